This is an optimization exercise on Yosys and OpenROAD, whose aim is small area, not a production implementation. The RTL was checked by simulation tests, not by an equivalence proof against the original design. Order is by start time. A run may have started before the one above it ended, and the first run may already hold edits. Some runs may be left out. An edit can pass the tests and still lose a function that they never use. Power figures rest on the tool's default switching activity, not on a simulated workload.

**flow/design.v**
```verilog
module regfile_param #(
  parameter int unsigned DATA_W   = 32,
  parameter int unsigned ADDR_W   = 5,
  parameter bit          ZERO_REG = 1'b1,
  parameter bit          BYPASS   = 1'b1,
  parameter bit          READ_REG = 1'b0
) (
  input  logic              clock,
  input  logic              ctrl_reset,
  input  logic              ctrl_writeEnable,
  input  logic [ADDR_W-1:0] ctrl_writeReg,
  input  logic [DATA_W-1:0] data_writeReg,
  input  logic [ADDR_W-1:0] ctrl_readRegA,
  input  logic [ADDR_W-1:0] ctrl_readRegB,
  input  logic              ctrl_clear,
  output logic [DATA_W-1:0] data_readRegA,
  output logic [DATA_W-1:0] data_readRegB,
  output logic              status_busy,
  output logic              status_writeDropped
);
  localparam int unsigned DEPTH = 1 << ADDR_W;
  localparam logic [0:0] ST_IDLE  = 1'b0;
  localparam logic [0:0] ST_CLEAR = 1'b1;
  localparam logic [ADDR_W-1:0] PTR_FIRST = ZERO_REG ? ADDR_W'(1) : ADDR_W'(0);
  localparam logic [ADDR_W-1:0] PTR_LAST  = ADDR_W'(DEPTH - 1);
  logic [DATA_W-1:0] r_mem [DEPTH];
  logic [0:0]        r_state;
  logic [0:0]        w_state_nxt;
  logic [ADDR_W-1:0] r_ptr;
  logic [ADDR_W-1:0] w_ptr_nxt;
  logic              r_dropped;
  logic              w_busy;
  logic              w_wr_acc;
  logic              w_wr_en;
  logic [DATA_W-1:0] w_rd_a;
  logic [DATA_W-1:0] w_rd_b;
  assign w_busy   = (r_state == ST_CLEAR);
  assign w_wr_acc = ctrl_writeEnable && !w_busy && !ctrl_reset;
  assign w_wr_en  = w_wr_acc && !(ZERO_REG && (ctrl_writeReg == '0));
  always_ff @(posedge clock) begin
    if (ctrl_reset) begin
      r_state <= ST_IDLE;
      r_ptr   <= '0;
    end else begin
      r_state <= w_state_nxt;
      r_ptr   <= w_ptr_nxt;
    end
  end
  always_comb begin
    w_state_nxt = r_state;
    w_ptr_nxt   = r_ptr;
    case (r_state)
      ST_IDLE: begin
        if (ctrl_clear) begin
          w_state_nxt = ST_CLEAR;
          w_ptr_nxt   = PTR_FIRST;
        end
      end
      ST_CLEAR: begin
        w_ptr_nxt = r_ptr + ADDR_W'(1);
        if (r_ptr == PTR_LAST) begin
          w_state_nxt = ST_IDLE;
        end
      end
      default: begin
        w_state_nxt = ST_IDLE;
      end
    endcase
  end
  always_ff @(posedge clock) begin
    if (ctrl_reset) begin
      for (int i = 0; i < DEPTH; i++) begin
        r_mem[i] <= '0;
      end
    end else begin
      if (w_wr_en) begin
        r_mem[ctrl_writeReg] <= data_writeReg;
      end
      if (w_busy) begin
        r_mem[r_ptr] <= '0;
      end
    end
  end
  always_ff @(posedge clock) begin
    if (ctrl_reset) begin
      r_dropped <= 1'b0;
    end else begin
      r_dropped <= ctrl_writeEnable && w_busy;
    end
  end
  always_comb begin
    w_rd_a = r_mem[ctrl_readRegA];
    if (BYPASS && w_wr_en && (ctrl_readRegA == ctrl_writeReg)) begin
      w_rd_a = data_writeReg;
    end
    if (ZERO_REG && (ctrl_readRegA == '0)) begin
      w_rd_a = '0;
    end
  end
  always_comb begin
    w_rd_b = r_mem[ctrl_readRegB];
    if (BYPASS && w_wr_en && (ctrl_readRegB == ctrl_writeReg)) begin
      w_rd_b = data_writeReg;
    end
    if (ZERO_REG && (ctrl_readRegB == '0)) begin
      w_rd_b = '0;
    end
  end
  generate
    if (READ_REG) begin : g_rd_reg
      logic [DATA_W-1:0] r_rd_a;
      logic [DATA_W-1:0] r_rd_b;
      always_ff @(posedge clock) begin
        if (ctrl_reset) begin
          r_rd_a <= '0;
          r_rd_b <= '0;
        end else begin
          r_rd_a <= w_rd_a;
          r_rd_b <= w_rd_b;
        end
      end
      assign data_readRegA = r_rd_a;
      assign data_readRegB = r_rd_b;
    end else begin : g_rd_comb
      assign data_readRegA = w_rd_a;
      assign data_readRegB = w_rd_b;
    end
  endgenerate
  assign status_busy         = w_busy;
  assign status_writeDropped = r_dropped;
endmodule
```
**flow/run.sh**
```bash
#!/bin/bash
# synth_recipe.tcl (not shown) runs the flow's synth.tcl, then flattens the netlist and writes it again
# the make line also repeats each setting of config.mk as NAME=value (left out here)
make -C /OpenROAD-flow-scripts/flow DESIGN_CONFIG=/design/flow/config.mk WORK_HOME=/design/flow/orfs CLKGATE_MAP_FILE= SYNTH_SCRIPT=/design/flow/synth_recipe.tcl finish
```
**flow/config.mk**
```make
export PLATFORM = sky130hd
export DESIGN_NAME = regfile_param
export DESIGN_NICKNAME = regfile_param
export VERILOG_FILES = /design/flow/design.v
export SDC_FILE = /design/flow/constraint.sdc
export NUM_CORES = 4
export LEC_CHECK = 0
export CAP_MARGIN = 20
export CORE_MARGIN = 2
export CORE_UTILIZATION = 40
export SLEW_MARGIN = 20
```
**flow/constraint.sdc**
```tcl
create_clock -name core_clock -period 7.0 [get_ports {clock}]
set_input_delay 1.4000 -clock core_clock [delete_from_list [all_inputs] [get_ports {clock}]]
set_output_delay 1.4000 -clock core_clock [all_outputs]
set_load 0.01 [all_outputs]
```
==> results of run 1 <==
[per-layer routing]
metal  part of all wire  up-vias  track usage
li1                   -    15400            -
met1               0.38    19700        0.375
met2               0.44     2844        0.420
met3               0.13      581       0.0837
met4              0.054       16        0.129
met5            0.00052        -            0
[worst max-delay path by stage]
| stage | endpoint | depth (start not counted) |
|---|---|---|
| 3_3_place_gp | data_readRegA[20] | 8 |
| 6_report | data_readRegA[20] | 8 |
| 4_1_cts | data_readRegA[20] | 8 |
| 5_1_grt | data_readRegA[20] | 8 |
| 3_5_place_dp | data_readRegA[20] | 8 |
| 2_1_floorplan | data_readRegB[24] | 9 |
[worst max-delay path, cell delays in order]
cell and delay [ns]:
clkdlybuf4s50_1 0.55, or4_4 0.62, o21ai_4 0.30, or4_2 0.51
buf_4 0.40, nor2_1 0.09, a31oi_1 0.60, clkdlybuf4s50_1 0.68
[synth_stat cells (all sizes together) (46+ instances only)]
master     n
mux4     381
o21ai     50
nand2b    50
a211oi    63
mux2      58
edfxtp  1024
clkbuf   178
o22ai     46
nand2    115
mux2i    289
a221oi    83
buf      246
a21oi     47
nor2    1117
[where the power goes]
part	switching [W]	internal (W)	total, W
clock	0.00249	0.00304	0.00553
combinational	0.00127	0.000762	0.00203
sequential	0.000123	0.00703	0.00715
total	0.00389	0.0108	0.0147
[logic make-up (layout without fill, tap and decap cells)]
kind of cell	Yosys count	count (layout)	synth area share
and+or+nand+nor	1405	1405	0.106
DFF	1031	1031	0.566
muxes	728	728	0.222
AOI/OAI and AO/OA	424	424	0.0586
other	1	34	0.0000687
xor gates and xnor gates	11	11	0.00177
buffers and inverters	431	517	0.0443
adders and majority gates	2	2	0.000459
[state kept, by name (all words and copies together), names as in the netlist]
name and flops:
r_ptr 5, r_state 1, r_dropped 1, r_mem 1024
[per-stage QoR]
step / instance area [um^2] / std cells / util
after floorplan: 54700 / 4064 / -
after global placement: 57600 / 5734 / 0.425
after detailed placement: 57600 / 5738 / 0.426
after CTS: 60900 / 5931 / 0.450
after global routing: 60900 / 5931 / 0.450
final: 60900 / 5933 / 0.450
[final cells by class]
class / instances / area share
repair buffers: 317 / 0.0478
flip-flops and latches: 1031 / 0.507
clock inverters: 59 / 0.00688
inverters: 7 / 0.000431
multi-input cells: 2602 / 0.355
diodes: 2 / 0.0000822
well taps: 1781 / 0.0366
clock buffers: 134 / 0.0467
==> results.py, run 1 <==
metrics = {
    "floorplanning": {
        "fp.coreArea_mm2": 0.135,
        "fp.dieArea_mm2": 0.139,
        "rows": 135,
        "die_w_um": 373,
        "die_h_um": 373,
        "num_io_pins": 117,
        "start_util": 0.403,
    },
    "global_routing": {
        "grt_pass1_vias": 38000,
        "grt_pass1_wl_um": 279000,
        "gr-total-overflow": 0,
        "grt_usage": 0.280,
        "grt_max_degree": 70,
        "grt_antenna_before_repair": 11,
    },
    "route": {
        "antenna_left": 0,
        "drt_iter0_drc": 5695,
        "routed_via_density": 6.49,
        "drc": 0,
        "routedWlPerCell_um": 33.5,
        "vias": 38500,
        "dr.pass1.iters": 6,
        "totalWireLength_um": 199000,
    },
    "placement": {
        "port_buffers": 116,
        "dpl_worst_slack_ns": 0.717,
        "gp_congestion": 0.914,
        "hpwl_um": 125000,
    },
    "layout": {
        "synthToLayoutAreaGrowth_pct": 11.7,
        "layout_commonest_cell": "nor2_1",
        "seq_area_mm2": 0.0309,
        "multi_input_area_mm2": 0.0216,
        "fillCellCount": 12200,
        "finalNetCount": 4120,
        "final_layout_size_suffix_gt1_frac": 0.220,
        "final_cell_mix": "nor2_1, edfxtp_1, mux4_2",
    },
    "yosys": {
        "ys_async_sr_fraction": 0,
        "post_synth.cell_area_avg_um2": 13.5,
        "ys_ff_latch": 1031,
        "ys_seq_area_frac": 0.566,
        "synthTopCellsByArea": "edfxtp_1, mux4_2, nor2_1",
        "synth_top_area_cell": "edfxtp_1",
        "synth_top_area_share": 0.564,
        "synth_area_mm2": 0.0546,
        "synth_edf_count": 1024,
        "synth_cells": 4033,
        "ys_types": 82,
        "synth-main-ff-cell": "edfxtp_1",
        "ys.warnings.count": 1,
    },
    "clock_tree": {
        "cts.sinks": 1031,
        "cts_root_buf": "clkbuf_16",
        "clockBufferDepth": 3,
        "clk_latency_ns": 0.74,
        "cts_setup_buffers": 0,
        "cts_tree": "done",
        "post_cts_resized": 0,
        "cts.clk_slew.worst_paths_ns": 0.06,
        "hold_buffers": 0,
        "cts.htree.levels": 3,
        "cts_buffers": 108,
    },
    "hold_path": {
        "hold-path-endpoint": "r_ptr[0]",
        "holdPathStages": 1,
        "hp-start": "r_ptr[0]",
        "hold_path_class": "register to register",
    },
    "setup_path": {
        "reg2reg_to": "r_mem[24][11]",
        "worst-path-max-fanout": 24,
        "r2r_setup_slack_ns": 2.67,
        "reg2reg_depth": 7,
        "worstSetupPathType": "input port to output port",
        "rr_startpoint": "r_state",
        "worstPathRequired_ns": 5.60,
        "cp-start-kind": "input port",
        "end_kind": "output port",
        "startpoint": "ctrl_writeReg[4]",
        "arrival_ns": 5.16,
    },
    "timing": {
        "rsz0062_at_grt": "false",
        "fin_tns_setup_ns": 0,
        "worst_hold_slack_ns": 0.564,
        "worst_pin_slew_ns": 1.15,
        "finClkSkew_ns": 0.0288,
        "period_needed_ns": 6.56,
        "drv_slew": 0,
        "finalCritPeriodShare": 0.937,
        "setup_slack_ns": 0.441,
        "slew_headroom": 0.236,
        "finalSetupViolCount": 0,
        "hold_viol_final": 0,
        "fmax_mhz": 152,
    },
    "power_and_ir_drop": {
        "power_w": 0.0147,
        "pwr_density_cell_mw_per_mm2": 242,
        "p_leak_nw": 21.4,
        "ir_drop_mv": 0.211,
    },
    "status": {
        "status": "timing/DRC/antenna clean",
    },
    "run": {
        "cap_violations": 0,
    },
}
==> run 2: changes to the inputs <==
==> flow/design.v (replaced) <==
module rf_next (
  input  logic q,
  input  logic set,
  input  logic col,
  input  logic hold,
  output logic d
);
  assign d = (q | set) & (col | hold);
endmodule
module rf_aoi3 (
  input  logic a0, s0, a1, s1, a2, s2,
  output logic y_n
);
  assign y_n = !((a0 & s0) | (a1 & s1) | (a2 & s2));
endmodule
module rf_aoi2 (
  input  logic a0, s0, a1, s1,
  output logic y_n
);
  assign y_n = !((a0 & s0) | (a1 & s1));
endmodule
module rf_sel32 (
  input  logic [31:0] a,
  input  logic [31:0] s,
  output logic        y
);
  logic [10:0] p_n;
  for (genvar g = 0; g < 10; g++) begin : g_t
    rf_aoi3 u_t (.a0(a[3*g]), .s0(s[3*g]), .a1(a[3*g+1]), .s1(s[3*g+1]),
                 .a2(a[3*g+2]), .s2(s[3*g+2]), .y_n(p_n[g]));
  end
  rf_aoi2 u_t10 (.a0(a[30]), .s0(s[30]), .a1(a[31]), .s1(s[31]), .y_n(p_n[10]));
  assign y = !(&p_n);
endmodule
module regfile_param #(
  parameter int unsigned DATA_W   = 32,
  parameter int unsigned ADDR_W   = 5,
  parameter bit          ZERO_REG = 1'b1,
  parameter bit          BYPASS   = 1'b1,
  parameter bit          READ_REG = 1'b0
) (
  input  logic              clock,
  input  logic              ctrl_reset,
  input  logic              ctrl_writeEnable,
  input  logic [ADDR_W-1:0] ctrl_writeReg,
  input  logic [DATA_W-1:0] data_writeReg,
  input  logic [ADDR_W-1:0] ctrl_readRegA,
  input  logic [ADDR_W-1:0] ctrl_readRegB,
  input  logic              ctrl_clear,
  output logic [DATA_W-1:0] data_readRegA,
  output logic [DATA_W-1:0] data_readRegB,
  output logic              status_busy,
  output logic              status_writeDropped
);
  localparam int unsigned DEPTH = 1 << ADDR_W;
  logic [DATA_W-1:0] r_mem [1:DEPTH-1];
  logic [DATA_W-1:0] w_mem_nxt [1:DEPTH-1];
  logic [ADDR_W-1:0] r_ptr;
  logic              r_dropped;
  logic              w_busy;
  logic              w_wr_en;
  logic [ADDR_W-1:0] w_addr;
  logic              w_go;
  logic [DATA_W-1:0] w_col;
  logic [DEPTH-1:1]  w_set;
  logic [DEPTH-1:1]  w_hold;
  logic              w_hit_a;
  logic              w_hit_b;
  logic [DEPTH-1:0]  w_sel_a;
  logic [DEPTH-1:0]  w_sel_b;
  assign w_busy = |r_ptr;
  always_ff @(posedge clock) begin
    if (ctrl_reset) begin
      r_ptr <= '0;
    end else if (w_busy) begin
      r_ptr <= r_ptr + ADDR_W'(1);
    end else begin
      r_ptr <= {{(ADDR_W-1){1'b0}}, ctrl_clear};
    end
  end
  always_ff @(posedge clock) begin
    r_dropped <= !ctrl_reset && ctrl_writeEnable && w_busy;
  end
  assign w_wr_en = ctrl_writeEnable && !w_busy && !ctrl_reset && (ctrl_writeReg != '0);
  assign w_addr = w_busy ? r_ptr : ctrl_writeReg;
  assign w_go   = w_busy || ctrl_writeEnable;
  assign w_col  = data_writeReg & {DATA_W{!(w_busy || ctrl_reset)}};
  for (genvar k = 1; k < DEPTH; k++) begin : g_row
    assign w_set[k]  = w_go && (w_addr == ADDR_W'(k));
    assign w_hold[k] = !(w_set[k] || ctrl_reset);
    for (genvar b = 0; b < DATA_W; b++) begin : g_b
      rf_next u_nxt (
        .q(r_mem[k][b]), .set(w_set[k]), .col(w_col[b]), .hold(w_hold[k]), .d(w_mem_nxt[k][b])
      );
    end
    always_ff @(posedge clock) begin
      r_mem[k] <= w_mem_nxt[k];
    end
  end
  assign w_hit_a = w_wr_en && (ctrl_readRegA == ctrl_writeReg);
  assign w_hit_b = w_wr_en && (ctrl_readRegB == ctrl_writeReg);
  assign w_sel_a[0] = w_hit_a;
  assign w_sel_b[0] = w_hit_b;
  for (genvar k = 1; k < DEPTH; k++) begin : g_sel
    assign w_sel_a[k] = !w_hit_a && (ctrl_readRegA == ADDR_W'(k));
    assign w_sel_b[k] = !w_hit_b && (ctrl_readRegB == ADDR_W'(k));
  end
  for (genvar b = 0; b < DATA_W; b++) begin : g_bit
    logic [DEPTH-1:0] w_col_bits;
    assign w_col_bits[0] = data_writeReg[b];
    for (genvar k = 1; k < DEPTH; k++) begin : g_k
      assign w_col_bits[k] = r_mem[k][b];
    end
    rf_sel32 u_rd_a (.a(w_col_bits), .s(w_sel_a), .y(data_readRegA[b]));
    rf_sel32 u_rd_b (.a(w_col_bits), .s(w_sel_b), .y(data_readRegB[b]));
  end
  assign status_busy         = w_busy;
  assign status_writeDropped = r_dropped;
endmodule
--- a/flow/config.mk
+++ b/flow/config.mk
@@ -11 +11,3 @@
 export SLEW_MARGIN = 20
+export SYNTH_HIERARCHICAL = 1
+export SYNTH_MINIMUM_KEEP_SIZE = 0
==> run 2 against run 1 <==
Net effect:
- now fails the layout checks on negative setup slack
- via count up 5.1%
- utilization up 6.2 points
- synthesized cell count down 18%
- count of clock-buffer cells in the layout up 15
- final area down 19%
- critical endpoint is now data_readRegB[23]
- largest cell class is now multi-input gates
==> results.py, run 2 <==
metrics = {
    "status": {
        "status": "complete, but fails checks",
        "violatedChecks": "negative setup slack",
    },
    "setup_path": {
        "critical_path.top_delay_family": "simple AND/OR/NAND/NOR gates",
        "worstPathCellList": "clkdlybuf4s50_1, or4_4, o211ai_4, buf_4, nor4_4, buf_12, buf_12, buf_4, nor2_4, a222oi_1, nand4_1, or3_1, clkdlybuf4s50_1",
        "crit_slowest_cell": "nor2_4",
        "critPathMaxStageDelay_ns": 0.95,
        "worstPathBufferInverterCount": 6,
        "worstSetupPathType": "input port to output port",
        "worst-path-max-fanout": 28,
        "end_kind": "output port",
        "cp-start-kind": "input port",
        "worstPathRequired_ns": 5.60,
        "arrival_ns": 5.62,
    },
    "hold_path": {
        "hold_path_class": "register to register",
    },
    "yosys": {
        "ys_ff_latch": 998,
        "yosys-top-cells-count": "dfxtp_1, o22a_1, a222oi_1, nand4_1, nor2_1",
        "synth-main-ff-cell": "dfxtp_1",
        "post_synth.cell_area_avg_um2": 11.9,
        "yosysMostFrequentCell": "dfxtp_1",
        "synth_top_area_cell": "dfxtp_1",
        "synth_cells": 3290,
        "ys_types": 43,
        "synth_top_area_share": 0.509,
        "ys.warnings.count": 10,
        "synthTopCellsByArea": "dfxtp_1, o22a_1, a222oi_1",
        "synth_edf_count": 0,
        "ys_async_sr_fraction": 0,
        "ys_seq_area_frac": 0.509,
        "synth_area_mm2": 0.0393,
    },
    "timing": {
        "fmax_mhz": 142,
        "worst_hold_slack_ns": 0.500,
        "finalSetupViolCount": 1,
        "drv_slew": 0,
        "setup_slack_ns": -0.0182,
        "finClkSkew_ns": 0.0284,
        "worst_pin_slew_ns": 1.29,
        "hold_viol_final": 0,
        "finalCritPeriodShare": 1.00,
        "rsz0062_at_grt": "false",
        "period_needed_ns": 7.02,
        "fin_tns_setup_ns": -0.0182,
        "slew_headroom": 0.142,
    },
    "global_routing": {
        "grt_max_degree": 40,
        "grt_pass1_vias": 37600,
        "gr-total-overflow": 0,
        "grt_antenna_before_repair": 5,
        "grt_pass1_wl_um": 264000,
        "grt_usage": 0.357,
    },
    "route": {
        "drc": 0,
        "routedWlPerCell_um": 36.5,
        "vias": 40500,
        "routed_via_density": 7.86,
        "totalWireLength_um": 188000,
        "drt_iter0_drc": 8058,
        "dr.pass1.iters": 14,
        "antenna_left": 0,
    },
    "floorplanning": {
        "num_io_pins": 117,
        "fp.coreArea_mm2": 0.0970,
        "start_util": 0.405,
        "die_w_um": 317,
        "fp.dieArea_mm2": 0.101,
        "die_h_um": 317,
        "rows": 114,
    },
    "layout": {
        "final_cell_mix": "dfxtp_1, o22a_1, a222oi_1",
        "largest_reg_flops": 992,
        "finalNetCount": 3839,
        "top_register": "r_mem",
        "final_layout_size_suffix_gt1_frac": 0.175,
        "synthToLayoutAreaGrowth_pct": 26.3,
        "reg_top3": "r_mem x992, r_ptr x5, r_dropped x1",
        "layout_commonest_cell": "dfxtp_1",
    },
    "clock_tree": {
        "cts.sinks": 998,
        "cts.htree.levels": 3,
        "clk_latency_ns": 0.70,
        "cts_tree": "done",
        "cts_buffers": 103,
        "cts_root_buf": "clkbuf_16",
        "clockBufferDepth": 3,
        "cts.clk_slew.worst_paths_ns": 0.06,
    },
    "placement": {
        "port_buffers": 116,
        "gp_congestion": 0.935,
        "hpwl_um": 112000,
    },
    "power_and_ir_drop": {
        "pwr_density_cell_mw_per_mm2": 263,
        "p_leak_nw": 22.5,
        "ir_drop_mv": 0.191,
    },
    "run": {
        "cap_violations": 0,
    },
}
run 2: cell count changes after synthesis, moves of 286 or more:
cell / change
a222oi_1: +640
dfxtp_1: +991
edfxtp_1: -1024
mux2i_1: -286
mux4_2: -381
nor2_1: -1027
o22a_1: +988
run 2: area by class of cell:
class / count / area [um^2]
clock inverter: 39 / 449
multi-input combinational: 2257 / 20100
fill: 8789 / 47400
tap: 1276 / 1600
clock buffer: 149 / 3050
inverter: 7 / 26.3
antenna: 5 / 12.5
sequential: 998 / 20000
timing repair buffer: 419 / 4330
run 2: logic make-up (layout without fill, tap and decap cells):
kind of cell,count (synthesis),in the layout,share of synthesized area
AOI/OAI and AO/OA,1741,1741,0.412
DFF,998,998,0.509
and+or+nand+nor,494,497,0.0695
xor gates and xnor gates,13,13,0.00290
muxes,4,4,0.00108
buffers and inverters,38,614,0.00513
other,0,5,0
adders and majority gates,2,2,0.000637
run 2: modules after synthesis, one instance, submodules excluded:
module | cell area, um^2 | cells | copies in the design | flops+latches
regfile_param | 21800 | 1338 | 1 | 998
rf_sel32 | 23.8 | 4 | 64 | 0
rf_aoi2 | 12.5 | 1 | 64 | 0
rf_aoi3 | 10.0 | 1 | 640 | 0
rf_next | 8.76 | 1 | 992 | 0
run 2: timing repair:
item	CTS	global route
setup buffers	0	8
hold endpoints to repair	0	0
hold buffers	0	0
gates resized for setup	0	1
setup endpoints to repair	0	2
run 2: worst paths after layout:
kind | from | end | slack, ns | depth (start not counted)
worst min register to register | r_mem[28][21] | r_mem[28][21] | 0.50 | 1
worst max-delay path | ctrl_writeReg[4] | data_readRegB[23] | -0.02 | 13
worst min-delay path | r_mem[28][21] | r_mem[28][21] | 0.50 | 1
worst max register to register | r_ptr[0] | r_mem[4][12] | 2.64 | 9
run 2: where the power goes:
part	switching, W	internal (W)	total [W]	leakage, nW
sequential	0.000184	0.00591	0.00610	8.07
clock	0.00240	0.00329	0.00569	1.73
combinational	0.000827	0.000442	0.00127	12.7
total	0.00341	0.00965	0.0131	22.5
run 2: metrics by stage:
| step | setup WS (ns) | instance area [um^2] | utilization | total power, W | instances |
|---|---|---|---|---|---|
| final | -0.0182 | 49600 | 0.511 | 0.0131 | 5150 |
| after global routing | 0.0238 | 49600 | 0.511 | 0.0133 | 5145 |
| after CTS | 0.173 | 49200 | 0.507 | 0.0130 | 5122 |
| after detailed placement | 0.202 | 45700 | 0.471 | 0.00742 | 4934 |
| after global placement | -0.291 | 45600 | 0.470 | 0.00740 | 4929 |
| after floorplan | 0.323 | 39300 | - | 0.00678 | 3290 |
run 2: metal layers:
metal	vias up	GRT usage	wire (um)	part of all wire
li1	16300	-	-	-
met1	20200	0.475	71700	0.38
met2	3320	0.514	77700	0.41
met3	626	0.0946	26200	0.14
met4	2	0.222	12200	0.065
met5	-	0.00331	10	0.000053
==> run 3: changes to the inputs <==
--- a/flow/design.v
+++ b/flow/design.v
@@ -15,7 +15,7 @@
 endmodule
-module rf_aoi2 (
-  input  logic a0, s0, a1, s1,
+module rf_nand2 (
+  input  logic a, s,
   output logic y_n
 );
-  assign y_n = !((a0 & s0) | (a1 & s1));
+  assign y_n = !(a & s);
 endmodule
@@ -26,3 +26,3 @@
 );
-  logic [10:0] p_n;
+  logic [11:0] p_n;
   for (genvar g = 0; g < 10; g++) begin : g_t
@@ -31,4 +31,28 @@
   end
-  rf_aoi2 u_t10 (.a0(a[30]), .s0(s[30]), .a1(a[31]), .s1(s[31]), .y_n(p_n[10]));
+  rf_nand2 u_t10 (.a(a[30]), .s(s[30]), .y_n(p_n[10]));
+  rf_nand2 u_t11 (.a(a[31]), .s(s[31]), .y_n(p_n[11]));
   assign y = !(&p_n);
+endmodule
+module rf_dec_lo (
+  input  logic [1:0] a,
+  output logic [3:0] y_n
+);
+  for (genvar j = 0; j < 4; j++) begin : g_j
+    assign y_n[j] = !(a == 2'(j));
+  end
+endmodule
+module rf_dec_hi (
+  input  logic [2:0] a,
+  input  logic       en,
+  output logic [7:0] y_n
+);
+  for (genvar j = 0; j < 8; j++) begin : g_j
+    assign y_n[j] = !(en && (a == 3'(j)));
+  end
+endmodule
+module rf_nor2 (
+  input  logic a, b,
+  output logic y
+);
+  assign y = !(a || b);
 endmodule
@@ -70,2 +94,4 @@
   logic [DEPTH-1:0]  w_sel_b;
+  logic [3:0]        w_wlo_n, w_alo_n, w_blo_n;
+  logic [7:0]        w_whi_n, w_ahi_n, w_bhi_n;
   assign w_busy = |r_ptr;
@@ -87,5 +113,7 @@
   assign w_col  = data_writeReg & {DATA_W{!(w_busy || ctrl_reset)}};
+  rf_dec_lo u_wdec_lo (.a(w_addr[1:0]), .y_n(w_wlo_n));
+  rf_dec_hi u_wdec_hi (.a(w_addr[4:2]), .en(w_go), .y_n(w_whi_n));
   for (genvar k = 1; k < DEPTH; k++) begin : g_row
-    assign w_set[k]  = w_go && (w_addr == ADDR_W'(k));
-    assign w_hold[k] = !(w_set[k] || ctrl_reset);
+    rf_nor2 u_set  (.a(w_wlo_n[k%4]), .b(w_whi_n[k/4]), .y(w_set[k]));
+    rf_nor2 u_hold (.a(w_set[k]), .b(ctrl_reset), .y(w_hold[k]));
     for (genvar b = 0; b < DATA_W; b++) begin : g_b
@@ -103,5 +131,9 @@
   assign w_sel_b[0] = w_hit_b;
+  rf_dec_lo u_adec_lo (.a(ctrl_readRegA[1:0]), .y_n(w_alo_n));
+  rf_dec_hi u_adec_hi (.a(ctrl_readRegA[4:2]), .en(!w_hit_a), .y_n(w_ahi_n));
+  rf_dec_lo u_bdec_lo (.a(ctrl_readRegB[1:0]), .y_n(w_blo_n));
+  rf_dec_hi u_bdec_hi (.a(ctrl_readRegB[4:2]), .en(!w_hit_b), .y_n(w_bhi_n));
   for (genvar k = 1; k < DEPTH; k++) begin : g_sel
-    assign w_sel_a[k] = !w_hit_a && (ctrl_readRegA == ADDR_W'(k));
-    assign w_sel_b[k] = !w_hit_b && (ctrl_readRegB == ADDR_W'(k));
+    rf_nor2 u_sel_a (.a(w_alo_n[k%4]), .b(w_ahi_n[k/4]), .y(w_sel_a[k]));
+    rf_nor2 u_sel_b (.a(w_blo_n[k%4]), .b(w_bhi_n[k/4]), .y(w_sel_b[k]));
   end
--- a/flow/config.mk
+++ b/flow/config.mk
@@ -10,2 +10,3 @@
 export CORE_UTILIZATION = 40
+export SETUP_SLACK_MARGIN = 0.1
 export SLEW_MARGIN = 20
==> run 3 against run 2 <==
Net effect:
- now clean on timing, DRC and antenna
- power grew 2.2%
- register-to-register slack gained 0.51 ns
- clock power is 3% higher
- final area is 1.2% lower
- count of clock-buffer cells in the layout rose by 4
- synthesized area down 2.0%
- clock skew is 0.014 ns higher
- largest power group unchanged
- highest routed layer unchanged
==> results.py, run 3 <==
metrics = {
    "status": {
        "status": "timing/DRC/antenna clean",
    },
    "timing": {
        "worst_pin_slew_ns": 1.29,
        "finalSetupViolCount": 0,
        "finClkSkew_ns": 0.0426,
        "worst_hold_slack_ns": 0.497,
        "drv_slew": 0,
        "fmax_mhz": 144,
        "hold_viol_final": 0,
        "period_needed_ns": 6.95,
        "slew_headroom": 0.138,
        "finalCritPeriodShare": 0.993,
        "rsz0062_at_grt": "false",
    },
    "global_routing": {
        "grt_pass1_vias": 36700,
        "grt_max_degree": 34,
        "grt_usage": 0.367,
        "gr-total-overflow": 0,
        "grt_antenna_before_repair": 5,
        "grt_pass1_wl_um": 265000,
    },
    "hold_path": {
        "hp-start": "r_mem[30][14]",
        "holdPathStages": 1,
        "hold_path_class": "register to register",
    },
    "floorplanning": {
        "rows": 113,
        "die_h_um": 314,
        "start_util": 0.404,
        "num_io_pins": 117,
        "die_w_um": 314,
        "fp.dieArea_mm2": 0.0987,
        "fp.coreArea_mm2": 0.0952,
    },
    "layout": {
        "finalNetCount": 3796,
        "layout_commonest_cell": "dfxtp_1",
        "top_register": "r_mem",
        "final_layout_size_suffix_gt1_frac": 0.156,
        "largest_reg_flops": 992,
        "fillCellCount": 8459,
        "synthToLayoutAreaGrowth_pct": 27.4,
        "reg_top3": "r_mem x992, r_ptr x5, r_dropped x1",
        "final_cell_mix": "dfxtp_1, o22a_1, a222oi_1",
        "utilization": 0.515,
        "fin_area_mm2": 0.0490,
    },
    "placement": {
        "port_buffers": 116,
        "hpwl_um": 105000,
        "gp_congestion": 0.965,
        "place_area_mm2": 0.0441,
    },
    "setup_path": {
        "startpoint": "ctrl_writeReg[1]",
        "reg2reg_depth": 10,
        "worstSetupPathType": "input port to output port",
        "cp-start-kind": "input port",
        "end_kind": "output port",
        "worstPathRequired_ns": 5.60,
        "rr_startpoint": "r_ptr[0]",
        "worst-path-max-fanout": 12,
        "arrival_ns": 5.55,
    },
    "yosys": {
        "ys.warnings.count": 10,
        "synth_adder_area_share": 0.000650,
        "synth_edf_count": 0,
        "post_synth.cell_area_avg_um2": 11.8,
        "ys_ff_latch": 998,
        "synth_xor_area_frac": 0.00296,
        "synth_top_area_cell": "dfxtp_1",
        "synth_area_mm2": 0.0385,
        "yosys-top-cells-count": "dfxtp_1, o22a_1, a222oi_1, nand4_1, nand2_1",
        "synthTopCellsByArea": "dfxtp_1, o22a_1, a222oi_1",
        "synth_compound_area_frac": 0.394,
        "synth_cells": 3257,
        "ys_types": 31,
        "ys_async_sr_fraction": 0,
        "synth_comb_area_leader": "compound AO/OA/AOI/OAI gates",
        "ys_seq_area_frac": 0.519,
        "yosysMostFrequentCell": "dfxtp_1",
        "synth_top_area_share": 0.519,
        "synthSimpleGateAreaFrac": 0.0826,
        "synth-main-ff-cell": "dfxtp_1",
        "synthMuxAreaShare": 0,
    },
    "route": {
        "highest_layer": "met5",
        "drt-met1-wl_um": 71000,
        "wl_met3_um": 30600,
        "antenna_left": 0,
        "totalWireLength_um": 192000,
        "dr.pass1.iters": 14,
        "routed_via_density": 7.85,
        "drt_iter0_drc": 8886,
        "vias": 40000,
        "met2_length_um": 76400,
        "drc": 0,
        "routedWlPerCell_um": 37.7,
    },
    "power_and_ir_drop": {
        "p_sw_w": 0.00349,
        "seqPwrFrac": 0.461,
        "share_comb_of_total_power": 0.101,
        "p_int_w": 0.00984,
        "switching_share": 0.262,
        "ir_drop_mv": 0.187,
        "pwr-share-clk": 0.438,
        "pwr_density_cell_mw_per_mm2": 272,
        "p_leak_nw": 22.0,
    },
    "clock_tree": {
        "cts_tree": "done",
        "hold_buffers": 0,
        "clockBufferDepth": 3,
        "cts_root_buf": "clkbuf_16",
        "cts.htree.levels": 3,
        "cts_buffers": 104,
        "cts.clk_slew.worst_paths_ns": 0.06,
        "cts.sinks": 998,
        "clk_latency_ns": 0.71,
    },
    "run": {
        "cap_violations": 0,
    },
}
[run 3: cell count changes after synthesis, moves of 31 or more]
| cell | delta |
|---|---|
| nand3_1 | -65 |
| nor2_1 | +42 |
| nand2_1 | +74 |
| and2_1 | +31 |
| a22oi_2 | -64 |
| nand4_1 | +67 |
| and3_1 | -33 |
[run 3: worst paths after layout]
kind / slack [ns] / endpoint
worst max-delay path: 0.05 / data_readRegA[27]
worst min-delay path: 0.50 / r_mem[30][14]
worst max register to register: 3.15 / r_mem[26][26]
worst min register to register: 0.50 / r_mem[30][14]
[run 3: final cells by class]
type	instances	area, um^2	share of cell area
clock buffers	153	3120	0.0636
multi-input cells	2281	19800	0.405
well taps	1265	1580	0.0323
diodes	1	2.50	0.0000510
repair buffers	355	4010	0.0818
inverters	3	11.3	0.000230
flip-flops and latches	998	20000	0.408
clock inverters	37	472	0.00962
[run 3: modules after synthesis (local to each module, per instance)]
module         area [um^2]  cells inside  times used  flip-flops and latches
rf_dec_lo             22.5             4           3                       0
regfile_param        20500          1081           1                     998
rf_next               8.76             1         992                       0
rf_nor2               3.75             1         124                       0
rf_aoi3               10.0             1         640                       0
rf_nand2              3.75             1         128                       0
rf_dec_hi             76.3             8           3                       0
rf_sel32              25.0             4          64                       0
[run 3: worst max-delay path, cell delays in order]
cell and delay (ns):
clkdlybuf4s50_1 0.46, or4_1 0.54, o211ai_2 0.21, or4_4 0.19, buf_4 0.14, nand4bb_1 0.12
buf_6 0.18, nor2_2 0.94, a222oi_1 0.21, nand4_1 0.38, or3_4 0.23, clkdlybuf4s50_1 0.53
[run 3: cell families after synthesis]
logic type / count (synthesis)
flops: 998
xor+xnor: 13
compound gates: 1639
buf+inv: 8
simple gates: 597
fa+ha+maj: 2
[run 3: metrics by stage]
stage	setup WS [ns]	instances	setup TNS [ns]	total power, W
after CTS	0.0528	5044	0	0.0132
after global placement	-0.164	4797	-1.43	0.00742
after floorplan	0.871	3257	0	0.00682
final	0.0504	5093	0	0.0133
after global routing	0.0955	5092	0	0.0136
after detailed placement	-0.112	4816	-1.03	0.00747
[run 3: timing repair]
item / 4_1_cts / 5_1_grt
setup endpoints to repair: 64 / 63
resized for setup: 16 / 49
setup buffers: 15 / 31
cloned: 23 / 7
pin swaps: 31 / 44
[run 3: power groups by stage]
stage	registers, W	logic, W	clock network (W)
4_1_cts	0.00614	0.00124	0.00586
3_5_place_dp	0.00626	0.00121	0
5_1_grt	0.00618	0.00136	0.00609
2_1_floorplan	0.00621	0.000602	0
6_report	0.00615	0.00135	0.00584
3_3_place_gp	0.00625	0.00117	0
[run 3: layer usage]
metal | vias up | GRT usage
met5 | - | 0.0106
met2 | 3464 | 0.506
met4 | 9 | 0.238
met1 | 19700 | 0.485
met3 | 730 | 0.123
li1 | 16100 | -
==> run 4: changes to the inputs <==
==> flow/flow/run.sh (new file) <==
#!/bin/bash
# The standard layout (standard.sh, unchanged synthesis, floorplan, power grid
# and tap cells), with two changes passed to ORFS:
#  - clock tree synthesis without dummy loads, built from clkbuf_8;
#  - port buffers made with buf_2 instead of the default delay buffer.
# The make output goes to flow_make.log; ORFS writes each step's log under orfs/logs.
set -euo pipefail
bash standard.sh \
  "CTS_ARGS=-sink_clustering_enable -repair_clock_nets -dont_use_dummy_load -buf_list sky130_fd_sc_hd__clkbuf_8" \
  "BUFFER_PORTS_ARGS=-buffer_cell sky130_fd_sc_hd__buf_2" \
  finish > flow_make.log 2>&1
==> flow/standard.sh (new file) <==
#!/bin/bash
# synth_recipe.tcl (not shown) runs the flow's synth.tcl, then flattens the netlist and writes it again
# the make line also repeats each setting of config.mk as NAME=value (left out here)
make -C /OpenROAD-flow-scripts/flow DESIGN_CONFIG=/design/flow/config.mk WORK_HOME=/design/flow/orfs CLKGATE_MAP_FILE= SYNTH_SCRIPT=/design/flow/synth_recipe.tcl "${@:-finish}"
removed: flow/run.sh
==> run 4 against run 3 <==
Net effect:
- final cell count fell by 2.5%
- clock power fell by 28%
- final area decreased by 7.1%
- maximum frequency increased by 1.5%
- largest cell class unchanged
- count of clock-buffer cells in the layout increased by 11
- combinational power shrank 12%
- synthesized area stayed put
- first-iteration DRC count decreased by 4.1%
- via count down 2.3%
- clock skew grew 0.025 ns
- critical path depth fell by 2
==> results.py, run 4 <==
metrics = {
    "yosys": {
        "synthSimpleGateAreaFrac": 0.0826,
        "ys.warnings.count": 10,
        "synth_edf_count": 0,
        "synth_compound_area_frac": 0.394,
        "synth_top_area_cell": "dfxtp_1",
        "synthTopCellsByArea": "dfxtp_1, o22a_1, a222oi_1",
        "synth-main-ff-cell": "dfxtp_1",
        "ys_async_sr_fraction": 0,
        "post_synth.cell_area_avg_um2": 11.8,
        "synth_comb_area_leader": "compound AO/OA/AOI/OAI gates",
        "synth_cells": 3257,
        "synth_xor_area_frac": 0.00296,
        "synth_top_area_share": 0.519,
        "ys_types": 31,
        "ys_seq_area_frac": 0.519,
        "ys_ff_latch": 998,
        "synth_adder_area_share": 0.000650,
        "yosysMostFrequentCell": "dfxtp_1",
        "synthMuxAreaShare": 0,
        "yosys-top-cells-count": "dfxtp_1, o22a_1, a222oi_1, nand4_1, nand2_1",
        "synth_area_mm2": 0.0385,
    },
    "clock_tree": {
        "cts_setup_buffers": 0,
        "cts_buffers": 164,
        "cts.sinks": 998,
        "post_cts_resized": 0,
        "cts_root_buf": "clkbuf_8",
        "clockBufferDepth": 3,
        "clk_latency_ns": 0.88,
        "cts.clk_slew.worst_paths_ns": 0.05,
        "cts_tree": "done",
        "cts.htree.levels": 4,
        "hold_buffers": 0,
    },
    "route": {
        "dr.pass1.iters": 14,
        "antenna_left": 0,
        "routed_via_density": 7.87,
        "routedWlPerCell_um": 35.9,
        "drc": 0,
        "totalWireLength_um": 178000,
        "drt_iter0_drc": 8518,
        "vias": 39100,
    },
    "setup_path": {
        "crit_slowest_cell": "nor2_4",
        "r2r_setup_slack_ns": 3.15,
        "reg2reg_to": "r_mem[14][29]",
        "reg2reg_depth": 10,
        "worstPathBufferInverterCount": 2,
        "critPathMaxStageDelay_ns": 0.92,
        "cp-start-kind": "input port",
        "worstPathCellList": "buf_2, or4_1, o211ai_2, or4_1, or4b_1, nor2_4, a222oi_1, nand4_1, or3_1, buf_2",
        "critical_path.top_delay_family": "simple AND/OR/NAND/NOR gates",
        "worstSetupPathType": "input port to output port",
        "worst-path-max-fanout": 24,
        "arrival_ns": 5.45,
        "end_kind": "output port",
        "worstPathRequired_ns": 5.60,
        "rr_startpoint": "r_ptr[0]",
    },
    "layout": {
        "top_register": "r_mem",
        "synthToLayoutAreaGrowth_pct": 18.4,
        "finalNetCount": 3748,
        "final_layout_size_suffix_gt1_frac": 0.156,
        "layout_commonest_cell": "dfxtp_1",
        "final_cell_mix": "dfxtp_1, o22a_1, a222oi_1",
        "largest_reg_flops": 992,
        "reg_top3": "r_mem x992, r_ptr x5, r_dropped x1",
        "utilization": 0.479,
    },
    "global_routing": {
        "gr-total-overflow": 0,
        "grt_pass1_wl_um": 256000,
        "grt_antenna_before_repair": 6,
        "grt_pass1_vias": 36600,
        "grt_max_degree": 34,
        "grt_usage": 0.349,
    },
    "floorplanning": {
        "die_h_um": 314,
        "rows": 113,
        "num_io_pins": 117,
        "fp.coreArea_mm2": 0.0952,
        "die_w_um": 314,
        "fp.dieArea_mm2": 0.0987,
        "start_util": 0.404,
    },
    "power_and_ir_drop": {
        "share_comb_of_total_power": 0.104,
        "switching_share": 0.271,
        "p_int_w": 0.00841,
        "p_sw_w": 0.00313,
        "ir_drop_mv": 0.162,
        "power_w": 0.0115,
        "pwr_density_cell_mw_per_mm2": 253,
        "p_leak_nw": 20.9,
        "pwr-share-clk": 0.363,
        "seqPwrFrac": 0.533,
    },
    "timing": {
        "hold_viol_final": 0,
        "slew_headroom": 0.184,
        "fmax_mhz": 146,
        "rsz0062_at_grt": "false",
        "finClkSkew_ns": 0.0676,
        "finalCritPeriodShare": 0.978,
        "worst_pin_slew_ns": 1.22,
        "finalSetupViolCount": 0,
        "drv_slew": 0,
        "period_needed_ns": 6.85,
        "fin_tns_setup_ns": 0,
        "worst_hold_slack_ns": 0.495,
    },
    "run": {
        "cap_violations": 0,
    },
    "placement": {
        "hpwl_um": 105000,
        "port_buffers": 116,
        "gp_congestion": 0.924,
    },
    "hold_path": {
        "hold-path-endpoint": "r_mem[30][28]",
        "hp-start": "r_mem[30][28]",
        "hold_path_class": "register to register",
        "holdPathStages": 1,
    },
    "status": {
        "status": "timing/DRC/antenna clean",
    },
}
## run 4: layout make-up
class | instances | area (um^2)
inverters | 3 | 11.3
repair buffers | 277 | 2300
fillers | 8856 | 49600
diodes | 7 | 17.5
clock buffers | 164 | 2260
multi-input cells | 2251 | 19400
flip-flops and latches | 998 | 20000
well taps | 1265 | 1580
## run 4: kinds of logic (layout without fill, tap and decap cells)
group | after synthesis | after routing
AOI/OAI and AO/OA | 1639 | 1639
DFF | 998 | 998
and+or+nand+nor | 597 | 597
xor gates and xnor gates | 13 | 13
buffers and inverters | 8 | 444
adders and majority gates | 2 | 2
other | 0 | 7
## run 4: power groups by stage
stage	Clock (W)	Sequential (W)	Combinational [W]
2_1_floorplan	0	0.00621	0.000602
3_3_place_gp	0	0.00625	0.00111
3_5_place_dp	0	0.00626	0.00114
4_1_cts	0.00423	0.00614	0.00114
6_report	0.00419	0.00615	0.00119
5_1_grt	0.00447	0.00618	0.00122
## run 4: worst max-delay path by stage
stage                  endpoint  slack [ns]        startpoint  depth (start not counted)
2_1_floorplan  data_readRegA[0]        0.87        ctrl_reset                          7
3_3_place_gp   data_readRegB[3]        0.44  ctrl_writeReg[2]                         10
4_1_cts        data_readRegB[8]        0.37  ctrl_writeReg[2]                         10
3_5_place_dp   data_readRegB[8]        0.39  ctrl_writeReg[2]                         10
6_report       data_readRegA[3]        0.15  ctrl_writeReg[2]                         10
5_1_grt        data_readRegA[3]        0.20  ctrl_writeReg[2]                         10
## run 4: modules after synthesis, one instance, submodules excluded
module	copies in the design	cells inside
rf_dec_lo	3	4
rf_nor2	124	1
rf_sel32	64	4
rf_dec_hi	3	8
rf_next	992	1
regfile_param	1	1081
rf_aoi3	640	1
rf_nand2	128	1
## run 4: layer usage
metal,global-route usage,vias up,routed length [um],share of wire
li1,-,15900,-,-
met1,0.467,19400,68800,0.39
met2,0.498,3139,73500,0.41
met3,0.102,588,25100,0.14
met4,0.199,6,10800,0.060
met5,0.00193,-,42,0.00024
## run 4: through the flow
step           setup WS, ns  std cells  instance area (um^2)
2_1_floorplan         0.871       3257                 38500
3_3_place_gp          0.440       4781                 43000
3_5_place_dp          0.385       4787                 43100
4_1_cts               0.374       4951                 45400
5_1_grt               0.202       4960                 45600
6_report              0.154       4965                 45600
## run 4: worst register-to-register path: stages, from the launching register on
cell and delay [ns]:
dfxtp_1 0.38, inv_1 0.07, ha_1 0.20, nor4b_4 0.13, buf_4 0.18, o21ai_0 0.34, nand2b_1 0.80, nor2_4 0.02
buf_4 0.31, nor2_4 1.05, o22a_1 0.28
==> run 5: changes to the inputs <==
==> flow/flow/run.sh (replaced) <==
#!/bin/bash
# The standard layout (standard.sh, unchanged synthesis, floorplan, power grid
# and tap cells), with two changes passed to ORFS:
#  - clock tree synthesis without dummy loads, built from clkbuf_8 with sink
#    clusters of at most 15 flops within 60 um;
#  - port buffers made with buf_2 instead of the default delay buffer.
# The make output goes to flow_make.log; ORFS writes each step's log under orfs/logs.
set -euo pipefail
bash standard.sh \
  "CTS_ARGS=-sink_clustering_enable -repair_clock_nets -dont_use_dummy_load -buf_list sky130_fd_sc_hd__clkbuf_8 -sink_clustering_size 15 -sink_clustering_max_diameter 60" \
  "BUFFER_PORTS_ARGS=-buffer_cell sky130_fd_sc_hd__buf_2" \
  finish > flow_make.log 2>&1
==> run 5 against run 4 <==
Net effect:
- sequential power hardly changed
- power is 10% lower
- sequential cell count stayed put
- combinational power hardly changed
- final area is 2.4% lower
- synthesized cell count stayed put
- via count is 1.2% lower
- non-clock buffer count stayed put
- clock skew is 0.0080 ns lower
- hold slack better by 0.0025 ns
- largest power group unchanged
- highest routed layer unchanged
==> results.py, run 5 <==
metrics = {
    "yosys": {
        "yosys-top-cells-count": "dfxtp_1, o22a_1, a222oi_1, nand4_1, nand2_1",
        "synth_comb_area_leader": "compound AO/OA/AOI/OAI gates",
        "synth_xor_area_frac": 0.00296,
        "synth_edf_count": 0,
        "synth_compound_area_frac": 0.394,
        "post_synth.cell_area_avg_um2": 11.8,
        "ys.warnings.count": 10,
        "synthSimpleGateAreaFrac": 0.0826,
        "synth_top_area_cell": "dfxtp_1",
        "yosysMostFrequentCell": "dfxtp_1",
        "ys_seq_area_frac": 0.519,
        "ys_ff_latch": 998,
        "synth_area_mm2": 0.0385,
        "ys_async_sr_fraction": 0,
        "ys_types": 31,
        "synthTopCellsByArea": "dfxtp_1, o22a_1, a222oi_1",
        "synth-main-ff-cell": "dfxtp_1",
        "synth_top_area_share": 0.519,
        "synthMuxAreaShare": 0,
        "synth_adder_area_share": 0.000650,
        "synth_cells": 3257,
    },
    "timing": {
        "fin_tns_setup_ns": 0,
        "period_needed_ns": 6.73,
        "worst_pin_slew_ns": 1.19,
        "hold_viol_final": 0,
        "drv_slew": 0,
        "finalCritPeriodShare": 0.962,
        "finalSetupViolCount": 0,
        "finClkSkew_ns": 0.0597,
        "slew_headroom": 0.205,
        "rsz0062_at_grt": "false",
        "fmax_mhz": 149,
        "setup_slack_ns": 0.267,
    },
    "clock_tree": {
        "cts.clk_slew.worst_paths_ns": 0.06,
        "cts_tree": "done",
        "clk_latency_ns": 0.78,
        "cts_root_buf": "clkbuf_8",
        "cts.sinks": 998,
        "clockBufferDepth": 3,
        "cts.htree.levels": 3,
        "post_cts_resized": 0,
        "hold_buffers": 0,
        "cts_buffers": 86,
        "cts_setup_buffers": 0,
    },
    "floorplanning": {
        "start_util": 0.404,
        "rows": 113,
        "fp.coreArea_mm2": 0.0952,
        "fp.dieArea_mm2": 0.0987,
        "num_io_pins": 117,
        "die_w_um": 314,
        "die_h_um": 314,
    },
    "layout": {
        "synthToLayoutAreaGrowth_pct": 15.6,
        "fin_cells": 4887,
        "top_register": "r_mem",
        "largest_reg_flops": 992,
        "layout_commonest_cell": "dfxtp_1",
        "final_layout_size_suffix_gt1_frac": 0.137,
        "reg_top3": "r_mem x992, r_ptr x5, r_dropped x1",
        "finalNetCount": 3670,
        "final_cell_mix": "dfxtp_1, o22a_1, a222oi_1",
    },
    "setup_path": {
        "arrival_ns": 5.33,
        "r2r_setup_slack_ns": 3.20,
        "rr_startpoint": "r_ptr[0]",
        "end_kind": "output port",
        "cp-start-kind": "input port",
        "reg2reg_to": "r_mem[17][30]",
        "worst-path-max-fanout": 32,
        "worstPathRequired_ns": 5.60,
        "worstSetupPathType": "input port to output port",
        "reg2reg_depth": 10,
    },
    "global_routing": {
        "grt-busiest-layer": "met2",
        "grt_usage": 0.345,
        "grtUsageMet2": 0.495,
        "grt_pass1_vias": 35900,
        "grt_antenna_before_repair": 6,
        "gr-total-overflow": 0,
        "grt_pass1_wl_um": 254000,
        "grt_max_degree": 34,
        "met3_usage": 0.0910,
        "met1_usage": 0.470,
    },
    "placement": {
        "hpwl_um": 105000,
        "dpl_worst_slack_ns": 0.385,
        "port_buffers": 116,
        "gp_congestion": 0.924,
        "dp.cells": 4787,
    },
    "hold_path": {
        "holdPathStages": 1,
        "hp-start": "r_mem[30][14]",
        "hold_path_class": "register to register",
        "hold-path-endpoint": "r_mem[30][14]",
    },
    "route": {
        "routed_via_density": 7.90,
        "drt_iter0_drc": 8712,
        "antenna_left": 0,
        "dr.pass1.iters": 13,
        "routedWlPerCell_um": 36.1,
        "drc": 0,
        "totalWireLength_um": 176000,
        "vias": 38600,
    },
    "power_and_ir_drop": {
        "p_leak_nw": 20.4,
        "pwr_density_cell_mw_per_mm2": 232,
        "ir_drop_mv": 0.131,
        "power_w": 0.0103,
    },
    "run": {
        "cap_violations": 0,
    },
    "status": {
        "status": "timing/DRC/antenna clean",
    },
}
[run 5: layout make-up]
class	instances	area, um^2
Antenna cell	7	17.5
Sequential cell	998	20000
Inverter	3	11.3
Multi-Input combinational cell	2251	19400
Tap cell	1265	1580
Clock buffer	86	1180
Fill cell	8921	50700
Timing Repair Buffer	277	2290
[run 5: logic make-up after synthesis]
group / Yosys count
buf+inv: 8
fa+ha+maj: 2
flops: 998
simple gates: 597
compound gates: 1639
xor+xnor: 13
[run 5: critical path, cell delays in order]
cell and delay [ns]:
buf_2 0.13, or4_1 0.54, o211ai_2 0.25, or4_1 0.28, buf_4 0.17, nand4b_1 0.43, nor2_4 1.06, a222oi_1 0.24
nand4_1 0.28, or3_1 0.31, buf_2 0.19
[run 5: worst max-delay path by stage]
stage | endpoint | start | cells past startpoint | slack [ns]
after floorplan | data_readRegA[0] | ctrl_reset | 7 | 0.87
after global placement | data_readRegB[3] | ctrl_writeReg[2] | 10 | 0.44
after detailed placement | data_readRegB[8] | ctrl_writeReg[2] | 10 | 0.39
after CTS | data_readRegB[8] | ctrl_writeReg[2] | 10 | 0.37
after global routing | data_readRegA[3] | ctrl_writeReg[2] | 10 | 0.26
final | data_readRegA[2] | ctrl_writeReg[2] | 11 | 0.27
[run 5: routing by layer]
metal  vias up  routed length (um)
li1      15700                   -
met2      3004               72900
met4         6               10900
met5         -                  41
met1     19300               69000
met3       570               23600
[run 5: Yosys stat by module (local to each module, per instance)]
module,times used,flops+latches
rf_nand2,128,0
rf_aoi3,640,0
rf_next,992,0
regfile_param,1,998
rf_sel32,64,0
rf_dec_hi,3,0
rf_nor2,124,0
rf_dec_lo,3,0
[run 5: through the flow]
| step | area, um^2 | util | hold WS [ns] |
|---|---|---|---|
| floorplan | 38500 | - | 0.466 |
| global placement | 43000 | 0.452 | 0.475 |
| detailed placement | 43100 | 0.453 | 0.483 |
| CTS | 44300 | 0.466 | 0.499 |
| global route | 44500 | 0.467 | 0.509 |
| finish | 44500 | 0.467 | 0.498 |
[run 5: where the power goes]
part / switching (W) / total [W] / internal (W)
Combinational: 0.000786 / 0.00119 / 0.000403
Sequential: 0.000203 / 0.00614 / 0.00594
Clock: 0.00191 / 0.00300 / 0.00110
==> run 6: changes to the inputs <==
--- a/flow/design.v
+++ b/flow/design.v
@@ -37,6 +37,6 @@
   input  logic [1:0] a,
-  output logic [3:0] y_n
+  output logic [3:0] y
 );
   for (genvar j = 0; j < 4; j++) begin : g_j
-    assign y_n[j] = !(a == 2'(j));
+    assign y[j] = (a == 2'(j));
   end
@@ -46,13 +46,21 @@
   input  logic       en,
-  output logic [7:0] y_n
+  output logic [7:0] y
 );
   for (genvar j = 0; j < 8; j++) begin : g_j
-    assign y_n[j] = !(en && (a == 3'(j)));
+    assign y[j] = en && (a == 3'(j));
   end
 endmodule
-module rf_nor2 (
-  input  logic a, b,
+module rf_inv (
+  input  logic a,
   output logic y
 );
-  assign y = !(a || b);
+  assign y = !a;
+endmodule
+module rf_and2_line (
+  input  logic a, b,
+  output logic y_n,
+  output logic y
+);
+  rf_nand2 u_n (.a(a), .s(b), .y_n(y_n));
+  rf_inv   u_i (.a(y_n), .y(y));
 endmodule
@@ -94,4 +102,10 @@
   logic [DEPTH-1:0]  w_sel_b;
-  logic [3:0]        w_wlo_n, w_alo_n, w_blo_n;
-  logic [7:0]        w_whi_n, w_ahi_n, w_bhi_n;
+  logic [3:0]        w_wlo, w_alo, w_blo;
+  logic [7:0]        w_whi, w_ahi, w_bhi;
+  logic [DEPTH-1:1]  w_set_n;
+  logic [DEPTH-1:1]  w_hold_n;
+  logic [DEPTH-1:1]  w_sel_a_n;
+  logic [DEPTH-1:1]  w_sel_b_n;
+  logic [DATA_W-1:0] w_col_n;
+  logic              w_col_en;
   assign w_busy = |r_ptr;
@@ -112,8 +126,11 @@
   assign w_go   = w_busy || ctrl_writeEnable;
-  assign w_col  = data_writeReg & {DATA_W{!(w_busy || ctrl_reset)}};
-  rf_dec_lo u_wdec_lo (.a(w_addr[1:0]), .y_n(w_wlo_n));
-  rf_dec_hi u_wdec_hi (.a(w_addr[4:2]), .en(w_go), .y_n(w_whi_n));
+  assign w_col_en = !(w_busy || ctrl_reset);
+  for (genvar b = 0; b < DATA_W; b++) begin : g_col
+    rf_and2_line u_col (.a(data_writeReg[b]), .b(w_col_en), .y_n(w_col_n[b]), .y(w_col[b]));
+  end
+  rf_dec_lo u_wdec_lo (.a(w_addr[1:0]), .y(w_wlo));
+  rf_dec_hi u_wdec_hi (.a(w_addr[4:2]), .en(w_go), .y(w_whi));
   for (genvar k = 1; k < DEPTH; k++) begin : g_row
-    rf_nor2 u_set  (.a(w_wlo_n[k%4]), .b(w_whi_n[k/4]), .y(w_set[k]));
-    rf_nor2 u_hold (.a(w_set[k]), .b(ctrl_reset), .y(w_hold[k]));
+    rf_and2_line u_set  (.a(w_wlo[k%4]), .b(w_whi[k/4]), .y_n(w_set_n[k]), .y(w_set[k]));
+    rf_and2_line u_hold (.a(w_set_n[k]), .b(!ctrl_reset), .y_n(w_hold_n[k]), .y(w_hold[k]));
     for (genvar b = 0; b < DATA_W; b++) begin : g_b
@@ -131,9 +148,9 @@
   assign w_sel_b[0] = w_hit_b;
-  rf_dec_lo u_adec_lo (.a(ctrl_readRegA[1:0]), .y_n(w_alo_n));
-  rf_dec_hi u_adec_hi (.a(ctrl_readRegA[4:2]), .en(!w_hit_a), .y_n(w_ahi_n));
-  rf_dec_lo u_bdec_lo (.a(ctrl_readRegB[1:0]), .y_n(w_blo_n));
-  rf_dec_hi u_bdec_hi (.a(ctrl_readRegB[4:2]), .en(!w_hit_b), .y_n(w_bhi_n));
+  rf_dec_lo u_adec_lo (.a(ctrl_readRegA[1:0]), .y(w_alo));
+  rf_dec_hi u_adec_hi (.a(ctrl_readRegA[4:2]), .en(!w_hit_a), .y(w_ahi));
+  rf_dec_lo u_bdec_lo (.a(ctrl_readRegB[1:0]), .y(w_blo));
+  rf_dec_hi u_bdec_hi (.a(ctrl_readRegB[4:2]), .en(!w_hit_b), .y(w_bhi));
   for (genvar k = 1; k < DEPTH; k++) begin : g_sel
-    rf_nor2 u_sel_a (.a(w_alo_n[k%4]), .b(w_ahi_n[k/4]), .y(w_sel_a[k]));
-    rf_nor2 u_sel_b (.a(w_blo_n[k%4]), .b(w_bhi_n[k/4]), .y(w_sel_b[k]));
+    rf_and2_line u_sel_a (.a(w_alo[k%4]), .b(w_ahi[k/4]), .y_n(w_sel_a_n[k]), .y(w_sel_a[k]));
+    rf_and2_line u_sel_b (.a(w_blo[k%4]), .b(w_bhi[k/4]), .y_n(w_sel_b_n[k]), .y(w_sel_b[k]));
   end
==> run 6 against run 5 <==
Net effect:
- still clean on timing, DRC and antenna
- count of clock-buffer cells in the layout increased by 3
- sequential cell count unchanged
- worst setup slack got worse by 0.17 ns
- die area increased by 1.4%
- sequential power about the same
- combinational power decreased by 3%
- wire length increased by 4.3%
- sequential share of layout area increased by 0.61 points
- clock power increased by 3%
- global-route usage increased by 0.76 points
==> results.py, run 6 <==
metrics = {
    "timing": {
        "worst_pin_slew_ns": 1.23,
        "hold_viol_final": 0,
        "rsz0062_at_grt": "false",
        "finalSetupViolCount": 0,
        "drv_slew": 0,
        "finClkSkew_ns": 0.0443,
        "slew_headroom": 0.179,
        "finalCritPeriodShare": 0.986,
        "period_needed_ns": 6.90,
        "fin_tns_setup_ns": 0,
        "fmax_mhz": 145,
    },
    "route": {
        "totalWireLength_um": 184000,
        "routed_via_density": 7.74,
        "drc": 0,
        "routedWlPerCell_um": 36.2,
        "antenna_left": 0,
        "drt_iter0_drc": 8119,
        "vias": 39300,
        "dr.pass1.iters": 15,
    },
    "placement": {
        "hpwl_um": 112000,
        "gp_congestion": 0.949,
        "dp.cells": 4981,
        "port_buffers": 116,
    },
    "yosys": {
        "post_synth.cell_area_avg_um2": 11.4,
        "ys.warnings.count": 10,
        "synth-main-ff-cell": "dfxtp_1",
        "yosys-top-cells-count": "dfxtp_1, o22a_1, a222oi_1, nand2_1, nand4_1",
        "yosysMostFrequentCell": "dfxtp_1",
        "ys_types": 30,
        "synth_area_mm2": 0.0390,
        "ys_seq_area_frac": 0.512,
        "synth_top_area_cell": "dfxtp_1",
        "ys_async_sr_fraction": 0,
        "ys_ff_latch": 998,
        "synthTopCellsByArea": "dfxtp_1, o22a_1, a222oi_1",
        "synth_edf_count": 0,
        "synth_cells": 3409,
        "synth_top_area_share": 0.512,
    },
    "floorplanning": {
        "start_util": 0.404,
        "rows": 114,
        "num_io_pins": 117,
        "fp.coreArea_mm2": 0.0967,
        "fp.dieArea_mm2": 0.100,
        "die_h_um": 316,
        "die_w_um": 316,
    },
    "layout": {
        "largest_reg_flops": 992,
        "final_cell_mix": "dfxtp_1, o22a_1, a222oi_1",
        "fillCellCount": 9392,
        "reg_top3": "r_mem x992, r_ptr x5, r_dropped x1",
        "final_layout_size_suffix_gt1_frac": 0.112,
        "layout_commonest_cell": "dfxtp_1",
        "top_register": "r_mem",
        "finalNetCount": 3849,
        "fin_cells": 5079,
        "synthToLayoutAreaGrowth_pct": 12.4,
    },
    "global_routing": {
        "grt_pass1_wl_um": 259000,
        "grt_max_degree": 34,
        "grt_pass1_vias": 36300,
        "grt_usage": 0.352,
        "grt_antenna_before_repair": 17,
        "gr-total-overflow": 0,
    },
    "clock_tree": {
        "cts.htree.levels": 3,
        "clockBufferDepth": 3,
        "hold_buffers": 0,
        "cts_root_buf": "clkbuf_8",
        "cts_tree": "done",
        "cts_buffers": 89,
        "cts.sinks": 998,
        "clk_latency_ns": 0.76,
        "cts.clk_slew.worst_paths_ns": 0.06,
    },
    "power_and_ir_drop": {
        "p_leak_nw": 21.7,
        "pwr_density_cell_mw_per_mm2": 236,
        "ir_drop_mv": 0.136,
    },
    "setup_path": {
        "worstSetupPathType": "input port to output port",
        "cp-start-kind": "input port",
        "r2r_setup_slack_ns": 3.34,
        "worst-path-max-fanout": 21,
        "end_kind": "output port",
        "worstPathRequired_ns": 5.60,
        "reg2reg_to": "r_mem[13][21]",
        "reg2reg_depth": 11,
        "arrival_ns": 5.50,
        "rr_startpoint": "r_ptr[0]",
    },
    "hold_path": {
        "hold-path-endpoint": "r_mem[6][5]",
        "hp-start": "r_mem[6][5]",
        "holdPathStages": 1,
        "hold_path_class": "register to register",
    },
    "status": {
        "status": "timing/DRC/antenna clean",
    },
    "run": {
        "cap_violations": 0,
    },
}
run 6: cell types whose count changed after synthesis, sizes merged, moves of 5 or more:
| cell | previous run | this run |
|---|---|---|
| nand2b | 7 | 1 |
| nand2 | 133 | 286 |
| clkbuf | 5 | 0 |
| nand4b | 9 | 0 |
| and4 | 0 | 5 |
| nand4bb | 9 | 0 |
| and2 | 32 | 3 |
| inv | 3 | 160 |
| and4bb | 0 | 9 |
| and4b | 0 | 9 |
| nor2 | 128 | 7 |
run 6: timing repair:
item	CTS	global route
setup buffers	0	0
resized for setup	0	1
setup endpoints to repair	0	18
run 6: per-stage QoR:
| stage | utilization | total power (W) | cell area (um^2) | hold slack, ns | setup slack, ns |
|---|---|---|---|---|---|
| 4_1_cts | 0.453 | 0.0103 | 43900 | 0.499 | 0.502 |
| 6_report | 0.454 | 0.0104 | 43900 | 0.503 | 0.101 |
| 2_1_floorplan | - | 0.00682 | 39000 | 0.461 | 1.72 |
| 3_5_place_dp | 0.441 | 0.00737 | 42600 | 0.483 | 0.523 |
| 3_3_place_gp | 0.441 | 0.00735 | 42600 | 0.475 | 0.549 |
| 5_1_grt | 0.454 | 0.0106 | 43900 | 0.513 | 0.190 |
run 6: worst max path at each step:
| stage | slack (ns) | cells past startpoint | from | end |
|---|---|---|---|---|
| after floorplan | 1.72 | 9 | ctrl_reset | data_readRegA[0] |
| after CTS | 0.50 | 12 | ctrl_writeReg[2] | data_readRegB[11] |
| final | 0.10 | 12 | ctrl_readRegA[4] | data_readRegA[9] |
| after global routing | 0.19 | 12 | ctrl_readRegA[4] | data_readRegA[9] |
| after global placement | 0.55 | 12 | ctrl_writeReg[2] | data_readRegB[11] |
| after detailed placement | 0.52 | 12 | ctrl_writeReg[2] | data_readRegB[11] |
run 6: metal layers:
| layer | wire [um] | share of wire | global-route usage |
|---|---|---|---|
| met1 | 70300 | 0.38 | 0.466 |
| met2 | 75800 | 0.41 | 0.507 |
| met3 | 26400 | 0.14 | 0.113 |
| met4 | 11400 | 0.062 | 0.194 |
| met5 | 92 | 0.00050 | 0 |
run 6: power breakdown:
group,total (W),switching (W),leakage (nW),internal [W]
sequential,0.00614,0.000204,8.07,0.00594
clock,0.00308,0.00194,0.640,0.00113
combinational,0.00115,0.000778,13.0,0.000377
total,0.0104,0.00292,21.7,0.00745
run 6: cell families after synthesis:
logic type | share of synthesized area
AND/OR/NAND/NOR | 0.0808
XOR/XNOR | 0.00292
flip-flops | 0.512
adder cells (fa/ha/maj) | 0.000641
AO/OA/AOI/OAI | 0.388
buffers and inverters | 0.0156
run 6: cell type report:
cell class | instances | area [um^2] | share of cell area
inverters | 160 | 604 | 0.0138
repair buffers | 297 | 2000 | 0.0456
well taps | 1276 | 1600 | 0.0364
flip-flops and latches | 998 | 20000 | 0.455
multi-input cells | 2250 | 18500 | 0.420
diodes | 9 | 22.5 | 0.000513
clock buffers | 89 | 1220 | 0.0279
run 6: per-module statistics from Yosys, one instance, submodules excluded, a selection:
| module | copies in the design | area [um^2] |
|---|---|---|
| regfile_param | 1 | 20300 |
| rf_aoi3 | 640 | 10.0 |
| rf_dec_hi | 3 | 96.3 |
| rf_dec_lo | 3 | 26.3 |
| rf_inv | 156 | 3.75 |
| rf_nand2 | 284 | 3.75 |
| rf_next | 992 | 8.76 |
| rf_sel32 | 64 | 25.0 |
run 6: critical path, cell delays in order:
cell	delay, ns
buf_2	0.19
xor2_1	0.17
nor3_1	0.23
nand4_1	0.51
and4bb_2	0.50
nand2_1	0.11
clkinvlp_4	0.58
buf_4	0.46
a222oi_1	0.27
nand4_1	0.30
or3_1	0.53
buf_2	0.18
==> run 7: changes to the inputs <==
--- a/flow/config.mk
+++ b/flow/config.mk
@@ -7,7 +7,8 @@
 export LEC_CHECK = 0
-export CAP_MARGIN = 20
+export CAP_MARGIN = 10
 export CORE_MARGIN = 2
 export CORE_UTILIZATION = 40
+export PLACE_DENSITY = 0.7
 export SETUP_SLACK_MARGIN = 0.1
-export SLEW_MARGIN = 20
+export SLEW_MARGIN = 10
 export SYNTH_HIERARCHICAL = 1
==> run 7 against run 6 <==
Net effect:
- non-clock buffer count down 8
- combinational power about the same
- sequential share of layout area up 0.060 points
- register-to-register slack worse by 0.10 ns
- worst setup slack better by 0.047 ns
- final cell count down 0.12%
- die area unchanged
- critical path type unchanged
- largest power group unchanged
- highest routed layer unchanged
==> results.py, run 7 <==
metrics = {
    "yosys": {
        "post_synth.cell_area_avg_um2": 11.4,
        "synth_adder_area_share": 0.000641,
        "synth_compound_area_frac": 0.388,
        "synth_area_mm2": 0.0390,
        "synth_top_area_cell": "dfxtp_1",
        "synthMuxAreaShare": 0,
        "synth_cells": 3409,
        "ys_seq_area_frac": 0.512,
        "yosysMostFrequentCell": "dfxtp_1",
        "synthTopCellsByArea": "dfxtp_1, o22a_1, a222oi_1",
        "ys.warnings.count": 10,
        "ys_types": 30,
        "synth_edf_count": 0,
        "synth_xor_area_frac": 0.00292,
        "ys_async_sr_fraction": 0,
        "synthSimpleGateAreaFrac": 0.0808,
        "ys_ff_latch": 998,
        "yosys-top-cells-count": "dfxtp_1, o22a_1, a222oi_1, nand2_1, nand4_1",
        "synth_top_area_share": 0.512,
        "synth-main-ff-cell": "dfxtp_1",
        "synth_comb_area_leader": "compound AO/OA/AOI/OAI gates",
    },
    "timing": {
        "finalCritPeriodShare": 0.979,
        "fmax_mhz": 146,
        "slew_headroom": 0.0653,
        "setup_slack_ns": 0.148,
        "rsz0062_at_grt": "true",
        "worst_hold_slack_ns": 0.499,
        "worst_pin_slew_ns": 1.40,
        "period_needed_ns": 6.85,
        "hold_viol_final": 0,
        "drv_slew": 0,
        "finClkSkew_ns": 0.0485,
        "fin_tns_setup_ns": 0,
        "finalSetupViolCount": 0,
    },
    "run": {
        "cap_violations": 0,
    },
    "setup_path": {
        "cp-start-kind": "input port",
        "r2r_setup_slack_ns": 3.24,
        "critPathMaxStageDelay_ns": 0.74,
        "worstPathBufferInverterCount": 3,
        "arrival_ns": 5.45,
        "worstPathCellList": "buf_2, xor2_1, nor3_1, nand4_1, and4b_2, nand2_1, inv_1, a222oi_1, nand4_1, or3_1, buf_2",
        "reg2reg_to": "r_mem[15][5]",
        "worstSetupPathType": "input port to output port",
        "rr_startpoint": "r_ptr[0]",
        "critical_path.top_delay_family": "simple AND/OR/NAND/NOR gates",
        "worstPathRequired_ns": 5.60,
        "worst-path-max-fanout": 24,
        "end_kind": "output port",
        "crit_slowest_cell": "nand4_1",
        "reg2reg_depth": 11,
    },
    "floorplanning": {
        "fp.dieArea_mm2": 0.100,
        "die_h_um": 316,
        "die_w_um": 316,
        "num_io_pins": 117,
        "fp.coreArea_mm2": 0.0967,
        "start_util": 0.404,
        "rows": 114,
    },
    "power_and_ir_drop": {
        "ir_drop_mv": 0.121,
        "pwr_density_cell_mw_per_mm2": 237,
        "p_leak_nw": 21.6,
    },
    "global_routing": {
        "grt_max_degree": 34,
        "grt_usage": 0.346,
        "grt_pass1_vias": 36900,
        "grt_antenna_before_repair": 24,
        "grt_pass1_wl_um": 256000,
        "gr-total-overflow": 0,
    },
    "clock_tree": {
        "clk_latency_ns": 0.78,
        "cts_tree": "done",
        "hold_buffers": 0,
        "cts.sinks": 998,
        "cts_root_buf": "clkbuf_8",
        "cts_setup_buffers": 0,
        "cts_buffers": 91,
        "post_cts_resized": 0,
        "cts.clk_slew.worst_paths_ns": 0.06,
        "cts.htree.levels": 3,
        "clockBufferDepth": 3,
    },
    "layout": {
        "finalNetCount": 3844,
        "largest_reg_flops": 992,
        "reg_top3": "r_mem x992, r_ptr x5, r_dropped x1",
        "final_layout_size_suffix_gt1_frac": 0.113,
        "layout_commonest_cell": "dfxtp_1",
        "fillCellCount": 9166,
        "synthToLayoutAreaGrowth_pct": 12.3,
        "utilization": 0.453,
        "top_register": "r_mem",
        "final_cell_mix": "dfxtp_1, o22a_1, a222oi_1",
        "fin_area_mm2": 0.0438,
    },
    "hold_path": {
        "hp-start": "r_mem[30][15]",
        "hold-path-endpoint": "r_mem[30][15]",
        "holdPathStages": 1,
        "hold_path_class": "register to register",
    },
    "route": {
        "antenna_left": 0,
        "routedWlPerCell_um": 35.9,
        "routed_via_density": 8.00,
        "dr.pass1.iters": 23,
        "vias": 40600,
        "drc": 0,
        "drt_iter0_drc": 10800,
        "totalWireLength_um": 182000,
    },
    "placement": {
        "hpwl_um": 112000,
        "dpl_worst_slack_ns": 0.613,
        "port_buffers": 116,
        "place_area_mm2": 0.0425,
        "gp_congestion": 0.978,
    },
    "status": {
        "status": "timing/DRC/antenna clean",
    },
}
## run 7: kinds of logic (layout without fill, tap and decap cells)
| kind of cell | after synthesis | after routing |
|---|---|---|
| buffers and inverters | 161 | 541 |
| other | 0 | 8 |
| AO/OA/AOI/OAI | 1639 | 1639 |
| adder cells (fa/ha/maj) | 2 | 2 |
| flip-flops | 998 | 998 |
| AND/OR/NAND/NOR | 596 | 596 |
| XOR/XNOR | 13 | 13 |
## run 7: metal layers
metal / track usage / share of wire
met3: 0.145 / 0.18
met4: 0.206 / 0.077
met1: 0.451 / 0.35
met2: 0.472 / 0.39
met5: 0.0123 / 0.00075
## run 7: through the flow
stage | power [W] | instances
6_report | 0.0104 | 5073
5_1_grt | 0.0106 | 5070
4_1_cts | 0.0103 | 5063
3_5_place_dp | 0.00735 | 4972
3_3_place_gp | 0.00733 | 4972
2_1_floorplan | 0.00682 | 3409
## run 7: worst max-delay path by stage
stage	slack, ns	cells after the start	end	from
3_5_place_dp	0.61	11	data_readRegA[26]	ctrl_writeReg[1]
3_3_place_gp	0.64	11	data_readRegA[14]	ctrl_writeReg[1]
5_1_grt	-0.04	11	data_readRegA[18]	ctrl_writeReg[1]
4_1_cts	0.59	11	data_readRegA[26]	ctrl_writeReg[1]
6_report	0.15	11	data_readRegB[18]	ctrl_writeReg[2]
2_1_floorplan	1.72	9	data_readRegA[0]	ctrl_reset
## run 7: Yosys stat by module (local to each module, per instance), a selection
module         flops+latches  times used
regfile_param            998           1
rf_aoi3                    0         640
rf_dec_hi                  0           3
rf_dec_lo                  0           3
rf_inv                     0         156
rf_nand2                   0         284
rf_next                    0         992
rf_sel32                   0          64
## run 7: worst register-to-register path: stages, from the launching register on
cell and delay [ns]:
dfxtp_1 0.34, inv_1 0.09, ha_1 0.15, nor4b_2 0.25, buf_4 0.22, inv_1 0.19
nor2_4 0.91, buf_4 0.39, nand2_1 0.09, inv_1 0.50, buf_4 0.41, o22a_1 0.17
## run 7: power by group
group	switching (W)	internal, W	total (W)
Sequential	0.000209	0.00594	0.00615
Clock	0.00193	0.00116	0.00309
Combinational	0.000783	0.000374	0.00116
Total	0.00292	0.00747	0.0104
## run 7: area by class of cell
cell class,instances,area [um^2],area share
Antenna cell,8,20.0,0.000457
Clock buffer,91,1250,0.0286
Inverter,160,619,0.0141
Multi-Input combinational cell,2250,18500,0.421
Sequential cell,998,20000,0.456
Tap cell,1276,1600,0.0364
Timing Repair Buffer,289,1900,0.0433
Timing Repair inverter,1,5.00,0.000114
==> run 8: changes to the inputs <==
--- a/flow/design.v
+++ b/flow/design.v
@@ -52,15 +52,7 @@
 endmodule
-module rf_inv (
-  input  logic a,
+module rf_and2 (
+  input  logic a, b,
   output logic y
 );
-  assign y = !a;
-endmodule
-module rf_and2_line (
-  input  logic a, b,
-  output logic y_n,
-  output logic y
-);
-  rf_nand2 u_n (.a(a), .s(b), .y_n(y_n));
-  rf_inv   u_i (.a(y_n), .y(y));
+  assign y = a && b;
 endmodule
@@ -105,6 +97,2 @@
   logic [DEPTH-1:1]  w_set_n;
-  logic [DEPTH-1:1]  w_hold_n;
-  logic [DEPTH-1:1]  w_sel_a_n;
-  logic [DEPTH-1:1]  w_sel_b_n;
-  logic [DATA_W-1:0] w_col_n;
   logic              w_col_en;
@@ -128,3 +116,3 @@
   for (genvar b = 0; b < DATA_W; b++) begin : g_col
-    rf_and2_line u_col (.a(data_writeReg[b]), .b(w_col_en), .y_n(w_col_n[b]), .y(w_col[b]));
+    rf_and2 u_col (.a(data_writeReg[b]), .b(w_col_en), .y(w_col[b]));
   end
@@ -133,4 +121,5 @@
   for (genvar k = 1; k < DEPTH; k++) begin : g_row
-    rf_and2_line u_set  (.a(w_wlo[k%4]), .b(w_whi[k/4]), .y_n(w_set_n[k]), .y(w_set[k]));
-    rf_and2_line u_hold (.a(w_set_n[k]), .b(!ctrl_reset), .y_n(w_hold_n[k]), .y(w_hold[k]));
+    rf_and2  u_set   (.a(w_wlo[k%4]), .b(w_whi[k/4]), .y(w_set[k]));
+    rf_nand2 u_set_n (.a(w_wlo[k%4]), .s(w_whi[k/4]), .y_n(w_set_n[k]));
+    rf_and2  u_hold  (.a(w_set_n[k]), .b(!ctrl_reset), .y(w_hold[k]));
     for (genvar b = 0; b < DATA_W; b++) begin : g_b
@@ -153,4 +142,4 @@
   for (genvar k = 1; k < DEPTH; k++) begin : g_sel
-    rf_and2_line u_sel_a (.a(w_alo[k%4]), .b(w_ahi[k/4]), .y_n(w_sel_a_n[k]), .y(w_sel_a[k]));
-    rf_and2_line u_sel_b (.a(w_blo[k%4]), .b(w_bhi[k/4]), .y_n(w_sel_b_n[k]), .y(w_sel_b[k]));
+    rf_and2 u_sel_a (.a(w_alo[k%4]), .b(w_ahi[k/4]), .y(w_sel_a[k]));
+    rf_and2 u_sel_b (.a(w_blo[k%4]), .b(w_bhi[k/4]), .y(w_sel_b[k]));
   end
--- a/flow/flow/run.sh
+++ b/flow/flow/run.sh
@@ -5,3 +5,3 @@
 #    clusters of at most 15 flops within 60 um;
-#  - port buffers made with buf_2 instead of the default delay buffer.
+#  - port buffers made with buf_1 instead of the default delay buffer.
 # The make output goes to flow_make.log; ORFS writes each step's log under orfs/logs.
@@ -10,3 +10,3 @@
   "CTS_ARGS=-sink_clustering_enable -repair_clock_nets -dont_use_dummy_load -buf_list sky130_fd_sc_hd__clkbuf_8 -sink_clustering_size 15 -sink_clustering_max_diameter 60" \
-  "BUFFER_PORTS_ARGS=-buffer_cell sky130_fd_sc_hd__buf_2" \
+  "BUFFER_PORTS_ARGS=-buffer_cell sky130_fd_sc_hd__buf_1" \
   finish > flow_make.log 2>&1
--- a/flow/config.mk
+++ b/flow/config.mk
@@ -7,8 +7,7 @@
 export LEC_CHECK = 0
-export CAP_MARGIN = 10
+export CAP_MARGIN = 20
 export CORE_MARGIN = 2
 export CORE_UTILIZATION = 40
-export PLACE_DENSITY = 0.7
 export SETUP_SLACK_MARGIN = 0.1
-export SLEW_MARGIN = 10
+export SLEW_MARGIN = 20
 export SYNTH_HIERARCHICAL = 1
==> run 8 against run 7 <==
Net effect:
- largest power group unchanged
- worst setup slack improved by 0.21 ns
- register-to-register slack got worse by 0.23 ns
- wire length increased by 1.8%
- still clean
- combinational power decreased by 3%
- synthesized cell count decreased by 3.7%
- utilization fell by 0.53 points
- highest routed layer unchanged
- synthesized area decreased by 0.20%
- critical path type is now register to output port
==> results.py, run 8 <==
metrics = {
    "power_and_ir_drop": {
        "ir_drop_mv": 0.126,
        "pwr_density_cell_mw_per_mm2": 241,
        "p_leak_nw": 19.9,
    },
    "layout": {
        "top_register": "r_mem",
        "reg_top3": "r_mem x992, r_ptr x5, r_dropped x1",
        "seq_area_mm2": 0.0200,
        "fillCellCount": 9153,
        "final_layout_size_suffix_gt1_frac": 0.0942,
        "multi_input_area_mm2": 0.0191,
        "finalNetCount": 3645,
        "final_cell_mix": "dfxtp_1, o22a_1, a222oi_1",
        "layout_commonest_cell": "dfxtp_1",
        "synthToLayoutAreaGrowth_pct": 11.0,
        "largest_reg_flops": 992,
    },
    "timing": {
        "worst_hold_slack_ns": 0.501,
        "finalSetupViolCount": 0,
        "hold_viol_final": 0,
        "rsz0062_at_grt": "false",
        "finalCritPeriodShare": 0.949,
        "slew_headroom": 0.141,
        "drv_slew": 0,
        "worst_pin_slew_ns": 1.29,
        "fin_tns_setup_ns": 0,
        "finClkSkew_ns": 0.0758,
        "period_needed_ns": 6.65,
        "setup_slack_ns": 0.354,
        "fmax_mhz": 150,
    },
    "global_routing": {
        "gr-total-overflow": 0,
        "grt_antenna_before_repair": 9,
        "grt_max_degree": 34,
        "grt_usage": 0.354,
        "grt_pass1_wl_um": 258000,
        "grt_pass1_vias": 36600,
    },
    "yosys": {
        "synth_top_area_share": 0.513,
        "synth_top_area_cell": "dfxtp_1",
        "ys_types": 31,
        "synth_comb_area_leader": "compound AO/OA/AOI/OAI gates",
        "yosys-top-cells-count": "dfxtp_1, o22a_1, a222oi_1, nand4_1, nand2_1",
        "synth_area_mm2": 0.0389,
        "ys_async_sr_fraction": 0,
        "ys_seq_area_frac": 0.513,
        "synth_xor_area_frac": 0.00292,
        "ys_ff_latch": 998,
        "synth_adder_area_share": 0.000642,
        "synthMuxAreaShare": 0,
        "synthSimpleGateAreaFrac": 0.0940,
        "synthTopCellsByArea": "dfxtp_1, o22a_1, a222oi_1",
        "synth-main-ff-cell": "dfxtp_1",
        "post_synth.cell_area_avg_um2": 11.9,
        "yosysMostFrequentCell": "dfxtp_1",
        "synth_compound_area_frac": 0.389,
        "ys.warnings.count": 10,
        "synth_cells": 3284,
        "synth_edf_count": 0,
    },
    "clock_tree": {
        "cts.htree.levels": 3,
        "cts_root_buf": "clkbuf_8",
        "clockBufferDepth": 3,
        "cts.sinks": 998,
        "cts_setup_buffers": 0,
        "hold_buffers": 0,
        "post_cts_resized": 0,
        "cts_buffers": 93,
        "cts_tree": "done",
        "clk_latency_ns": 0.74,
        "cts.clk_slew.worst_paths_ns": 0.07,
    },
    "setup_path": {
        "rr_startpoint": "r_ptr[0]",
        "r2r_setup_slack_ns": 3.01,
        "arrival_ns": 5.25,
        "end_kind": "output port",
        "worstPathBufferInverterCount": 2,
        "reg2reg_depth": 7,
        "crit_slowest_cell": "nor4b_2",
        "critPathMaxStageDelay_ns": 0.67,
        "worstPathCellList": "inv_1, ha_1, nor4b_2, o2111a_2, nand4_1, and4b_2, and2_2, a222oi_1, nand4_1, or3_1, buf_1",
        "cp-start-kind": "register",
        "reg2reg_to": "r_mem[28][27]",
        "worstSetupPathType": "register to output port",
        "critical_path.top_delay_family": "simple AND/OR/NAND/NOR gates",
        "worst-path-max-fanout": 29,
        "worstPathRequired_ns": 5.60,
        "worst_path_most_repeated_cell": "nand4_1",
    },
    "hold_path": {
        "holdPathStages": 1,
        "hold_path_class": "register to register",
        "hold-path-endpoint": "r_mem[25][24]",
        "hp-start": "r_mem[25][24]",
    },
    "route": {
        "dr.pass1.iters": 13,
        "routed_via_density": 8.01,
        "antenna_left": 0,
        "drt_iter0_drc": 8770,
        "routedWlPerCell_um": 38.1,
        "totalWireLength_um": 185000,
        "vias": 39000,
        "drc": 0,
    },
    "status": {
        "status": "timing/DRC/antenna clean",
    },
    "placement": {
        "hpwl_um": 106000,
        "gp_congestion": 0.892,
        "dpl_worst_slack_ns": 0.679,
        "port_buffers": 116,
    },
    "run": {
        "cap_violations": 0,
    },
    "floorplanning": {
        "rows": 114,
        "start_util": 0.403,
        "fp.coreArea_mm2": 0.0966,
        "die_w_um": 316,
        "num_io_pins": 117,
        "fp.dieArea_mm2": 0.0999,
        "die_h_um": 316,
    },
}
==> run 8: cell types whose count changed in the layout (fill, tap and decap cells not counted), moves of 6 or more <==
cell / change
buf_2: -116
diode_2: -6
and2_1: +45
buf_4: -81
inv_1: -141
and2_2: +106
buf_1: +116
nand2_1: -125
==> run 8: kinds of logic after synthesis <==
kind of cell    count (synthesis)
compound gates               1639
flops                         998
simple gates                  627
xor+xnor                       13
buf+inv                         5
fa+ha+maj                       2
==> run 8: modules after synthesis, one instance, submodules excluded <==
| module | cell area, um^2 | times used | cells | flops+latches |
|---|---|---|---|---|
| rf_nand2 | 3.75 | 159 | 1 | 0 |
| rf_dec_hi | 96.3 | 3 | 8 | 0 |
| rf_sel32 | 25.0 | 64 | 4 | 0 |
| rf_next | 8.76 | 992 | 1 | 0 |
| rf_dec_lo | 26.3 | 3 | 4 | 0 |
| rf_and2 | 6.26 | 156 | 1 | 0 |
| regfile_param | 20300 | 1 | 1045 | 998 |
| rf_aoi3 | 10.0 | 640 | 1 | 0 |
==> run 8: area by class of cell <==
type | instances | area share
inverter | 4 | 0.000347
antenna | 2 | 0.000116
clock buffer | 93 | 0.0296
tap | 1276 | 0.0369
multi-input combinational | 2281 | 0.442
sequential | 998 | 0.462
timing repair buffer | 214 | 0.0295
==> run 8: how the worst max path moves through the flow <==
stage | from | endpoint | slack (ns) | depth (start not counted)
2_1_floorplan | ctrl_reset | data_readRegA[0] | 1.87 | 8
3_3_place_gp | ctrl_writeReg[2] | data_readRegB[12] | 0.66 | 11
3_5_place_dp | ctrl_readRegB[3] | data_readRegB[12] | 0.68 | 11
4_1_cts | r_ptr[0] | data_readRegB[12] | 0.49 | 12
5_1_grt | r_ptr[0] | data_readRegB[1] | 0.23 | 11
6_report | r_ptr[0] | data_readRegA[17] | 0.35 | 11
==> run 8: worst register-to-register path: cells and delay by family (launching register included) <==
kind	cells	cell delay, ns
and+or+nand+nor	3	2.67
adders and majority gates	1	0.14
DFF	1	0.33
AOI/OAI and AO/OA	2	0.65
buffers and inverters	1	0.08
==> run 8: through the flow <==
stage | cell area (um^2) | total power, W | utilization | cells
6_report | 43200 | 0.0104 | 0.448 | 4868
4_1_cts | 43200 | 0.0104 | 0.447 | 4864
3_5_place_dp | 41900 | 0.00733 | 0.434 | 4771
3_3_place_gp | 41900 | 0.00731 | 0.434 | 4771
2_1_floorplan | 38900 | 0.00682 | - | 3284
5_1_grt | 43200 | 0.0107 | 0.448 | 4867
==> run 8: power by group <==
group          internal [W]  total, W  leakage, nW  switching [W]
Sequential          0.00594   0.00614         8.07       0.000203
Combinational      0.000359   0.00112         11.1       0.000765
Clock               0.00118   0.00315        0.669        0.00197
Total               0.00748    0.0104         19.9        0.00294
==> run 8: metal layers <==
| layer | wire length, um | GRT usage | vias to the layer above |
|---|---|---|---|
| met2 | 77000 | 0.512 | 3330 |
| li1 | - | - | 15700 |
| met5 | 118 | 0 | - |
| met1 | 68100 | 0.452 | 19200 |
| met4 | 14200 | 0.244 | 8 |
| met3 | 26000 | 0.107 | 767 |
==> run 9: changes to the inputs <==
--- a/flow/design.v
+++ b/flow/design.v
@@ -37,2 +37,3 @@
   input  logic [1:0] a,
+  input  logic       en,
   output logic [3:0] y
@@ -40,3 +41,3 @@
   for (genvar j = 0; j < 4; j++) begin : g_j
-    assign y[j] = (a == 2'(j));
+    assign y[j] = en && (a == 2'(j));
   end
@@ -45,3 +46,2 @@
   input  logic [2:0] a,
-  input  logic       en,
   output logic [7:0] y
@@ -49,3 +49,3 @@
   for (genvar j = 0; j < 8; j++) begin : g_j
-    assign y[j] = en && (a == 3'(j));
+    assign y[j] = (a == 3'(j));
   end
@@ -118,4 +118,4 @@
   end
-  rf_dec_lo u_wdec_lo (.a(w_addr[1:0]), .y(w_wlo));
-  rf_dec_hi u_wdec_hi (.a(w_addr[4:2]), .en(w_go), .y(w_whi));
+  rf_dec_lo u_wdec_lo (.a(w_addr[1:0]), .en(w_go), .y(w_wlo));
+  rf_dec_hi u_wdec_hi (.a(w_addr[4:2]), .y(w_whi));
   for (genvar k = 1; k < DEPTH; k++) begin : g_row
@@ -137,6 +137,6 @@
   assign w_sel_b[0] = w_hit_b;
-  rf_dec_lo u_adec_lo (.a(ctrl_readRegA[1:0]), .y(w_alo));
-  rf_dec_hi u_adec_hi (.a(ctrl_readRegA[4:2]), .en(!w_hit_a), .y(w_ahi));
-  rf_dec_lo u_bdec_lo (.a(ctrl_readRegB[1:0]), .y(w_blo));
-  rf_dec_hi u_bdec_hi (.a(ctrl_readRegB[4:2]), .en(!w_hit_b), .y(w_bhi));
+  rf_dec_lo u_adec_lo (.a(ctrl_readRegA[1:0]), .en(!w_hit_a), .y(w_alo));
+  rf_dec_hi u_adec_hi (.a(ctrl_readRegA[4:2]), .y(w_ahi));
+  rf_dec_lo u_bdec_lo (.a(ctrl_readRegB[1:0]), .en(!w_hit_b), .y(w_blo));
+  rf_dec_hi u_bdec_hi (.a(ctrl_readRegB[4:2]), .y(w_bhi));
   for (genvar k = 1; k < DEPTH; k++) begin : g_sel
--- a/flow/config.mk
+++ b/flow/config.mk
@@ -10,3 +10,3 @@
 export CORE_UTILIZATION = 40
-export SETUP_SLACK_MARGIN = 0.1
+export SETUP_SLACK_MARGIN = 0.3
 export SLEW_MARGIN = 20
==> run 9 against run 8 <==
Net effect:
- via count is 0.31% lower
- worst setup slack better by 0.22 ns
- sequential share of layout area is 0.066 points higher
- sequential cell count stayed put
- power shrank 1.3%
- sequential power barely moved
- critical path depth is the same
- synthesized cell count is the same
- first-iteration DRC count increased by 0.16%
- utilization decreased by 0.063 points
- die area is 0.15% lower
==> results.py, run 9 <==
metrics = {
    "setup_path": {
        "r2r_setup_slack_ns": 3.23,
        "rr_startpoint": "r_ptr[0]",
        "worst-path-max-fanout": 12,
        "end_kind": "output port",
        "critPathMaxStageDelay_ns": 0.59,
        "endpoint": "data_readRegB[24]",
        "arrival_ns": 5.02,
        "worstPathBufferInverterCount": 3,
        "critical_path.top_delay_family": "simple AND/OR/NAND/NOR gates",
        "startpoint": "ctrl_writeReg[3]",
        "worstPathRequired_ns": 5.60,
        "worstSetupPathType": "input port to output port",
        "crit_slowest_cell": "or3_1",
        "cp.depth": 11,
        "reg2reg_to": "r_mem[19][24]",
        "reg2reg_depth": 9,
        "cp-start-kind": "input port",
        "worstPathCellList": "buf_1, xor2_1, nor3_1, nand4_1, and3_2, and2_1, buf_4, a222oi_1, nand4_1, or3_1, buf_1",
    },
    "global_routing": {
        "grt_pass1_wl_um": 258000,
        "grt_max_degree": 34,
        "grt_antenna_before_repair": 26,
        "grt_pass1_vias": 35600,
        "gr-total-overflow": 0,
        "grt_usage": 0.352,
    },
    "clock_tree": {
        "cts.htree.levels": 3,
        "clockBufferDepth": 3,
        "cts_tree": "done",
        "cts.clk_slew.worst_paths_ns": 0.07,
        "hold_buffers": 0,
        "cts.sinks": 998,
        "post_cts_resized": 0,
        "cts_buffers": 84,
        "cts_setup_buffers": 0,
        "cts_root_buf": "clkbuf_8",
        "clk_latency_ns": 0.76,
    },
    "yosys": {
        "post_synth.cell_area_avg_um2": 11.8,
        "synth_area_mm2": 0.0389,
        "synth_edf_count": 0,
        "yosys-top-cells-count": "dfxtp_1, o22a_1, a222oi_1, nand4_1, nand2_1",
        "synth_top_area_share": 0.514,
        "ys_ff_latch": 998,
        "yosysMostFrequentCell": "dfxtp_1",
        "synth_cells": 3284,
        "ys_seq_area_frac": 0.514,
        "ys.warnings.count": 10,
        "ys_types": 30,
        "synth_top_area_cell": "dfxtp_1",
        "synth-main-ff-cell": "dfxtp_1",
        "ys_async_sr_fraction": 0,
        "synthTopCellsByArea": "dfxtp_1, o22a_1, a222oi_1",
    },
    "timing": {
        "finalSetupViolCount": 0,
        "slew_headroom": 0.169,
        "drv_slew": 0,
        "period_needed_ns": 6.42,
        "fmax_mhz": 156,
        "rsz0062_at_grt": "false",
        "finClkSkew_ns": 0.0867,
        "hold_viol_final": 0,
        "fin_tns_setup_ns": 0,
        "worst_pin_slew_ns": 1.25,
        "finalCritPeriodShare": 0.918,
    },
    "floorplanning": {
        "fp.coreArea_mm2": 0.0966,
        "die_h_um": 316,
        "start_util": 0.403,
        "die_w_um": 316,
        "rows": 114,
        "num_io_pins": 117,
        "fp.dieArea_mm2": 0.0997,
    },
    "placement": {
        "gp_congestion": 0.951,
        "dp.cells": 4806,
        "hpwl_um": 108000,
        "port_buffers": 116,
    },
    "layout": {
        "reg_top3": "r_mem x992, r_ptr x5, r_dropped x1",
        "top_register": "r_mem",
        "synthToLayoutAreaGrowth_pct": 11.0,
        "largest_reg_flops": 992,
        "fin_cells": 4900,
        "finalNetCount": 3670,
        "layout_commonest_cell": "dfxtp_1",
        "final_layout_size_suffix_gt1_frac": 0.0805,
        "final_cell_mix": "dfxtp_1, o22a_1, a222oi_1",
    },
    "route": {
        "routedWlPerCell_um": 37.6,
        "drc": 0,
        "vias": 38900,
        "dr.pass1.iters": 13,
        "drt_iter0_drc": 8784,
        "totalWireLength_um": 184000,
        "wl_met3_um": 26700,
        "antenna_left": 0,
        "highest_layer": "met5",
        "met2_length_um": 76000,
        "drt-met1-wl_um": 70100,
        "routed_via_density": 7.93,
    },
    "power_and_ir_drop": {
        "pwr-share-clk": 0.293,
        "p_sw_w": 0.00291,
        "seqPwrFrac": 0.598,
        "ir_drop_mv": 0.138,
        "p_int_w": 0.00737,
        "pwr_density_cell_mw_per_mm2": 238,
        "switching_share": 0.283,
        "p_leak_nw": 19.9,
        "share_comb_of_total_power": 0.109,
    },
    "run": {
        "cap_violations": 0,
    },
    "status": {
        "status": "timing/DRC/antenna clean",
    },
    "hold_path": {
        "hold_path_class": "register to register",
    },
}
## run 9: cell count changes after synthesis, moves of 6 or more
cell      previous run  this run
and3b_1              0         6
nor3b_1              0         9
and3_2               0         6
and4bb_2             9         0
and3b_2              0         9
and4b_2              9         0
## run 9: worst min-delay path by stage
stage / startpoint / to / slack [ns] / cells past startpoint
floorplan: r_ptr[0] / r_ptr[0] / 0.46 / 1
global placement: r_mem[15][20] / r_mem[15][20] / 0.47 / 1
detailed placement: r_mem[6][26] / r_mem[6][26] / 0.48 / 1
CTS: r_mem[16][17] / r_mem[16][17] / 0.50 / 1
global route: r_mem[14][13] / r_mem[14][13] / 0.51 / 1
finish: r_mem[13][6] / r_mem[13][6] / 0.50 / 1
## run 9: cell type report
type                    instances  area, um^2
diodes                          9        22.5
multi-input cells            2281       19000
inverters                       4        15.0
well taps                    1276        1600
fillers                      9241       53400
flip-flops and latches        998       20000
repair buffers                248        1450
clock buffers                  84        1160
## run 9: per-stage QoR
step | area [um^2] | utilization | setup WS [ns] | hold WS [ns] | power, W
after CTS | 43100 | 0.447 | 0.782 | 0.503 | 0.0102
final | 43200 | 0.447 | 0.577 | 0.505 | 0.0103
after global routing | 43200 | 0.447 | 0.552 | 0.514 | 0.0105
after detailed placement | 42000 | 0.435 | 0.782 | 0.484 | 0.00734
after floorplan | 38900 | - | 1.92 | 0.461 | 0.00682
after global placement | 42000 | 0.435 | 0.719 | 0.475 | 0.00732
## run 9: kinds of logic after synthesis
| kind of cell | share of synthesized area |
|---|---|
| buf+inv | 0.000579 |
| fa+ha+maj | 0.000643 |
| flops | 0.514 |
| compound gates | 0.390 |
| simple gates | 0.0926 |
| xor+xnor | 0.00293 |
## run 9: power by group through the flow
stage | combinational, W | sequential [W] | clock (W)
5_1_grt | 0.00114 | 0.00617 | 0.00323
3_3_place_gp | 0.00106 | 0.00626 | 0
6_report | 0.00112 | 0.00614 | 0.00302
2_1_floorplan | 0.000605 | 0.00621 | 0
4_1_cts | 0.00107 | 0.00613 | 0.00302
3_5_place_dp | 0.00107 | 0.00627 | 0
## run 9: metal layers
metal | GRT usage | vias to the layer above
met2 | 0.505 | 3060
met1 | 0.467 | 19600
met4 | 0.200 | 16
met5 | 0 | -
met3 | 0.111 | 549
li1 | - | 15700
## run 9: Yosys stat by module, one instance, submodules excluded
module / copies in the design / area (um^2) / cells inside / flip-flops and latches
rf_next: 992 / 8.76 / 1 / 0
rf_aoi3: 640 / 10.0 / 1 / 0
rf_dec_lo: 3 / 37.5 / 4 / 0
regfile_param: 1 / 20300 / 1045 / 998
rf_dec_hi: 3 / 65.1 / 8 / 0
rf_and2: 156 / 6.26 / 1 / 0
rf_sel32: 64 / 25.0 / 4 / 0
rf_nand2: 159 / 3.75 / 1 / 0

## re-timing with driven ports
The flow's constraints put no driver on any port. The routed layouts listed below were extracted and timed again, unchanged, in two steps.
Step 1 sets driving cells, clkbuf_16 on the clock port and buf_2 on the other inputs (assumed; they add their load-dependent delay and slew).
Step 2 moves the port delays by t, midway between the first and last clock arrival at a register: inputs arrive t later, outputs are due t later. That takes back most of the time a late clock gives input paths.
a / b / c = ideal / step 1 / step 2; a / b = the first two.
| run | t (ns) | setup slack, ns | clock arrival spread, ns | pins driven straight from the clock port |
|---|---|---|---|---|
| run 1 | 0.802 | 0.441 / 0.419 / 0.419 | 0.039 / 0.039 | 1 |
| run 2 | 0.756 | -0.018 / -0.042 / -0.042 | 0.034 / 0.035 | 1 |
| run 3 | 0.758 | 0.050 / 0.027 / 0.027 | 0.043 / 0.043 | 1 |
| run 4 | 0.897 | 0.154 / 0.132 / 0.132 | 0.108 / 0.108 | 1 |
| run 5 | 0.798 | 0.267 / 0.245 / 0.245 | 0.098 / 0.098 | 1 |
| run 6 | 0.781 | 0.101 / 0.080 / 0.080 | 0.071 / 0.072 | 1 |
| run 7 | 0.806 | 0.148 / 0.109 / 0.109 | 0.070 / 0.070 | 1 |
| run 8 | 0.797 | 0.354 / 0.288 / 0.460 | 0.143 / 0.143 | 1 |
| run 9 | 0.792 | 0.577 / 0.491 / 0.491 | 0.087 / 0.087 | 1 |
For run 9, which loses most, drivers alone change the setup slack by -0.086 ns; drivers and shift together by -0.086 ns.
